Background: an optimization exercise with open tools, aiming at a short achievable clock period and few clock cycles per item. Do not read the settings as production practice.
In this exercise RTL edits were held to simulation tests only and were not proved equivalent to the original.
The runs stand in the order in which they began. Some may have run side by side, so a run need not build on the results above it, and the first need not be the original design.
Not every run is shown, and edits may drop behaviour that the tests do not exercise.
Power figures rest on the tool's default switching activity, not on a simulated workload.

`run.sh`:
```
#!/bin/bash
# synth_recipe.tcl (not shown) runs the flow's synth.tcl, then flattens the netlist and writes it again
# the make line also repeats each setting of config.mk as NAME=value (left out here)
make -C /OpenROAD-flow-scripts/flow DESIGN_CONFIG=/design/flow/config.mk WORK_HOME=/design/flow/orfs CLKGATE_MAP_FILE= SYNTH_SCRIPT=/design/flow/synth_recipe.tcl finish
```
`config.mk`:
```
export PLATFORM = sky130hd
export DESIGN_NAME = sensor_reading_band_statistics
export DESIGN_NICKNAME = sensor_reading_band_statistics
export VERILOG_FILES = /design/flow/design.v
export SDC_FILE = /design/flow/constraint.sdc
export NUM_CORES = 4
export LEC_CHECK = 0
export CAP_MARGIN = 20
export CORE_MARGIN = 2
export CORE_UTILIZATION = 40
export SETUP_SLACK_MARGIN = 4.0
export SLEW_MARGIN = 20
export TNS_END_PERCENT = 100
```
`constraint.sdc`:
```
create_clock -name core_clock -period 6.0 [get_ports {i_clk}]
set_input_delay 1.2000 -clock core_clock [delete_from_list [all_inputs] [get_ports {i_clk}]]
set_output_delay 1.2000 -clock core_clock [all_outputs]
set_load 0.01 [all_outputs]
```
`design.v`:
```
`default_nettype none
package srbs_pkg;
    localparam int unsigned LIMIT_W = 15;
    localparam int unsigned CNT_W   = 11;
    localparam int unsigned POS_W   = 10;
    localparam int unsigned SUM_W   = 25;
    localparam int unsigned DIV_STEPS = SUM_W;
    localparam int unsigned STEP_W    = 5;
    localparam logic [1:0] REG_NORMAL   = 2'd0;
    localparam logic [1:0] REG_WARNING  = 2'd1;
    localparam logic [1:0] REG_CRITICAL = 2'd2;
    localparam logic [1:0] REG_ALARM    = 2'd3;
    localparam logic [LIMIT_W-1:0] NORMAL_RESET   = 15'd464;
    localparam logic [LIMIT_W-1:0] WARNING_RESET  = 15'd704;
    localparam logic [LIMIT_W-1:0] CRITICAL_RESET = 15'd944;
    localparam logic [LIMIT_W-1:0] ALARM_RESET    = 15'd720;
    typedef struct packed {
        logic [LIMIT_W-1:0] normal_limit;
        logic [LIMIT_W-1:0] warning_limit;
        logic [LIMIT_W-1:0] critical_limit;
        logic [LIMIT_W-1:0] alarm_threshold;
    } t_cfg;
    typedef struct packed {
        logic accept;
        logic div_init;
        logic div_step;
        logic load;
    } t_dp_cmd;
    typedef struct packed {
        logic out_free;
    } t_dp_sts;
endpackage
`default_nettype wire
`default_nettype none
module srbs_regs (
    input  wire logic        i_clk,
    input  wire logic        i_rst_n,
    input  wire logic        psel,
    input  wire logic        penable,
    input  wire logic        pwrite,
    input  wire logic [3:0]  paddr,
    input  wire logic [31:0] pwdata,
    output logic      [31:0] prdata,
    output logic             pready,
    output srbs_pkg::t_cfg   o_cfg
);
    srbs_pkg::t_cfg               r_cfg;
    logic [1:0]                   reg_idx;
    logic                         wr_en;
    logic [srbs_pkg::LIMIT_W-1:0] rd_val;
    logic [srbs_pkg::LIMIT_W-1:0] r_rd;
    assign reg_idx = paddr[3:2];
    assign wr_en   = psel && penable && pwrite;
    assign pready  = 1'b1;
    always_ff @(posedge i_clk) begin
        if (!i_rst_n) begin
            r_cfg.normal_limit    <= srbs_pkg::NORMAL_RESET;
            r_cfg.warning_limit   <= srbs_pkg::WARNING_RESET;
            r_cfg.critical_limit  <= srbs_pkg::CRITICAL_RESET;
            r_cfg.alarm_threshold <= srbs_pkg::ALARM_RESET;
        end else if (wr_en) begin
            case (reg_idx)
                srbs_pkg::REG_NORMAL:   r_cfg.normal_limit    <= pwdata[srbs_pkg::LIMIT_W-1:0];
                srbs_pkg::REG_WARNING:  r_cfg.warning_limit   <= pwdata[srbs_pkg::LIMIT_W-1:0];
                srbs_pkg::REG_CRITICAL: r_cfg.critical_limit  <= pwdata[srbs_pkg::LIMIT_W-1:0];
                default:                r_cfg.alarm_threshold <= pwdata[srbs_pkg::LIMIT_W-1:0];
            endcase
        end
    end
    always_comb begin
        case (reg_idx)
            srbs_pkg::REG_NORMAL:   rd_val = r_cfg.normal_limit;
            srbs_pkg::REG_WARNING:  rd_val = r_cfg.warning_limit;
            srbs_pkg::REG_CRITICAL: rd_val = r_cfg.critical_limit;
            default:                rd_val = r_cfg.alarm_threshold;
        endcase
    end
    always_ff @(posedge i_clk) begin
        r_rd <= rd_val;
    end
    assign prdata = {{(32-srbs_pkg::LIMIT_W){1'b0}}, r_rd};
    assign o_cfg  = r_cfg;
endmodule
`default_nettype wire
`default_nettype none
module sensor_reading_band_statistics #(
    parameter int unsigned MAX_READINGS = 1024
) (
    input  wire logic               i_clk,
    input  wire logic               i_rst_n,
    input  wire logic               i_valid,
    output logic                    o_ready,
    input  wire logic signed [15:0] i_reading,
    input  wire logic               i_last,
    output logic                    o_valid,
    input  wire logic               i_ready,
    output logic [srbs_pkg::LIMIT_W-1:0] o_min_reading,
    output logic [srbs_pkg::LIMIT_W-1:0] o_max_reading,
    output logic [srbs_pkg::LIMIT_W-1:0] o_avg_reading,
    output logic [srbs_pkg::CNT_W-1:0]   o_valid_count,
    output logic [srbs_pkg::CNT_W-1:0]   o_skipped_count,
    output logic [srbs_pkg::CNT_W-1:0]   o_normal_count,
    output logic [srbs_pkg::CNT_W-1:0]   o_warning_count,
    output logic [srbs_pkg::CNT_W-1:0]   o_critical_count,
    output logic [srbs_pkg::CNT_W-1:0]   o_shutdown_count,
    output logic [srbs_pkg::POS_W-1:0]   o_first_alarm_index,
    output logic                    o_alarm_seen,
    output logic                    o_batch_empty,
    input  wire logic               psel,
    input  wire logic               penable,
    input  wire logic               pwrite,
    input  wire logic [3:0]         paddr,
    input  wire logic [31:0]        pwdata,
    output logic      [31:0]        prdata,
    output logic                    pready
);
    localparam int unsigned LW = srbs_pkg::LIMIT_W;   
    localparam int unsigned CW = srbs_pkg::CNT_W;     
    localparam int unsigned PW = srbs_pkg::POS_W;     
    localparam int unsigned SW = srbs_pkg::SUM_W;     
    localparam int unsigned QW = LW;        
    localparam int unsigned RW = CW - 1;    
    localparam int unsigned QD    = 5;
    localparam int unsigned QPW   = 3;
    srbs_pkg::t_cfg cfg;
    srbs_regs u_regs (
        .i_clk   (i_clk),
        .i_rst_n (i_rst_n),
        .psel    (psel),
        .penable (penable),
        .pwrite  (pwrite),
        .paddr   (paddr),
        .pwdata  (pwdata),
        .prdata  (prdata),
        .pready  (pready),
        .o_cfg   (cfg)
    );
    logic          r_ready;
    logic          r0_v, r0_last;
    logic [15:0]   r0_rd;
    always_ff @(posedge i_clk) begin
        if (!i_rst_n) begin
            r0_v <= 1'b0;
        end else begin
            r0_v <= i_valid && r_ready;
        end
        r0_last <= i_last;
        r0_rd   <= i_reading;
    end
    assign o_ready = r_ready;
    logic          r1_v, r1_last, r1_ok, r1_alarm;
    logic [LW-1:0] r1_val;
    logic [3:0]    r1_band;    
    logic [LW-1:0] c_val;
    logic          le_n, le_w, le_c;
    assign c_val = r0_rd[LW-1:0];
    assign le_n  = (c_val <= cfg.normal_limit);
    assign le_w  = (c_val <= cfg.warning_limit);
    assign le_c  = (c_val <= cfg.critical_limit);
    always_ff @(posedge i_clk) begin
        if (!i_rst_n) begin
            r1_v <= 1'b0;
        end else begin
            r1_v <= r0_v;
        end
        r1_last  <= r0_last;
        r1_ok    <= !r0_rd[15];
        r1_val   <= c_val;
        r1_alarm <= !r0_rd[15] && (c_val >= cfg.alarm_threshold);
        r1_band[0] <= !r0_rd[15] && le_n;
        r1_band[1] <= !r0_rd[15] && !le_n && le_w;
        r1_band[2] <= !r0_rd[15] && !le_n && !le_w && le_c;
        r1_band[3] <= !r0_rd[15] && !le_n && !le_w && !le_c;
    end
    logic          r_first;
    logic          a_hv;                  
    logic [LW-1:0] a_min, a_max;
    logic [SW-1:0] a_sum;
    logic [CW-1:0] a_vc, a_sk;
    logic [CW-1:0] a_band [4];
    logic [PW-1:0] a_pos;                 
    logic          a_af;                  
    logic [PW-1:0] a_idx;                 
    logic          r2_end;                
    logic          b_hv, b_af;
    logic [CW-1:0] b_vc, b_sk;
    logic [CW-1:0] b_band [4];
    logic [PW-1:0] b_pos;
    logic [SW-1:0] b_sum, b_add;
    always_comb begin
        b_hv  = r_first ? 1'b0 : a_hv;
        b_af  = r_first ? 1'b0 : a_af;
        b_vc  = r_first ? '0 : a_vc;
        b_sk  = r_first ? '0 : a_sk;
        b_pos = r_first ? '0 : a_pos;
        b_sum = r_first ? '0 : a_sum;
        for (int b = 0; b < 4; b++) begin
            b_band[b] = r_first ? '0 : a_band[b];
        end
        b_add = (r1_ok && !b_vc[CW-1]) ? SW'(r1_val) : '0;
    end
    always_ff @(posedge i_clk) begin
        if (!i_rst_n) begin
            r_first <= 1'b1;
            r2_end  <= 1'b0;
        end else begin
            r2_end <= r1_v && r1_last;
            if (r1_v) begin
                r_first <= r1_last;
            end
        end
        if (r1_v) begin
            a_hv <= b_hv || r1_ok;
            if (r1_ok && (!b_hv || r1_val < a_min)) begin
                a_min <= r1_val;
            end
            if (r1_ok && (!b_hv || r1_val > a_max)) begin
                a_max <= r1_val;
            end
            a_sum <= b_sum + b_add;
            a_vc  <= b_vc + CW'(r1_ok && !b_vc[CW-1]);
            a_sk  <= b_sk + CW'(!r1_ok && !b_sk[CW-1]);
            for (int b = 0; b < 4; b++) begin
                a_band[b] <= b_band[b] + CW'(r1_band[b] && !b_band[b][CW-1]);
            end
            a_pos <= b_pos + PW'(!(&b_pos));
            a_af  <= b_af || r1_alarm;
            if (r1_alarm && !b_af) begin
                a_idx <= b_pos;
            end
        end
    end
    logic [QPW-1:0] q_wr, q_rd;
    logic           r_out_v;
    logic           load;
    logic [QPW-1:0] hd;
    logic [LW-1:0] q_min [QD];
    logic [LW-1:0] q_max [QD];
    logic [CW-1:0] q_vc  [QD];
    logic [CW-1:0] q_sk  [QD];
    logic [CW-1:0] q_b0  [QD];
    logic [CW-1:0] q_b1  [QD];
    logic [CW-1:0] q_b2  [QD];
    logic [CW-1:0] q_b3  [QD];
    logic [PW-1:0] q_idx [QD];
    logic          q_al  [QD];
    logic          q_em  [QD];
    logic [RW-1:0] q_r   [QD];
    logic [QW-1:0] q_sq  [QD];
    logic [3:0]    q_step [QD];           
    logic          q_rdy [QD];            
    for (genvar e = 0; e < QD; e++) begin : g_q
        logic          wr;
        logic [RW:0]   sh;
        logic [RW+1:0] diff;
        assign wr   = r2_end && (q_wr == QPW'(e));
        assign sh   = {q_r[e], q_sq[e][QW-1]};
        assign diff = {1'b0, sh} - {1'b0, q_vc[e]};
        always_ff @(posedge i_clk) begin
            if (wr) begin
                q_min[e] <= a_hv ? a_min : '0;
                q_max[e] <= a_hv ? a_max : '0;
                q_vc[e]  <= a_vc;
                q_sk[e]  <= a_sk;
                q_b0[e]  <= a_band[0];
                q_b1[e]  <= a_band[1];
                q_b2[e]  <= a_band[2];
                q_b3[e]  <= a_band[3];
                q_idx[e] <= a_af ? a_idx : '0;
                q_al[e]  <= a_af;
                q_em[e]  <= !a_hv;
                q_r[e]   <= a_sum[SW-1:QW];
                q_sq[e]  <= a_sum[QW-1:0];
            end else if (q_step[e] != '0) begin
                q_r[e]   <= diff[RW+1] ? sh[RW-1:0] : diff[RW-1:0];
                q_sq[e]  <= {q_sq[e][QW-2:0], !diff[RW+1]};
            end
        end
        always_ff @(posedge i_clk) begin
            if (!i_rst_n) begin
                q_step[e] <= '0;
                q_rdy[e]  <= 1'b0;
            end else begin
                if (wr) begin
                    q_step[e] <= 4'(QW);
                end else if (q_step[e] != '0) begin
                    q_step[e] <= q_step[e] - 1'b1;
                end
                if (q_step[e] == 4'd1) begin
                    q_rdy[e] <= 1'b1;
                end else if (load && hd == QPW'(e)) begin
                    q_rdy[e] <= 1'b0;
                end
            end
        end
    end
    logic [2:0]     r_owed;               
    logic [2:0]     owed_nx;
    assign hd   = q_rd;
    assign load = q_rdy[hd] && (!r_out_v || i_ready);
    always_comb begin
        owed_nx = r_owed;
        if (i_valid && r_ready && i_last) owed_nx = owed_nx + 1'b1;
        if (r_out_v && i_ready)           owed_nx = owed_nx - 1'b1;
    end
    always_ff @(posedge i_clk) begin
        if (!i_rst_n) begin
            q_wr    <= '0;
            q_rd    <= '0;
            r_out_v <= 1'b0;
            r_owed  <= '0;
            r_ready <= 1'b1;
        end else begin
            if (r2_end) q_wr <= (q_wr == QPW'(QD - 1)) ? '0 : q_wr + 1'b1;
            if (load) q_rd <= (q_rd == QPW'(QD - 1)) ? '0 : q_rd + 1'b1;
            r_out_v <= load || (r_out_v && !i_ready);
            r_owed  <= owed_nx;
            r_ready <= (owed_nx < 3'(QD));
        end
    end
    always_ff @(posedge i_clk) begin
        if (load) begin
            o_min_reading       <= q_min[hd];
            o_max_reading       <= q_max[hd];
            o_avg_reading       <= q_em[hd] ? '0 : q_sq[hd];
            o_valid_count       <= q_vc[hd];
            o_skipped_count     <= q_sk[hd];
            o_normal_count      <= q_b0[hd];
            o_warning_count     <= q_b1[hd];
            o_critical_count    <= q_b2[hd];
            o_shutdown_count    <= q_b3[hd];
            o_first_alarm_index <= q_idx[hd];
            o_alarm_seen        <= q_al[hd];
            o_batch_empty       <= q_em[hd];
        end
    end
    assign o_valid = r_out_v;
endmodule
`default_nettype wire
```
==> reports/metrics.csv, run 1 <==
metric;value;unit
status;no timing/DRC/antenna violations;
pin count of the biggest net entering global routing;68;
Die W;347;um
Max Cap Viol;0;
cells after synthesis;3664;
final setup margin;3.37;ns
leading area contributor after synthesis;edfxtp_1;
# setup viols final;0;
CTS tree;done;
number of synthesized flops with an enable pin;931;
CP top delay family;flip-flops;
Post-Syn Area;47100;um^2
CTS Buffer Depth;3;
effective utilization at floorplan;40.5;%
Initial DRT Pass Iterations;6;
initial antenna violation count;2;
CP Class;flip-flop to output port;
CP max FO;1;
Sink Count;1085;
RePlAce Congestion;0.835;
Worst setup SP type;flip-flop;
total power;0.0291;W
number of synthesized register bits;1085;
r2r setup slk;3.39;ns
Inserted Clock Buffers;113;
vias post-DR;33100;
fmax;381;MHz
hold_ws;0.325;ns
DR WL/cell;26.1;um
syn_area_per_cell;12.9;um^2
CP max stage delay;0.51;ns
hold_buf cts;0;
Non-Filler Instances;5805;
drt drc;0;
Worst Tran Pin Value;0.777;ns
Clk pin slew, worst setup/hold paths;0.07;ns
dominant cells by area after synthesis;edfxtp_1, dfxtp_1, ha_1;
Die Footprint;121000;um^2
Worst slew margin;48.0;%
final slew viol count;0;
DP Wirelength;68800;um
minimum clock period;2.63;ns
fraction of layout cells with a size suffix above 1;32.3;%
Antenna diodes;0;
commonest non-fill, non-tap cell in the layout;edfxtp_1;
Synth async-reset ratio;0;%
Rows;125;
Worst path slowest cell;edfxtp_1;
final hold vios;0;
Buffers on Ports;180;
pre-CTS WS;2.26;ns
Skew-Pair Late Insertion Delay;0.73;ns
NumNets Final;4449;
CTS H-tree depth;3;
worst-path cell chain;buf_2;
first-pass GRT wire length;214000;um
GRT Util Overall;24.0;%
sequential fraction of the synthesis area;65.9;%
Final Cycle Share;43.8;%
Setup Skew;0.0463;ns
Peak supply drop;354;uV
RSZ-0062 raised after global routing;yes;
DRT Wirelength;151000;um
synth-to-layout area growth;34.1;%
Warnings, synthesis;19;
1st-iter DRT viols;3249;
pwr dens;461;nW/um^2
post-synth top area share;59.3;%
FF+latch area;31200;um^2
Multi-input gate area;19200;um^2
die height;347;um
Worst Path Buf+Inv;1;
Setup TNS;0;ns
vias in the first global route;31900;
Hold Crit Class;flip-flop to flip-flop;
Arr. time, crit path;1.43;ns
Setup crit end kind;output port;
WP data required;4.80;ns
antenna viol nets, final;0;
Yosys cell types;82;
highest-count cells in the layout ignoring fill and taps;edfxtp_1, nand2_1, a22oi_1, buf_4, inv_1;
# fillers;9331;
Via density;5.70;
P_leak;22.4;nW
Congestion Overflow GR;0;
I/O pins;218;
area of the core;117000;um^2
# placed instances;5231;
ys flop type;edfxtp_1;
Clock Tree Root;clkbuf_16;
path summary, 6_finish.rpt:
check,startpoint,endpoint,cells past startpoint
setup / recovery,o_min_reading[5]$_DFFE_PP_,o_min_reading[5],1
hold / removal,r0_rd[0]$_DFF_P_,r1_val[0]$_DFF_P_,0
setup reg to reg,a_vc[10]$_DFFE_PP_,a_sum[22]$_DFFE_PP_,11
hold reg to reg,r0_rd[0]$_DFF_P_,r1_val[0]$_DFF_P_,0
metal layers:
metal | track usage (%) | vias up | part of all wire [%]
met2 | 39.4 | 1450 | 48
li1 | - | 14700 | -
met3 | 3.47 | 257 | 7.7
met4 | 7.82 | 0 | 3.3
met1 | 32.7 | 16700 | 41
met5 | 0 | - | 0
state kept, by name, indices dropped and copies added, names as in the netlist, 16 cells and up:
signal,cells
q_vc,55
q_b0,55
q_b3,55
u_regs.r_cfg,60
q_step,20
q_max,75
q_min,75
q_b1,55
q_sk,55
q_b2,55
a_sum,25
q_sq,75
q_r,50
r0_rd,16
q_idx,50
a_band,44
synth_stat cells, types with 6 or more instances:
| library cell | instances |
|---|---|
| nor3_1 | 28 |
| mux4_2 | 15 |
| nor2b_1 | 69 |
| a21o_1 | 34 |
| ha_1 | 200 |
| inv_1 | 191 |
| o21ai_0 | 62 |
| a22oi_1 | 233 |
| nand2_1 | 441 |
| a211o_1 | 7 |
| a221oi_1 | 15 |
| nor2_1 | 275 |
| and3_1 | 38 |
| mux2i_1 | 23 |
| fa_1 | 6 |
| a211oi_1 | 26 |
| nand4_1 | 32 |
| buf_2 | 30 |
| clkbuf_1 | 116 |
| edfxtp_1 | 931 |
| dfxtp_1 | 154 |
| o21ai_1 | 20 |
| or3_1 | 21 |
| a21boi_0 | 62 |
| nand3_1 | 82 |
| o21a_1 | 24 |
| xnor2_1 | 61 |
| buf_4 | 18 |
| and4_1 | 7 |
| buf_1 | 14 |
| a21boi_1 | 6 |
| o211ai_1 | 24 |
| a31oi_1 | 115 |
| a21oi_2 | 14 |
| nand2b_1 | 8 |
| and2_1 | 21 |
| xor2_1 | 41 |
| a21oi_1 | 99 |
| nor3b_1 | 8 |
cell type report:
type | instances | share of cell area, %
sequential | 1085 | 49.3
timing repair inverter | 22 | 0.556
inverter | 195 | 1.37
clock buffer | 141 | 4.75
multi-input combinational | 2240 | 30.4
clock inverter | 72 | 1.07
tap | 1524 | 3.02
timing repair buffer | 526 | 9.57
logic make-up (layout without fill, tap and decap cells):
kind of cell             count (synthesis)  in the layout  share of synthesized area [%]
flip-flops                            1085           1085                           65.9
AND/OR/NAND/NOR                       1054           1077                           10.1
AO/OA/AOI/OAI                          795            795                           11.9
buffers and inverters                  378            956                           3.32
adder cells (fa/ha/maj)                206            206                           5.56
XOR/XNOR                               102            102                           1.90
multiplexers                            42             42                           1.31
other                                    2             18                         0.0159
report_power, final:
group	internal [W]	switching (W)	total, W
Combinational	0.00510	0.00639	0.0115
Clock	0.00391	0.00309	0.00700
Sequential	0.00987	0.000753	0.0106
per-stage QoR:
stage          area, um^2  util [%]
2_1_floorplan       47800         -
3_3_place_gp        50800      43.6
3_5_place_dp        50800      43.6
4_1_cts             60500      51.9
5_1_grt             63200      54.2
6_report            63200      54.2
repair_timing:
action / in CTS / in global routing
cloned: 79 / 15
endpoints found under the hold margin: 0 / 0
pin swaps: 177 / 122
setup buffers: 186 / 81
setup endpoints to repair: 1425 / 1003
resized for setup: 1335 / 371
Testbench counts, summed over its fixed seeds: cycles 12,608, batches 384.
==> run 2: changes to the inputs <==
--- a/design.v
+++ b/design.v
@@ -121,5 +121,5 @@
     localparam int unsigned QW = LW;        
     localparam int unsigned RW = CW - 1;    
-    localparam int unsigned QD    = 5;
+    localparam int unsigned QD    = 6;
     localparam int unsigned QPW   = 3;
     srbs_pkg::t_cfg cfg;
@@ -176,5 +176,5 @@
     logic          a_hv;                  
     logic [LW-1:0] a_min, a_max;
-    logic [SW-1:0] a_sum;
+    logic [SW-1:0] a_ss, a_sc;
     logic [CW-1:0] a_vc, a_sk;
     logic [CW-1:0] a_band [4];
@@ -183,10 +183,12 @@
     logic [PW-1:0] a_idx;                 
     logic          r2_end;                
-    logic          b_hv, b_af;
+    logic          b_hv, b_af, c_ok, c_bad;
     logic [CW-1:0] b_vc, b_sk;
     logic [CW-1:0] b_band [4];
     logic [PW-1:0] b_pos;
-    logic [SW-1:0] b_sum, b_add;
+    logic [SW-1:0] b_ss, b_sc, b_add, b_maj;
     always_comb begin
+        c_ok  = r1_v && r1_ok;
+        c_bad = r1_v && !r1_ok;
         b_hv  = r_first ? 1'b0 : a_hv;
         b_af  = r_first ? 1'b0 : a_af;
@@ -194,9 +196,11 @@
         b_sk  = r_first ? '0 : a_sk;
         b_pos = r_first ? '0 : a_pos;
-        b_sum = r_first ? '0 : a_sum;
+        b_ss  = r_first ? '0 : a_ss;
+        b_sc  = r_first ? '0 : a_sc;
         for (int b = 0; b < 4; b++) begin
             b_band[b] = r_first ? '0 : a_band[b];
         end
-        b_add = (r1_ok && !b_vc[CW-1]) ? SW'(r1_val) : '0;
+        b_add = (c_ok && !b_vc[CW-1]) ? SW'(r1_val) : '0;
+        b_maj = (b_ss & b_sc) | (b_ss & b_add) | (b_sc & b_add);
     end
     always_ff @(posedge i_clk) begin
@@ -210,29 +214,69 @@
             end
         end
-        if (r1_v) begin
-            a_hv <= b_hv || r1_ok;
-            if (r1_ok && (!b_hv || r1_val < a_min)) begin
-                a_min <= r1_val;
-            end
-            if (r1_ok && (!b_hv || r1_val > a_max)) begin
-                a_max <= r1_val;
-            end
-            a_sum <= b_sum + b_add;
-            a_vc  <= b_vc + CW'(r1_ok && !b_vc[CW-1]);
-            a_sk  <= b_sk + CW'(!r1_ok && !b_sk[CW-1]);
-            for (int b = 0; b < 4; b++) begin
-                a_band[b] <= b_band[b] + CW'(r1_band[b] && !b_band[b][CW-1]);
-            end
-            a_pos <= b_pos + PW'(!(&b_pos));
-            a_af  <= b_af || r1_alarm;
-            if (r1_alarm && !b_af) begin
-                a_idx <= b_pos;
-            end
+        a_hv  <= b_hv || c_ok;
+        a_af  <= b_af || (r1_v && r1_alarm);
+        a_ss  <= b_ss ^ b_sc ^ b_add;
+        a_sc  <= {b_maj[SW-2:0], 1'b0};
+        a_vc  <= b_vc + CW'(c_ok && !b_vc[CW-1]);
+        a_sk  <= b_sk + CW'(c_bad && !b_sk[CW-1]);
+        for (int b = 0; b < 4; b++) begin
+            a_band[b] <= b_band[b] + CW'(r1_v && r1_band[b] && !b_band[b][CW-1]);
+        end
+        a_pos <= b_pos + PW'(r1_v && !(&b_pos));
+        if (c_ok && (!b_hv || r1_val < a_min)) begin
+            a_min <= r1_val;
+        end
+        if (c_ok && (!b_hv || r1_val > a_max)) begin
+            a_max <= r1_val;
+        end
+        if (r1_v && r1_alarm && !b_af) begin
+            a_idx <= b_pos;
+        end
+    end
+    localparam int unsigned C0 = 9;         
+    localparam int unsigned C1 = 8;         
+    localparam int unsigned C2 = SW - C0 - C1;   
+    logic [QPW-1:0]       q_wr;           
+    logic                 z1_v;
+    logic [QPW-1:0]       z1_slot;
+    logic [C0:0]          z1_lo;
+    logic [C1:0]          z1_m0, z1_m1;   
+    logic [C2-1:0]        z1_t0, z1_t1;   
+    logic [C1:0]          z_mid;
+    logic [SW-1:0]        z_sum;
+    always_ff @(posedge i_clk) begin
+        if (!i_rst_n) begin
+            z1_v <= 1'b0;
+        end else begin
+            z1_v <= r2_end;
         end
+        z1_slot <= q_wr;
+        z1_lo   <= {1'b0, a_ss[C0-1:0]} + {1'b0, a_sc[C0-1:0]};
+        z1_m0   <= {1'b0, a_ss[C0+C1-1:C0]} + {1'b0, a_sc[C0+C1-1:C0]};
+        z1_m1   <= {1'b0, a_ss[C0+C1-1:C0]} + {1'b0, a_sc[C0+C1-1:C0]} + 1'b1;
+        z1_t0   <= a_ss[SW-1:C0+C1] + a_sc[SW-1:C0+C1];
+        z1_t1   <= a_ss[SW-1:C0+C1] + a_sc[SW-1:C0+C1] + 1'b1;
+    end
+    assign z_mid = z1_lo[C0] ? z1_m1 : z1_m0;
+    assign z_sum = {z_mid[C1] ? z1_t1 : z1_t0, z_mid[C1-1:0], z1_lo[C0-1:0]};
+    localparam int unsigned TW = CW + 1;    
+    localparam int unsigned TL = 6;
+    logic [TL:0]          z1_n3lo;
+    logic [TW-TL-1:0]     z1_n3h0, z1_n3h1;
+    logic [TW-1:0]        z_n3;
+    always_ff @(posedge i_clk) begin
+        z1_n3lo <= {1'b0, a_vc[TL-1:0]} + {1'b0, a_vc[TL-2:0], 1'b0};
+        z1_n3h0 <= (TW-TL)'(a_vc[CW-1:TL]) + (TW-TL)'(a_vc[CW-1:TL-1]);
+        z1_n3h1 <= (TW-TL)'(a_vc[CW-1:TL]) + (TW-TL)'(a_vc[CW-1:TL-1]) + 1'b1;
     end
-    logic [QPW-1:0] q_wr, q_rd;
+    assign z_n3 = {z1_n3lo[TL] ? z1_n3h1 : z1_n3h0, z1_n3lo[TL-1:0]};
+    localparam int unsigned DS = 8;         
+    localparam int unsigned XW = 2 * DS;    
+    localparam int unsigned WW = RW + 2;    
+    localparam int unsigned DL = 6;         
+    localparam int unsigned DH = WW - DL;   
+    logic [QPW-1:0] hd, hd1;              
     logic           r_out_v;
-    logic           load;
-    logic [QPW-1:0] hd;
+    logic           xfer;
     logic [LW-1:0] q_min [QD];
     logic [LW-1:0] q_max [QD];
@@ -246,15 +290,63 @@
     logic          q_al  [QD];
     logic          q_em  [QD];
+    logic [TW-1:0] q_n3  [QD];
     logic [RW-1:0] q_r   [QD];
-    logic [QW-1:0] q_sq  [QD];
-    logic [3:0]    q_step [QD];           
+    logic [XW-1:0] q_sq  [QD];
+    logic [4:0]    q_step [QD];           
     logic          q_rdy [QD];            
     for (genvar e = 0; e < QD; e++) begin : g_q
-        logic          wr;
-        logic [RW:0]   sh;
-        logic [RW+1:0] diff;
-        assign wr   = r2_end && (q_wr == QPW'(e));
-        assign sh   = {q_r[e], q_sq[e][QW-1]};
-        assign diff = {1'b0, sh} - {1'b0, q_vc[e]};
+        logic          wr, wrz;
+        logic [WW-1:0] w;
+        logic [WW-1:0] m [1:3];           
+        logic [DL:0]   lo_nx [1:3];       
+        logic [DH:0]   h0_nx [1:3];       
+        logic [DH:0]   h1_nx [1:3];
+        logic [DL:0]   d_lo  [1:3];
+        logic [DH:0]   d_h0  [1:3];
+        logic [DH:0]   d_h1  [1:3];
+        logic [DH:0]   d_hi  [1:3];
+        logic [RW-1:0] d_r   [1:3];       
+        logic [3:1]    ge;                
+        logic [RW-1:0] r_nx;
+        logic [1:0]    q_nx;
+        logic          phase_a, phase_b;
+        assign wr      = r2_end && (q_wr == QPW'(e));
+        assign wrz     = z1_v && (z1_slot == QPW'(e));
+        assign w       = {q_r[e], q_sq[e][XW-1:XW-2]};
+        assign m[1]    = WW'(q_vc[e]);
+        assign m[2]    = WW'({q_vc[e], 1'b0});
+        assign m[3]    = q_n3[e];
+        assign phase_a = (q_step[e] != '0) && !q_step[e][0];
+        assign phase_b = q_step[e][0];
+        for (genvar k = 1; k <= 3; k++) begin : g_k
+            assign lo_nx[k] = {1'b0, w[DL-1:0]} - {1'b0, m[k][DL-1:0]};
+            assign h0_nx[k] = {1'b0, w[WW-1:DL]} - {1'b0, m[k][WW-1:DL]};
+            assign h1_nx[k] = {1'b0, w[WW-1:DL]} - {1'b0, m[k][WW-1:DL]} - 1'b1;
+            assign d_hi[k]  = d_lo[k][DL] ? d_h1[k] : d_h0[k];
+            assign ge[k]    = !d_hi[k][DH];
+            assign d_r[k]   = {d_hi[k][RW-DL-1:0], d_lo[k][DL-1:0]};
+            always_ff @(posedge i_clk) begin
+                if (phase_a) begin
+                    d_lo[k] <= lo_nx[k];
+                    d_h0[k] <= h0_nx[k];
+                    d_h1[k] <= h1_nx[k];
+                end
+            end
+        end
+        always_comb begin
+            if (ge[3]) begin
+                r_nx = d_r[3];
+                q_nx = 2'd3;
+            end else if (ge[2]) begin
+                r_nx = d_r[2];
+                q_nx = 2'd2;
+            end else if (ge[1]) begin
+                r_nx = d_r[1];
+                q_nx = 2'd1;
+            end else begin
+                r_nx = w[RW-1:0];
+                q_nx = 2'd0;
+            end
+        end
         always_ff @(posedge i_clk) begin
             if (wr) begin
@@ -270,9 +362,12 @@
                 q_al[e]  <= a_af;
                 q_em[e]  <= !a_hv;
-                q_r[e]   <= a_sum[SW-1:QW];
-                q_sq[e]  <= a_sum[QW-1:0];
-            end else if (q_step[e] != '0) begin
-                q_r[e]   <= diff[RW+1] ? sh[RW-1:0] : diff[RW-1:0];
-                q_sq[e]  <= {q_sq[e][QW-2:0], !diff[RW+1]};
+            end
+            if (wrz) begin
+                q_n3[e]  <= z_n3;
+                q_r[e]   <= RW'(z_sum[SW-1:XW]);
+                q_sq[e]  <= z_sum[XW-1:0];
+            end else if (phase_b) begin
+                q_r[e]   <= r_nx;
+                q_sq[e]  <= {q_sq[e][XW-3:0], q_nx};
             end
         end
@@ -282,12 +377,12 @@
                 q_rdy[e]  <= 1'b0;
             end else begin
-                if (wr) begin
-                    q_step[e] <= 4'(QW);
+                if (wrz) begin
+                    q_step[e] <= 5'(2 * DS);
                 end else if (q_step[e] != '0) begin
                     q_step[e] <= q_step[e] - 1'b1;
                 end
-                if (q_step[e] == 4'd1) begin
+                if (q_step[e] == 5'd1) begin
                     q_rdy[e] <= 1'b1;
-                end else if (load && hd == QPW'(e)) begin
+                end else if (xfer && hd == QPW'(e)) begin
                     q_rdy[e] <= 1'b0;
                 end
@@ -297,15 +392,15 @@
     logic [2:0]     r_owed;               
     logic [2:0]     owed_nx;
-    assign hd   = q_rd;
-    assign load = q_rdy[hd] && (!r_out_v || i_ready);
+    assign xfer = r_out_v && i_ready;
     always_comb begin
         owed_nx = r_owed;
         if (i_valid && r_ready && i_last) owed_nx = owed_nx + 1'b1;
-        if (r_out_v && i_ready)           owed_nx = owed_nx - 1'b1;
+        if (xfer)                         owed_nx = owed_nx - 1'b1;
     end
     always_ff @(posedge i_clk) begin
         if (!i_rst_n) begin
             q_wr    <= '0;
-            q_rd    <= '0;
+            hd      <= '0;
+            hd1     <= QPW'(1);
             r_out_v <= 1'b0;
             r_owed  <= '0;
@@ -313,25 +408,26 @@
         end else begin
             if (r2_end) q_wr <= (q_wr == QPW'(QD - 1)) ? '0 : q_wr + 1'b1;
-            if (load) q_rd <= (q_rd == QPW'(QD - 1)) ? '0 : q_rd + 1'b1;
-            r_out_v <= load || (r_out_v && !i_ready);
+            if (xfer) begin
+                hd  <= hd1;
+                hd1 <= (hd1 == QPW'(QD - 1)) ? '0 : hd1 + 1'b1;
+            end
+            r_out_v <= xfer ? q_rdy[hd1] : q_rdy[hd];
             r_owed  <= owed_nx;
             r_ready <= (owed_nx < 3'(QD));
         end
     end
+    localparam int unsigned OW = 3 * LW + 6 * CW + PW + 2;
+    logic [OW-1:0] e_hd, e_hd1, e_nx;
+    function automatic logic [OW-1:0] entry(input logic [QPW-1:0] k);
+        entry = {q_min[k], q_max[k], q_em[k] ? LW'(0) : q_sq[k][LW-1:0], q_vc[k], q_sk[k],
+                 q_b0[k], q_b1[k], q_b2[k], q_b3[k], q_idx[k], q_al[k], q_em[k]};
+    endfunction
+    assign e_hd  = entry(hd);
+    assign e_hd1 = entry(hd1);
+    assign e_nx  = xfer ? e_hd1 : e_hd;
     always_ff @(posedge i_clk) begin
-        if (load) begin
-            o_min_reading       <= q_min[hd];
-            o_max_reading       <= q_max[hd];
-            o_avg_reading       <= q_em[hd] ? '0 : q_sq[hd];
-            o_valid_count       <= q_vc[hd];
-            o_skipped_count     <= q_sk[hd];
-            o_normal_count      <= q_b0[hd];
-            o_warning_count     <= q_b1[hd];
-            o_critical_count    <= q_b2[hd];
-            o_shutdown_count    <= q_b3[hd];
-            o_first_alarm_index <= q_idx[hd];
-            o_alarm_seen        <= q_al[hd];
-            o_batch_empty       <= q_em[hd];
-        end
+        {o_min_reading, o_max_reading, o_avg_reading, o_valid_count, o_skipped_count,
+         o_normal_count, o_warning_count, o_critical_count, o_shutdown_count,
+         o_first_alarm_index, o_alarm_seen, o_batch_empty} <= e_nx;
     end
     assign o_valid = r_out_v;
--- a/config.mk
+++ b/config.mk
@@ -8,5 +8,5 @@
 export CAP_MARGIN = 20
 export CORE_MARGIN = 2
-export CORE_UTILIZATION = 40
+export CORE_UTILIZATION = 50
 export SETUP_SLACK_MARGIN = 4.0
 export SLEW_MARGIN = 20
==> reports/metrics.csv, run 2 <==
metric;value;unit;change
Worst path slowest cell;dfxtp_4;;
I/O pins;218;;unchanged
effective utilization at floorplan;50.2;%;+9.8 points
Clk pin slew, worst setup/hold paths;0.06;ns;about the same
status;no timing/DRC/antenna violations;;
Synth top cells by count;edfxtp_1, nand2_1, dfxtp_1;;
Initial DRT Pass Iterations;7;;+1
Arr. time, crit path;1.39;ns;-0.04 ns
area of the core;160000;um^2;+37%
Final Cycle Share;43.1;%;-0.71 points
fraction of layout cells with a size suffix above 1;27.1;%;-5.2 points
DR WL/cell;30.0;um;+15%
Worst Tran Pin Value;1.12;ns;+0.344 ns
Setup crit end kind;output port;;
Worst setup SP type;flip-flop;;
Sink Count;1707;;+57%
final slew viol count;0;;unchanged
P_leak;39.1;nW;+75%
ys flop type;edfxtp_1;;
Inserted Clock Buffers;181;;+60%
Top reg by flops;g_q.d_lo;;
Die W;405;um;+17%
synth-to-layout area growth;28.9;%;
Via density;6.32;;+11%
CP top delay family;flip-flops;;
max reg flops;126;;
RSZ-0062 raised after global routing;yes;;
Skew-Pair Late Insertion Delay;0.85;ns;+0.12 ns
hold_ws;0.346;ns;+0.0207 ns
Peak supply drop;392;uV;+11%
# fillers;11900;;+27%
Setup TNS;0;ns;unchanged
WP data required;4.80;ns;about the same
first-pass GRT wire length;407000;um;+90%
CTS Buffer Depth;3;;unchanged
pin count of the biggest net entering global routing;110;;+62%
Yosys cell types;83;;+1.2%
GRT Util Overall;34.2;%;+10 points
Die Footprint;164000;um^2;+36%
1st-iter DRT viols;8141;;+150%
CTS tree;done;;
cells after synthesis;6957;;+90%
antenna viol nets, final;0;;unchanged
vias post-DR;62700;;+90%
CP Class;flip-flop to output port;;
Congestion Overflow GR;0;;unchanged
worst-path cell chain;buf_6;;
Clock Tree Root;clkbuf_16;;
minimum clock period;2.59;ns;-0.0423 ns
final hold vios;0;;unchanged
vias in the first global route;60000;;+88%
DP Wirelength;152000;um;+120%
number of synthesized register bits;1707;;+57%
Worst slew margin;25.3;%;-23 points
FF+latch area;46800;um^2;+50%
sequential fraction of the synthesis area;57.6;%;-8.2 points
highest-count cells in the layout ignoring fill and taps;edfxtp_1, nand2_1, inv_1, buf_4, dfxtp_1;;
Setup Skew;0.0426;ns;-0.00370 ns
Worst Path Buf+Inv;1;;unchanged
Buffers on Ports;180;;unchanged
syn_area_per_cell;11.6;um^2;-10%
Warnings, synthesis;74;;+55
pwr dens;432;nW/um^2;-6.2%
fmax;387;MHz;+1.6%
Multi-input gate area;35500;um^2;+85%
drt drc;0;;unchanged
leading area contributor after synthesis;edfxtp_1;;
CTS H-tree depth;4;;+1
Synth async-reset ratio;0;%;unchanged
top-count cell post-synth;edfxtp_1;;
initial antenna violation count;11;;+9
Rows;147;;+18%
post-synth top area share;45.4;%;-14 points
Hold Crit Class;flip-flop to flip-flop;;
RePlAce Congestion;0.887;;+6.3%
DRT Wirelength;298000;um;+97%
Post-Syn Area;80400;um^2;+71%
Max Cap Viol;0;;unchanged
# setup viols final;0;;unchanged
die height;405;um;+17%
dominant cells by area after synthesis;edfxtp_1, dfxtp_1, ha_1;;
commonest non-fill, non-tap cell in the layout;edfxtp_1;;
NumNets Final;8122;;+83%
Largest regs;g_q.d_lo x126, q_sq x96;;
number of synthesized flops with an enable pin;1216;;+31%
CP max FO;1;;unchanged
CP max stage delay;0.43;ns;-0.08 ns
[run 2: changes by cell type in the layout (fill, tap and decap cells not counted), sizes merged, moves of 193 or more]
cell | previous run | this run
o21ai | 83 | 439
ha | 200 | 393
a21oi | 114 | 346
dfxtp | 154 | 491
edfxtp | 931 | 1216
nand2 | 455 | 716
inv | 215 | 466
buf | 474 | 753
[run 2: where the power goes]
part | internal (W) | total (W) | switching [W]
sequential | 0.0159 | 0.0176 | 0.00165
combinational | 0.00721 | 0.0159 | 0.00868
clock | 0.00650 | 0.0114 | 0.00487
[run 2: metal layers]
layer	routed length (um)	vias to the layer above	GRT usage (%)
met3	34000	1092	7.30
met4	24600	6	23.5
met5	34	-	0
li1	-	27000	-
met1	109000	30600	43.4
met2	130000	4045	52.4
[run 2: final cells by class]
cell class	instances	area share (%)
flip-flops and latches	1707	45.1
multi-input cells	4411	34.2
repair buffers	846	10.4
clock buffers	276	5.10
well taps	2160	2.61
inverters	463	1.79
clock inverters	64	0.704
repair inverters	4	0.0314
diodes	3	0.00724
[run 2: worst paths after layout]
check	end	cells after the start	slack, ns	startpoint
setup reg to reg	g_q[2].d_h1[2][6]$_DFFE_PP_	8	3.61	q_vc[2][7]$_DFFE_PP_
setup / recovery	o_max_reading[0]	1	3.41	o_max_reading[0]$_DFF_P_
hold reg to reg	z1_lo[0]$_DFF_P_	0	0.35	a_ss[0]$_DFF_P_
hold / removal	z1_lo[0]$_DFF_P_	0	0.35	a_ss[0]$_DFF_P_
[run 2: metrics by stage]
stage               instance area, um^2  power, W  instances  setup WS, ns  utilization, %
floorplan                         80600    0.0249       6973          2.30               -
global placement                  84500    0.0286       9008          1.57            52.7
detailed placement                84500    0.0289       9008          1.54            52.7
CTS                               98700    0.0427       9743          3.39            61.6
global route                     104000    0.0467       9932          3.37            64.7
finish                           104000    0.0448       9934          3.41            64.7
[run 2: kinds of logic (layout without fill, tap and decap cells)]
logic type / count (synthesis) / after routing / share of synthesized area, %
other: 2 / 21 / 0.00934
buffers and inverters: 868 / 1653 / 4.32
xor gates and xnor gates: 262 / 262 / 2.86
muxes: 202 / 202 / 2.81
and+or+nand+nor: 1530 / 1543 / 8.66
adders and majority gates: 448 / 448 / 7.48
DFF: 1707 / 1707 / 57.6
AOI/OAI and AO/OA: 1938 / 1938 / 16.2
[run 2: repair_timing]
item / 4_1_cts / 5_1_grt
pin swaps: 190 / 407
cloned: 65 / 38
resized for setup: 1647 / 723
setup endpoints to repair: 1744 / 1070
setup buffers: 330 / 150
hold buffers: 0 / 0
Testbench counts for the RTL of run 2, summed over its fixed seeds: cycles 12,619, batches 384.
==> run 3: changes to the inputs <==
--- a/design.v
+++ b/design.v
@@ -139,13 +139,7 @@
     logic          r0_v, r0_last;
     logic [15:0]   r0_rd;
-    always_ff @(posedge i_clk) begin
-        if (!i_rst_n) begin
-            r0_v <= 1'b0;
-        end else begin
-            r0_v <= i_valid && r_ready;
-        end
-        r0_last <= i_last;
-        r0_rd   <= i_reading;
-    end
+    assign r0_v    = i_valid && r_ready;
+    assign r0_last = i_last;
+    assign r0_rd   = i_reading;
     assign o_ready = r_ready;
     logic          r1_v, r1_last, r1_ok, r1_alarm;
--- a/config.mk
+++ b/config.mk
@@ -8,6 +8,8 @@
 export CAP_MARGIN = 20
 export CORE_MARGIN = 2
-export CORE_UTILIZATION = 50
-export SETUP_SLACK_MARGIN = 4.0
+export CORE_UTILIZATION = 60
+export CTS_CLUSTER_DIAMETER = 70
+export CTS_CLUSTER_SIZE = 34
+export SETUP_SLACK_MARGIN = 3.7
 export SLEW_MARGIN = 20
 export TNS_END_PERCENT = 100
==> reports/metrics.csv, run 3 <==
metric;value;unit;change
number of synthesized register bits;1689;;-1.1%
I/O pins;218;;unchanged
M1 wire length;93600;um;-14%
final hold vios;0;;unchanged
Inserted Clock Buffers;104;;-43%
Largest regs;g_q.d_lo x126, q_sq x96;;
Final Cell Area;91300;um^2;-12%
Yosys cell types;83;;unchanged
highest-count cells in the layout ignoring fill and taps;edfxtp_1, nand2_1, inv_1, a21oi_1, ha_1;;
Setup TNS;0;ns;unchanged
Sink Count;1689;;-1.1%
WP data required;4.80;ns;about the same
Worst path slowest cell;dfxtp_4;;
ys flop type;edfxtp_1;;
status;no timing/DRC/antenna violations;;
top routing layer used;met5;;
leading area contributor after synthesis;edfxtp_1;;
r2r startpoint;hd1[0]$_SDFFE_PN1P_;;
worst-path cell chain;buf_6;;
Worst Path Buf+Inv;1;;unchanged
Die Footprint;137000;um^2;-16%
commonest non-fill, non-tap cell in the layout;edfxtp_1;;
1st-iter DRT viols;6852;;-16%
Setup Skew;0.0461;ns;+0.00347 ns
Top reg by flops;g_q.d_lo;;
r2r endpoint;o_valid_count[4]$_DFF_P_;;
Worst setup startpoint;o_avg_reading[5]$_DFF_P_;;
Hold Crit Class;flip-flop to flip-flop;;
effective utilization at floorplan;60.4;%;+10 points
Worst slew margin;22.9;%;-2.4 points
max reg flops;126;;unchanged
vias post-DR;58200;;-7.3%
Max Cap Viol;0;;unchanged
CP top delay family;flip-flops;;
DP Wirelength;148000;um;-2.6%
P_leak;34.6;nW;-12%
WL met2;113000;um;-13%
pwr dens;418;nW/um^2;-3.2%
post-synth top area share;45.4;%;about the same
Post-Syn Area;80500;um^2;about the same
RePlAce Congestion;0.921;;+3.8%
die height;370;um;-8.6%
Non-Filler Instances;8943;;-10%
DRT Wirelength;248000;um;-17%
fmax;399;MHz;+3.2%
DR WL/cell;27.7;um;-7.8%
Peak supply drop;309;uV;-21%
pin count of the biggest net entering global routing;109;;-0.91%
area of the core;133000;um^2;-17%
worst setup path end;o_avg_reading[5];;
final slew viol count;0;;unchanged
CP max stage delay;0.43;ns;about the same
Levels on crit path;1;;unchanged
CTS tree;done;;
CP Class;flip-flop to output port;;
Final Cycle Share;41.7;%;-1.3 points
Setup crit end kind;output port;;
Die W;370;um;-8.6%
dominant cells by area after synthesis;edfxtp_1, dfxtp_1, ha_1;;
r2r setup slk;3.59;ns;-0.02 ns
Arr. time, crit path;1.30;ns;-0.09 ns
RSZ-0062 raised after global routing;yes;;
NumNets Final;7585;;-6.6%
Synth top cells by count;edfxtp_1, nand2_1, dfxtp_1;;
Rows;134;;-8.8%
synth-to-layout area growth;13.4;%;
CTS H-tree depth;3;;-1
CTS Buffer Depth;3;;unchanged
Congestion Overflow GR;0;;unchanged
number of synthesized flops with an enable pin;1216;;unchanged
Post-DP Area;83900;um^2;-0.70%
GRT Util Overall;35.2;%;+1.1 points
Clk pin slew, worst setup/hold paths;0.10;ns;+0.04 ns
Initial DRT Pass Iterations;7;;unchanged
Worst setup SP type;flip-flop;;
cells after synthesis;6914;;-0.62%
hold_ws;0.367;ns;+0.0212 ns
Warnings, synthesis;74;;unchanged
Synth async-reset ratio;0;%;unchanged
vias in the first global route;55900;;-6.7%
antenna viol nets, final;0;;unchanged
hold_buf cts;0;;unchanged
minimum clock period;2.50;ns;-0.0804 ns
syn_area_per_cell;11.6;um^2;+0.69%
top-count cell post-synth;edfxtp_1;;
drt drc;0;;unchanged
first-pass GRT wire length;358000;um;-12%
sequential fraction of the synthesis area;57.1;%;-0.49 points
fraction of layout cells with a size suffix above 1;15.2;%;-12 points
initial antenna violation count;12;;+1
Worst Tran Pin Value;1.12;ns;+0.00326 ns
Via density;6.51;;+3.0%
# setup viols final;0;;unchanged
hold_sp;a_ss[0]$_DFF_P_;;
path depth of the worst reg2reg path;8;;unchanged
Clock Tree Root;clkbuf_16;;
# placed instances;8570;;-4.9%
Buffers on Ports;180;;unchanged
met3 routed WL;25800;um;-24%
worst hold stages;0;;unchanged
CP max FO;1;;unchanged
Skew-Pair Late Insertion Delay;0.77;ns;-0.08 ns
run 3: cell count changes in the layout (fill, tap and decap cells not counted), moves of 53 or more:
cell       change
buf_12        -56
ha_4          -63
clkbuf_1      -53
a21oi_1       +75
o21ai_2       -57
o2bb2ai_1     -60
ha_1          +66
buf_6         -91
clkbuf_16     -98
o21ai_0       +69
buf_4        -180
run 3: cells by family (layout without fill, tap and decap cells):
group                      Yosys count  in the layout  synth area share (%)
AOI/OAI and AO/OA                 1925           1929                  16.4
adders and majority gates          448            448                  7.48
DFF                               1689           1689                  57.1
buffers and inverters              861           1085                  4.41
other                                2             25               0.00933
and+or+nand+nor                   1519           1529                  8.75
xor gates and xnor gates           257            257                  2.80
muxes                              213            213                  3.01
run 3: repair_timing:
item,in CTS,in global routing
endpoints found under the setup margin,1119,592
gates cloned,17,10
resized for setup,1015,226
setup buffers,82,59
pin swaps,21,52
run 3: metal layers:
layer	GRT usage [%]	vias up
met5	0	-
met4	20.6	6
met3	6.26	736
met2	55.8	3290
met1	45.7	28400
li1	-	25700
run 3: final cells by class:
type | count | area, um^2
fill | 9733 | 42000
multi-input combinational | 4394 | 32300
antenna | 7 | 17.5
inverter | 456 | 1750
clock buffer | 117 | 2760
tap | 1768 | 2210
timing repair buffer | 432 | 4820
clock inverter | 80 | 1080
sequential | 1689 | 46300
run 3: power breakdown:
part	switching [W]	leakage (nW)	internal, W
clock network	0.00460	1.83	0.00373
logic	0.00734	17.4	0.00528
registers	0.00150	15.3	0.0157
total	0.0134	34.6	0.0247
run 3: worst min path at each step:
stage                       endpoint  slack [ns]
floorplan           z1_lo[0]$_DFF_P_        0.32
global placement    z1_lo[0]$_DFF_P_        0.34
detailed placement  z1_lo[0]$_DFF_P_        0.35
CTS                 z1_lo[0]$_DFF_P_        0.37
global route        z1_lo[0]$_DFF_P_        0.37
finish              z1_lo[0]$_DFF_P_        0.37
run 3: through the flow:
step	power [W]	utilization [%]	setup WS, ns
5_1_grt	0.0400	68.5	3.48
3_5_place_dp	0.0286	62.9	2.06
3_3_place_gp	0.0283	62.9	2.08
6_report	0.0382	68.5	3.50
4_1_cts	0.0375	67.3	3.48
2_1_floorplan	0.0248	-	2.30
Testbench counts for the RTL of run 3, summed over its fixed seeds: cycles 12,611, batches 384.
==> run 4: changes to the inputs <==
--- a/config.mk
+++ b/config.mk
@@ -9,6 +9,6 @@
 export CORE_MARGIN = 2
 export CORE_UTILIZATION = 60
-export CTS_CLUSTER_DIAMETER = 70
-export CTS_CLUSTER_SIZE = 34
+export CTS_CLUSTER_DIAMETER = 100
+export CTS_CLUSTER_SIZE = 28
 export SETUP_SLACK_MARGIN = 3.7
 export SLEW_MARGIN = 20
==> reports/metrics.csv, run 4 <==
metric;value;unit;change
minimum clock period;2.49;ns;-0.0107 ns
dominant cells by area after synthesis;edfxtp_1, dfxtp_1, ha_1;;
WP data required;4.80;ns;about the same
max reg flops;126;;unchanged
Yosys cell types;83;;unchanged
P_leak;33.9;nW;-1.9%
r2r endpoint;o_avg_reading[1]$_DFF_P_;;
commonest non-fill, non-tap cell in the layout;edfxtp_1;;
vias post-DR;58100;;-0.14%
utilization after layout;67.5;%;-0.95 points
Initial DRT Pass Iterations;10;;+3
Top reg by flops;g_q.d_lo;;
Peak supply drop;282;uV;-8.7%
Synth async-reset ratio;0;%;unchanged
cells after synthesis;6914;;unchanged
M1 wire length;93600;um;about the same
initial antenna violation count;6;;-6
number of synthesized flops with an enable pin;1216;;unchanged
drt drc;0;;unchanged
Worst Hold End;z1_lo[0]$_DFF_P_;;
CP max stage delay;0.44;ns;about the same
fraction of layout cells with a size suffix above 1;14.6;%;-0.54 points
path depth of the worst reg2reg path;9;;+1
antenna viol nets, final;0;;unchanged
1st-iter DRT viols;6686;;-2.4%
Worst slew margin;26.3;%;+3.3 points
Setup crit end kind;output port;;
met3 routed WL;25700;um;-0.12%
top routing layer used;met4;;
ys flop type;edfxtp_1;;
sequential fraction of the synthesis area;57.1;%;unchanged
synth-to-layout area growth;11.8;%;
Warnings, synthesis;74;;unchanged
Setup TNS;0;ns;unchanged
Die W;370;um;unchanged
CTS Buffer Depth;3;;unchanged
Sink Count;1689;;unchanged
CP Class;flip-flop to output port;;
# fillers;9884;;+1.6%
Skew-Pair Late Insertion Delay;0.73;ns;-0.04 ns
CTS H-tree depth;3;;unchanged
r2r startpoint;hd[1]$_SDFFE_PN0P_;;
status;no timing/DRC/antenna violations;;
Multi-input gate area;32600;um^2;+0.78%
first-pass GRT wire length;357000;um;-0.29%
r2r setup slk;3.64;ns;+0.05 ns
highest-count cells in the layout ignoring fill and taps;edfxtp_1, nand2_1, inv_1, a21oi_1, ha_1;;
fmax;401;MHz;+0.43%
Arr. time, crit path;1.29;ns;about the same
Clock Tree Root;clkbuf_16;;
Worst Tran Pin Value;1.08;ns;-0.0488 ns
# setup viols final;0;;unchanged
final slew viol count;0;;unchanged
syn_area_per_cell;11.6;um^2;unchanged
number of synthesized register bits;1689;;unchanged
leading area contributor after synthesis;edfxtp_1;;
Die Footprint;137000;um^2;unchanged
FF+latch area;46300;um^2;about the same
Via density;6.53;;+0.43%
RSZ-0062 raised after global routing;yes;;
Worst Path Buf+Inv;1;;unchanged
vias in the first global route;55500;;-0.72%
effective utilization at floorplan;60.4;%;unchanged
Worst setup SP type;flip-flop;;
post-synth top area share;45.4;%;unchanged
CP top delay family;flip-flops;;
Hold Crit Class;flip-flop to flip-flop;;
top-count cell post-synth;edfxtp_1;;
final hold vios;0;;unchanged
hold_sp;a_ss[0]$_DFF_P_;;
DP Wirelength;148000;um;unchanged
DR WL/cell;27.8;um;+0.58%
CP max FO;1;;unchanged
DRT Wirelength;248000;um;about the same
Synth top cells by count;edfxtp_1, nand2_1, dfxtp_1;;
NumNets Final;7572;;-0.17%
RePlAce Congestion;0.921;;unchanged
pin count of the biggest net entering global routing;109;;unchanged
pwr dens;401;nW/um^2;-4.1%
Buffers on Ports;180;;unchanged
worst hold stages;0;;unchanged
Setup Skew;0.0358;ns;-0.0102 ns
Worst path slowest cell;dfxtp_4;;
Max Cap Viol;0;;unchanged
die height;370;um;unchanged
area of the core;133000;um^2;unchanged
Congestion Overflow GR;0;;unchanged
WL met2;112000;um;-0.66%
Rows;134;;unchanged
GRT Util Overall;35.1;%;-0.10 points
Final Cycle Share;41.6;%;-0.18 points
Post-Syn Area;80500;um^2;unchanged
Largest regs;g_q.d_lo x126, q_sq x96;;
Clk pin slew, worst setup/hold paths;0.12;ns;+0.02 ns
Inserted Clock Buffers;71;;-32%
worst-path cell chain;buf_6;;
CTS tree;done;;
I/O pins;218;;unchanged
## run 4: cell counts after synthesis
No cell type changed its count.
## run 4: per-layer routing
| metal | global-route usage (%) | up-vias |
|---|---|---|
| li1 | - | 25600 |
| met1 | 45.9 | 28500 |
| met2 | 55.8 | 3243 |
| met3 | 6.08 | 706 |
| met4 | 19.6 | 0 |
| met5 | 0 | - |
## run 4: final cells by class
| type | count | share of cell area (%) |
|---|---|---|
| inverter | 456 | 1.94 |
| antenna | 4 | 0.0111 |
| timing repair buffer | 451 | 5.52 |
| multi-input combinational | 4395 | 36.2 |
| clock buffer | 121 | 2.28 |
| tap | 1768 | 2.46 |
| clock inverter | 8 | 0.127 |
| sequential | 1689 | 51.4 |
## run 4: logic make-up (layout without fill, tap and decap cells)
logic type               Yosys count  after routing  share of synthesized area (%)
AO/OA/AOI/OAI                   1925           1929                           16.4
flip-flops                      1689           1689                           57.1
AND/OR/NAND/NOR                 1519           1530                           8.75
buffers and inverters            861           1036                           4.41
adder cells (fa/ha/maj)          448            448                           7.48
XOR/XNOR                         257            257                           2.80
multiplexers                     213            213                           3.01
other                              2             22                        0.00933
## run 4: how the worst max path moves through the flow
stage	start	to	slack (ns)	cells past startpoint
6_report	o_avg_reading[5]$_DFF_P_	o_avg_reading[5]	3.51	1
5_1_grt	o_avg_reading[5]$_DFF_P_	o_avg_reading[5]	3.50	1
4_1_cts	o_avg_reading[7]$_DFF_P_	o_avg_reading[7]	3.51	1
3_5_place_dp	i_ready	o_shutdown_count[10]$_DFF_P_	2.06	7
2_1_floorplan	r2_end$_SDFF_PN0_	q_al[2]$_DFFE_PP_	2.30	3
3_3_place_gp	i_ready	o_shutdown_count[10]$_DFF_P_	2.08	7
## run 4: what timing repair did
action,4_1_cts,5_1_grt
pin swaps,25,72
endpoints found under the setup margin,1112,533
cloned,18,9
hold buffers,0,0
hold endpoints to repair,0,0
setup buffers,90,71
gates resized for setup,1018,297
## run 4: report_power, final
| group | internal [W] | leakage, nW | switching [W] |
|---|---|---|---|
| combinational | 0.00540 | 17.6 | 0.00742 |
| sequential | 0.0157 | 15.3 | 0.00150 |
| clock | 0.00244 | 1.03 | 0.00364 |
## run 4: metrics by stage
step                      cells  setup WS [ns]  hold slack [ns]  area [um^2]  total power [W]
final                      8892           3.51            0.368        90000           0.0361
after global routing       8890           3.50            0.375        90000           0.0379
after CTS                  8807           3.51            0.367        88100           0.0352
after detailed placement   8570           2.06            0.348        83900           0.0286
after global placement     8570           2.08            0.338        83900           0.0283
after floorplan            6930           2.30            0.324        80600           0.0248
==> run 5: changes to the inputs <==
--- a/config.mk
+++ b/config.mk
@@ -8,5 +8,5 @@
 export CAP_MARGIN = 20
 export CORE_MARGIN = 2
-export CORE_UTILIZATION = 60
+export CORE_UTILIZATION = 70
 export CTS_CLUSTER_DIAMETER = 100
 export CTS_CLUSTER_SIZE = 28
==> reports/metrics.csv, run 5 <==
metric;value;unit;change
status;no timing/DRC/antenna violations;;
CTS Buffer Depth;3;;unchanged
first-pass GRT wire length;350000;um;-1.9%
vias post-DR;59200;;+1.8%
Synth async-reset ratio;0;%;unchanged
Worst Path Buf+Inv;1;;unchanged
Worst Tran Pin Value;1.10;ns;+0.0246 ns
CTS tree;done;;
initial antenna violation count;4;;-2
effective utilization at floorplan;70.5;%;+10 points
minimum clock period;2.50;ns;+0.00468 ns
area of the core;114000;um^2;-14%
DP Wirelength;145000;um;-1.6%
leading area contributor after synthesis;edfxtp_1;;
Final Cycle Share;41.7;%;+0.078 points
Skew-Pair Late Insertion Delay;0.73;ns;about the same
NumNets Final;7570;;-0.026%
DR WL/cell;28.2;um;+1.2%
Setup Skew;0.0306;ns;-0.00523 ns
pin count of the biggest net entering global routing;110;;+0.92%
Initial DRT Pass Iterations;11;;+1
r2r setup slk;3.62;ns;-0.02 ns
Top reg by flops;g_q.d_lo;;
sequential fraction of the synthesis area;57.1;%;unchanged
Congestion Overflow GR;0;;unchanged
CP top delay family;flip-flops;;
Max Cap Viol;0;;unchanged
P_leak;33.9;nW;about the same
Inserted Clock Buffers;70;;-1.4%
Rows;124;;-7.5%
post-synth top area share;45.4;%;unchanged
worst-path cell chain;buf_6;;
final hold vios;0;;unchanged
Post-Syn Area;80500;um^2;unchanged
pwr dens;402;nW/um^2;+0.26%
WP data required;4.80;ns;about the same
top-count cell post-synth;edfxtp_1;;
fmax;400;MHz;-0.19%
pre-CTS WS;2.26;ns;+0.205 ns
ys flop type;edfxtp_1;;
Setup TNS;0;ns;unchanged
final slew viol count;0;;unchanged
RePlAce Congestion;0.954;;+3.5%
Buffers on Ports;180;;unchanged
total power;0.0360;W;-0.26%
1st-iter DRT viols;8495;;+27%
CTS H-tree depth;3;;unchanged
Sink Count;1689;;unchanged
highest-count cells in the layout ignoring fill and taps;edfxtp_1, nand2_1, inv_1, a21oi_1, ha_1;;
number of synthesized register bits;1689;;unchanged
GRT Util Overall;40.0;%;+4.9 points
Non-Filler Instances;8635;;-2.9%
Largest regs;g_q.d_lo x126, q_sq x96;;
max reg flops;126;;unchanged
drt drc;0;;unchanged
Yosys cell types;83;;unchanged
Via density;6.85;;+4.9%
CP max stage delay;0.44;ns;about the same
Hold Crit Class;flip-flop to flip-flop;;
CP max FO;1;;unchanged
Worst path slowest cell;dfxtp_4;;
Worst slew margin;26.6;%;+0.33 points
Die W;343;um;-7.3%
Synth top cells by count;edfxtp_1, nand2_1, dfxtp_1;;
syn_area_per_cell;11.6;um^2;unchanged
hold_buf cts;0;;unchanged
Clock Tree Root;clkbuf_16;;
# placed instances;8317;;-3.0%
I/O pins;218;;unchanged
# setup viols final;0;;unchanged
Warnings, synthesis;74;;unchanged
Die Footprint;118000;um^2;-14%
Arr. time, crit path;1.30;ns;about the same
final setup margin;3.50;ns;-0.00468 ns
die height;343;um;-7.3%
Peak supply drop;303;uV;+7.2%
fraction of layout cells with a size suffix above 1;14.4;%;-0.17 points
vias in the first global route;57200;;+2.9%
Clk pin slew, worst setup/hold paths;0.12;ns;about the same
number of synthesized flops with an enable pin;1216;;unchanged
Worst setup SP type;flip-flop;;
RSZ-0062 raised after global routing;yes;;
DRT Wirelength;243000;um;-1.7%
commonest non-fill, non-tap cell in the layout;edfxtp_1;;
cells after synthesis;6914;;unchanged
Setup crit end kind;output port;;
CP Class;flip-flop to output port;;
synth-to-layout area growth;11.2;%;
antenna viol nets, final;0;;unchanged
dominant cells by area after synthesis;edfxtp_1, dfxtp_1, ha_1;;
==> run 5: cell counts after synthesis <==
Identical to the previous run, type by type.
==> run 5: cell type report <==
| cell class | count | area [um^2] |
|---|---|---|
| Antenna cell | 3 | 7.51 |
| Clock buffer | 120 | 1940 |
| Clock inverter | 10 | 121 |
| Fill cell | 7028 | 24700 |
| Inverter | 456 | 1750 |
| Multi-Input combinational cell | 4391 | 32500 |
| Sequential cell | 1689 | 46300 |
| Tap cell | 1512 | 1890 |
| Timing Repair Buffer | 454 | 5000 |
==> run 5: layer usage <==
metal | track usage [%] | routed length (um) | vias up
li1 | - | - | 25600
met1 | 50.8 | 84700 | 28300
met2 | 62.8 | 109000 | 4231
met3 | 8.67 | 30300 | 1000
met4 | 25.7 | 19100 | 4
met5 | 0 | 26 | -
==> run 5: cell families (layout without fill, tap and decap cells) <==
kind of cell | after synthesis | after routing | synth area share, %
compound gates | 1925 | 1927 | 16.4
xor+xnor | 257 | 257 | 2.80
fa+ha+maj | 448 | 448 | 7.48
buf+inv | 861 | 1040 | 4.41
flops | 1689 | 1689 | 57.1
mux | 213 | 213 | 3.01
other cells | 2 | 21 | 0.00933
simple gates | 1519 | 1528 | 8.75
==> run 5: final timing paths <==
| path | cells past startpoint | from | endpoint |
|---|---|---|---|
| max | 1 | o_min_reading[10]$_DFF_P_ | o_min_reading[10] |
| min | 0 | a_ss[0]$_DFF_P_ | z1_lo[0]$_DFF_P_ |
| max reg2reg | 9 | q_vc[2][6]$_DFFE_PP_ | g_q[2].d_h1[2][6]$_DFFE_PP_ |
| min reg2reg | 0 | a_ss[0]$_DFF_P_ | z1_lo[0]$_DFF_P_ |
==> run 5: where the power goes <==
part	internal (W)	switching (W)
sequential	0.0157	0.00152
clock	0.00228	0.00362
combinational	0.00538	0.00749
==> run 5: through the flow <==
step                      hold WS (ns)  instance area [um^2]  util, %
after CTS                        0.353                 87700     76.8
after detailed placement         0.329                 83600     73.2
after global routing             0.359                 89500     78.4
final                            0.351                 89500     78.4
after global placement           0.332                 83600     73.2
after floorplan                  0.324                 80600        -
==> run 5: repair_timing <==
item,4_1_cts,5_1_grt
pin swaps,30,91
setup buffers,87,71
resized for setup,1028,277
cloned,15,12
setup endpoints to repair,977,604
==> run 6: changes to the inputs <==
--- a/config.mk
+++ b/config.mk
@@ -8,7 +8,7 @@
 export CAP_MARGIN = 20
 export CORE_MARGIN = 2
-export CORE_UTILIZATION = 70
-export CTS_CLUSTER_DIAMETER = 100
-export CTS_CLUSTER_SIZE = 28
+export CORE_UTILIZATION = 60
+export CTS_CLUSTER_DIAMETER = 80
+export CTS_CLUSTER_SIZE = 24
 export SETUP_SLACK_MARGIN = 3.7
 export SLEW_MARGIN = 20
==> reports/metrics.csv, run 6 <==
metric;value;unit;change
Setup crit end kind;output port;;
Final Cycle Share;41.9;%;+0.23 points
CP max FO;1;;unchanged
Buffers on Ports;180;;unchanged
Peak supply drop;312;uV;+3.0%
Yosys cell types;83;;unchanged
CP max stage delay;0.44;ns;about the same
pwr dens;410;nW/um^2;+2.0%
WP data required;4.80;ns;about the same
P_leak;34.4;nW;+1.4%
fmax;398;MHz;-0.54%
Post-Syn Area;80500;um^2;unchanged
Sink Count;1689;;unchanged
r2r startpoint;hd[1]$_SDFFE_PN0P_;;
# placed instances;8570;;+3.0%
CTS Buffer Depth;3;;unchanged
DP Wirelength;148000;um;+1.6%
CTS tree;done;;
cells after synthesis;6914;;unchanged
Clk pin slew, worst setup/hold paths;0.10;ns;-0.02 ns
area of the core;133000;um^2;+17%
Die Footprint;137000;um^2;+16%
Worst Tran Pin Value;1.09;ns;-0.00547 ns
die height;370;um;+7.9%
effective utilization at floorplan;60.4;%;-10 points
Inserted Clock Buffers;90;;+29%
GRT Util Overall;35.3;%;-4.7 points
multiplexer share of the synthesized area;3.01;%;unchanged
Skew-Pair Late Insertion Delay;0.75;ns;+0.02 ns
initial antenna violation count;11;;+7
Synth async-reset ratio;0;%;unchanged
Initial DRT Pass Iterations;8;;-3
Worst setup SP type;flip-flop;;
worst setup path end;o_avg_reading[7];;
final hold vios;0;;unchanged
xor/xnor share of the synthesized area;2.80;%;unchanged
Worst slew margin;25.0;%;-1.6 points
Congestion Overflow GR;0;;unchanged
CP top delay family;flip-flops;;
number of synthesized register bits;1689;;unchanged
syn_area_per_cell;11.6;um^2;unchanged
Warnings, synthesis;74;;unchanged
CP Class;flip-flop to output port;;
Clock Tree Root;clkbuf_16;;
dominant cells by area after synthesis;edfxtp_1, dfxtp_1, ha_1;;
antenna viol nets, final;0;;unchanged
Worst Path Buf+Inv;1;;unchanged
Die W;370;um;+7.9%
Levels on crit path;1;;unchanged
Max Cap Viol;0;;unchanged
fraction of layout cells with a size suffix above 1;14.9;%;+0.42 points
Non-Filler Instances;8936;;+3.5%
r2r setup slk;3.65;ns;+0.03 ns
Via density;6.53;;-4.8%
Setup Skew;0.0383;ns;+0.00768 ns
final slew viol count;0;;unchanged
simple-gate share of the synthesized area;8.75;%;unchanged
vias post-DR;58300;;-1.4%
main combinational cell family by area after synthesis;compound AO/OA/AOI/OAI gates;;
Largest regs;g_q.d_lo x126, q_sq x96;;
Arr. time, crit path;1.31;ns;about the same
hold_buf cts;0;;unchanged
top-count cell post-synth;edfxtp_1;;
r2r endpoint;o_avg_reading[4]$_DFF_P_;;
Top reg by flops;g_q.d_lo;;
DR WL/cell;28.0;um;-0.79%
drt drc;0;;unchanged
CTS H-tree depth;3;;unchanged
post-synth top area share;45.4;%;unchanged
I/O pins;218;;unchanged
DRT Wirelength;250000;um;+2.7%
max reg flops;126;;unchanged
Setup TNS;0;ns;unchanged
# setup viols final;0;;unchanged
synthesized-area fraction occupied by adder cells;7.48;%;unchanged
Worst setup startpoint;o_avg_reading[7]$_DFF_P_;;
Worst path slowest cell;dfxtp_4;;
synth-to-layout area growth;12.8;%;
minimum clock period;2.51;ns;+0.0135 ns
1st-iter DRT viols;6973;;-18%
number of synthesized flops with an enable pin;1216;;unchanged
Synth top cells by count;edfxtp_1, nand2_1, dfxtp_1;;
Rows;134;;+8.1%
commonest non-fill, non-tap cell in the layout;edfxtp_1;;
pin count of the biggest net entering global routing;109;;-0.91%
ys flop type;edfxtp_1;;
vias in the first global route;55900;;-2.3%
highest-count cells in the layout ignoring fill and taps;edfxtp_1, nand2_1, inv_1, a21oi_1, ha_1;;
path depth of the worst reg2reg path;7;;-2
status;no timing/DRC/antenna violations;;
Hold Crit Class;flip-flop to flip-flop;;
NumNets Final;7591;;+0.28%
compound-cell area share of the yosys netlist;16.4;%;unchanged
first-pass GRT wire length;358000;um;+2.3%
RePlAce Congestion;0.921;;-3.4%
worst-path cell chain;buf_6;;
leading area contributor after synthesis;edfxtp_1;;
RSZ-0062 raised after global routing;yes;;
sequential fraction of the synthesis area;57.1;%;unchanged
[run 6: cell types whose count changed in the layout (fill, tap and decap cells not counted), sizes merged, moves of 2 or more]
cell           delta
clkinv           +10
clkdlybuf4s15     +3
nor2b             +2
dlygate4sd2       +6
diode             +5
inv              +13
bufinv            +2
clkbuf            +6
buf               -3
clkinvlp          +2
[run 6: worst min-delay path by stage]
| stage | start | to | slack, ns | cells after the start |
|---|---|---|---|---|
| 2_1_floorplan | a_ss[0]$_DFF_P_ | z1_lo[0]$_DFF_P_ | 0.32 | 0 |
| 3_3_place_gp | a_ss[0]$_DFF_P_ | z1_lo[0]$_DFF_P_ | 0.34 | 0 |
| 6_report | a_ss[0]$_DFF_P_ | z1_lo[0]$_DFF_P_ | 0.37 | 0 |
| 3_5_place_dp | a_ss[0]$_DFF_P_ | z1_lo[0]$_DFF_P_ | 0.35 | 0 |
| 4_1_cts | a_ss[0]$_DFF_P_ | z1_lo[0]$_DFF_P_ | 0.37 | 0 |
| 5_1_grt | a_ss[0]$_DFF_P_ | z1_lo[0]$_DFF_P_ | 0.37 | 0 |
[run 6: power breakdown]
group / leakage [nW] / switching [W] / internal [W] / total [W]
Combinational: 17.6 / 0.00744 / 0.00538 / 0.0128
Sequential: 15.3 / 0.00150 / 0.0157 / 0.0172
Clock: 1.46 / 0.00400 / 0.00320 / 0.00719
Total: 34.4 / 0.0129 / 0.0243 / 0.0372
[run 6: layout make-up]
cell class | count | area (um^2)
fill | 9801 | 42500
tap | 1768 | 2210
multi-input combinational | 4394 | 32400
clock buffer | 132 | 2580
antenna | 8 | 20.0
timing repair buffer | 452 | 5110
sequential | 1689 | 46300
inverter | 456 | 1750
clock inverter | 37 | 410
[run 6: timing repair]
item	in CTS	in global routing
resized for setup	1020	261
gates cloned	18	12
setup endpoints to repair	1120	522
hold endpoints to repair	0	0
pin swaps	26	61
setup buffers	90	68
[run 6: metal layers]
layer	track usage, %	up-vias	wire length (um)
met4	20.7	6	16800
met1	46.0	28500	95000
li1	-	25700	-
met2	55.7	3331	113000
met5	0	-	143
met3	6.19	762	24600
[run 6: cells by family after synthesis]
group                    Yosys count
AO/OA/AOI/OAI                   1925
flip-flops                      1689
AND/OR/NAND/NOR                 1519
buffers and inverters            861
adder cells (fa/ha/maj)          448
XOR/XNOR                         257
multiplexers                     213
other                              2
[run 6: metrics by stage]
stage	power [W]	cell area [um^2]	hold WS (ns)	util, %	setup slack [ns]
after detailed placement	0.0286	83900	0.348	62.9	2.06
after global routing	0.0390	90800	0.373	68.1	3.47
final	0.0372	90800	0.366	68.1	3.49
after CTS	0.0363	89000	0.365	66.7	3.47
after global placement	0.0283	83900	0.338	62.9	2.08
after floorplan	0.0248	80600	0.324	-	2.30
==> run 7: changes to the inputs <==
--- a/design.v
+++ b/design.v
@@ -121,5 +121,5 @@
     localparam int unsigned QW = LW;        
     localparam int unsigned RW = CW - 1;    
-    localparam int unsigned QD    = 6;
+    localparam int unsigned QD    = 5;
     localparam int unsigned QPW   = 3;
     srbs_pkg::t_cfg cfg;
--- a/config.mk
+++ b/config.mk
@@ -9,6 +9,6 @@
 export CORE_MARGIN = 2
 export CORE_UTILIZATION = 60
-export CTS_CLUSTER_DIAMETER = 80
-export CTS_CLUSTER_SIZE = 24
+export CTS_CLUSTER_DIAMETER = 100
+export CTS_CLUSTER_SIZE = 28
 export SETUP_SLACK_MARGIN = 3.7
 export SLEW_MARGIN = 20
==> reports/metrics.csv, run 7 <==
metric;value;unit;change
status;no timing/DRC/antenna violations;;
DP Wirelength;123000;um;-17%
NetSw;0.0101;W;-22%
CP top delay family;flip-flops;;
Post-DP Area;73200;um^2;-13%
Die Footprint;119000;um^2;-13%
post-synth top area share;43.8;%;-1.6 points
I/O pins;218;;unchanged
effective utilization at floorplan;60.3;%;about the same
fraction of layout cells with a size suffix above 1;15.3;%;+0.44 points
CTS H-tree depth;2;;-1
Hold Crit Class;flip-flop to flip-flop;;
vias post-DR;48800;;-16%
fmax;399;MHz;+0.35%
top-count cell post-synth;edfxtp_1;;
number of synthesized flops with an enable pin;1020;;-16%
Arr. time, crit path;1.30;ns;about the same
drt drc;0;;unchanged
worst-path cell chain;buf_6;;
RSZ-0062 raised after global routing;yes;;
Worst path slowest cell;dfxtp_4;;
Worst Tran Pin Value;1.13;ns;+0.0394 ns
Initial DRT Pass Iterations;9;;+1
sequential power share;49.2;%;+2.9 points
CP max FO;1;;unchanged
DR WL/cell;26.4;um;-5.7%
Post-Syn Area;69900;um^2;-13%
Final Cell Area;77900;um^2;-14%
Comb pwr share;33.0;%;-1.4 points
antenna viol nets, final;0;;unchanged
sequential fraction of the synthesis area;57.1;%;about the same
Worst Path Buf+Inv;1;;unchanged
cells after synthesis;5949;;-14%
r2r startpoint;q_vc[0][6]$_DFFE_PP_;;
Worst setup SP type;flip-flop;;
Max Cap Viol;0;;unchanged
Inserted Clock Buffers;60;;-33%
Via density;6.35;;-2.7%
Synth top cells by count;edfxtp_1, nand2_1, dfxtp_1;;
vias in the first global route;47000;;-16%
Warnings, synthesis;65;;-12%
hold_sp;a_ss[0]$_DFF_P_;;
Worst slew margin;22.3;%;-2.7 points
Worst setup startpoint;o_max_reading[1]$_DFF_P_;;
initial antenna violation count;10;;-1
final hold vios;0;;unchanged
Top reg by flops;g_q.d_lo;;
utilization after layout;67.2;%;-0.90 points
Power Internal;0.0198;W;-19%
die height;345;um;-6.7%
area of the core;116000;um^2;-13%
# placed instances;7418;;-13%
Clock Power Share;17.8;%;-1.5 points
Buffers on Ports;180;;unchanged
hold_buf cts;0;;unchanged
number of synthesized register bits;1486;;-12%
pwr dens;383;nW/um^2;-6.6%
Sink Count;1486;;-12%
Largest regs;g_q.d_lo x105, q_sq x80;;
# setup viols final;0;;unchanged
CTS Buffer Depth;3;;unchanged
max reg flops;105;;-17%
Setup Skew;0.0290;ns;-0.00927 ns
RePlAce Congestion;0.862;;-6.4%
highest-count cells in the layout ignoring fill and taps;edfxtp_1, nand2_1, inv_1, o21ai_0;;
Setup crit end kind;output port;;
Die W;345;um;-6.7%
syn_area_per_cell;11.8;um^2;+0.98%
hold_ws;0.380;ns;+0.0145 ns
final slew viol count;0;;unchanged
CP max stage delay;0.43;ns;about the same
Peak supply drop;292;uV;-6.2%
CP Class;flip-flop to output port;;
WP data required;4.80;ns;about the same
first-pass GRT wire length;297000;um;-17%
ys flop type;edfxtp_1;;
Clock Tree Root;clkbuf_16;;
dominant cells by area after synthesis;edfxtp_1, dfxtp_1, ha_1;;
commonest non-fill, non-tap cell in the layout;edfxtp_1;;
synth-to-layout area growth;11.4;%;
NumNets Final;6569;;-13%
Setup TNS;0;ns;unchanged
Clk pin slew, worst setup/hold paths;0.11;ns;about the same
Synth async-reset ratio;0;%;unchanged
pin count of the biggest net entering global routing;73;;-33%
leading area contributor after synthesis;edfxtp_1;;
Skew-Pair Late Insertion Delay;0.75;ns;about the same
Congestion Overflow GR;0;;unchanged
1st-iter DRT viols;5333;;-24%
P_leak;29.4;nW;-15%
minimum clock period;2.50;ns;-0.00873 ns
Yosys cell types;80;;-3.6%
CTS tree;done;;
DRT Wirelength;203000;um;-19%
sw frac;33.8;%;-0.97 points
Final Cycle Share;41.7;%;-0.15 points
Non-Filler Instances;7685;;-14%
GRT Util Overall;33.0;%;-2.3 points
Rows;125;;-6.7%
run 7: power by group through the flow:
stage / sequential, W / combinational, W / clock (W)
4_1_cts: 0.0147 / 0.00941 / 0.00534
3_5_place_dp: 0.0149 / 0.00875 / 0
3_3_place_gp: 0.0149 / 0.00852 / 0
5_1_grt: 0.0149 / 0.0109 / 0.00569
2_1_floorplan: 0.0144 / 0.00656 / 0
6_report: 0.0147 / 0.00986 / 0.00531
run 7: final cells by class:
type	count	area [um^2]
sequential	1486	40200
fill	8616	38000
multi-input combinational	3769	28300
timing repair buffer	384	4030
tap	1524	1910
clock buffer	105	1740
inverter	398	1500
clock inverter	8	134
antenna	11	27.5
run 7: kinds of logic (layout without fill, tap and decap cells):
kind of cell               after synthesis  count (layout)  share of synthesized area, %
muxes                                  237             237                          4.96
buffers and inverters                  726             895                          4.30
xor gates and xnor gates               225             226                          2.84
and+or+nand+nor                       1413            1427                          9.37
adders and majority gates              410             410                          7.86
DFF                                   1486            1486                          57.1
AOI/OAI and AO/OA                     1450            1451                          13.5
other                                    2              29                        0.0107
run 7: metal layers:
layer	routed length [um]	GRT usage, %	share of wire, %
met2	94700	53.5	47
met3	17800	4.36	8.8
met1	79900	44.2	39
met4	10100	16.0	5.0
met5	30	0	0.015
run 7: path summary, 6_finish.rpt:
check | slack, ns | end | cells past startpoint
worst min-delay path | 0.38 | z1_lo[0]$_DFF_P_ | 0
worst max-delay path | 3.50 | o_max_reading[1] | 1
worst max register to register | 3.64 | g_q[0].d_h1[2][6]$_DFFE_PP_ | 8
worst min register to register | 0.38 | z1_lo[0]$_DFF_P_ | 0
run 7: through the flow:
| step | worst slack [ns] | power [W] |
|---|---|---|
| floorplan | 3.60 | 0.0209 |
| global placement | 1.97 | 0.0234 |
| detailed placement | 1.99 | 0.0237 |
| CTS | 3.47 | 0.0294 |
| global route | 3.49 | 0.0314 |
| finish | 3.50 | 0.0299 |
run 7: repair_timing:
item,4_1_cts,5_1_grt
gates resized for setup,1044,180
cloned,17,4
setup endpoints to repair,902,488
pin swaps,43,59
hold endpoints to repair,0,0
setup buffers,76,46
Testbench counts for the RTL of run 7, summed over its fixed seeds: cycles 12,618, batches 384.

port drivers added, routing unchanged:
The flow's constraints put no driver on any port. The routed layouts listed below were extracted and timed again, unchanged, in two steps.
Step 1, drivers: a clkbuf_16 drives i_clk and a buf_2 each remaining input, both assumed.
Step 2 moves the port delays by t, midway between the first and last clock arrival at a register: inputs arrive t later, outputs are due t later. That takes back most of the time a late clock gives input paths.
a / b / c = ideal ports / drivers / drivers and shift; a / b = the first two.
| run | t (ns) | setup slack, ns | worst setup path at the end | worst slew at a driven data input, ns | cell pins on the clock port's net |
|---|---|---|---|---|---|
| run 1 | 0.778 | 3.372 / 3.300 / 3.046 | input to register | 0.06 | 1 |
| run 2 | 0.926 | 3.415 / 3.316 / 3.014 | input to register | 0.04 | 1 |
| run 3 | 0.828 | 3.495 / 3.413 / 2.842 | input to register | 0.06 | 1 |
| run 4 | 0.790 | 3.506 / 3.428 / 2.997 | input to register | 0.06 | 1 |
| run 5 | 0.793 | 3.501 / 3.425 / 2.884 | input to register | 0.04 | 1 |
| run 6 | 0.811 | 3.487 / 3.408 / 2.866 | input to register | 0.06 | 1 |
| run 7 | 0.806 | 3.496 / 3.425 / 3.004 | input to register | 0.05 | 1 |
After both steps every run listed still meets setup and hold. For run 3, which loses most, drivers alone change the setup slack by -0.082 ns; drivers and shift together by -0.653 ns.
